Source: an optimization exercise on an open RTL-to-GDS flow (aim: a short achievable clock period and few clock cycles). Production flows keep margins and buffers that such runs may drop.
The RTL was checked by simulation tests, not by an equivalence proof against the original design.
The runs stand in the order in which they began. Some may have run side by side, so a run need not build on the results above it, and the first need not be the original design.
Some runs may be left out. An edit can pass the tests and still lose a function that they never use.
Power and IR drop assume default switching activity.

===== design/flow/run.sh =====
#!/bin/bash
# synth_recipe.tcl (not shown) runs the flow's synth.tcl, then flattens the netlist and writes it again
# the make line also repeats each setting of config.mk as NAME=value (left out here)
make -C /OpenROAD-flow-scripts/flow DESIGN_CONFIG=/design/flow/config.mk WORK_HOME=/design/flow/orfs CLKGATE_MAP_FILE= SYNTH_SCRIPT=/design/flow/synth_recipe.tcl finish

===== design/flow/constraint.sdc =====
create_clock -name core_clock -period 11.0 [get_ports {clk}]
set_input_delay 2.2000 -clock core_clock [delete_from_list [all_inputs] [get_ports {clk}]]
set_output_delay 2.2000 -clock core_clock [all_outputs]
set_load 0.01 [all_outputs]

===== design/flow/config.mk =====
export PLATFORM = sky130hd
export DESIGN_NAME = matrix_calc_top
export DESIGN_NICKNAME = matrix_calc_top
export VERILOG_FILES = /design/flow/design.v
export SDC_FILE = /design/flow/constraint.sdc
export NUM_CORES = 4
export LEC_CHECK = 0
export CAP_MARGIN = 20
export CORE_MARGIN = 2
export CORE_UTILIZATION = 40
export SLEW_MARGIN = 20

===== design/flow/design.v =====
package matrix_calc_pkg;
	localparam int MAX_DIM  = 5;                   
	localparam int CELLS    = MAX_DIM * MAX_DIM;   
	localparam int ELEM_W   = 8;                   
	localparam int ELEM_MAX = 9;                   
	localparam int DIM_W    = 3;
	localparam int IDX_W    = 5;                   
	localparam int RES_W    = 16;                  
	localparam int TICK_CYCLES = 16;
	localparam int HOLD_TICKS  = 3;
	typedef logic [DIM_W-1:0]  dim_t;
	typedef logic [IDX_W-1:0]  idx_t;
	typedef logic [ELEM_W-1:0] elem_t;
	typedef logic [RES_W-1:0]  res_t;
	typedef elem_t [CELLS-1:0] mat_t;    
	typedef enum logic [2:0] {
		OP_TRANSPOSE = 3'd0,
		OP_SCALAR    = 3'd1,
		OP_ADD       = 3'd2,
		OP_MULTIPLY  = 3'd3
	} op_e;
	typedef enum logic [2:0] {
		IDLE,
		CHECK,
		COMPUTE,
		SEND,
		ERROR
	} calc_state_e;
	typedef enum logic [1:0] {
		GET_M,
		GET_N,
		GET_ELEM
	} load_state_e;
endpackage
`timescale 1ns/100ps
module matrix_loader (
	input  logic                   clk,
	input  logic                   rst_n,
	input  logic                   rx_valid,
	input  logic [7:0]             rx_data,
	output logic                   wr_en,
	output logic                   wr_slot,
	output matrix_calc_pkg::dim_t  wr_m,
	output matrix_calc_pkg::dim_t  wr_n,
	output matrix_calc_pkg::mat_t  wr_data,
	output logic                   load_error
);
	matrix_calc_pkg::load_state_e state;
	matrix_calc_pkg::dim_t        m_q;
	matrix_calc_pkg::dim_t        n_q;
	matrix_calc_pkg::idx_t        cnt;        
	matrix_calc_pkg::idx_t        last_idx;
	logic [matrix_calc_pkg::CELLS*matrix_calc_pkg::ELEM_W-1:0] elem_buf;   
	logic                         slot;       
	logic                         dim_ok;
	logic                         elem_ok;
	assign dim_ok   = (rx_data != 8'd0) && (rx_data <= 8'(matrix_calc_pkg::MAX_DIM));
	assign elem_ok  = rx_data <= 8'(matrix_calc_pkg::ELEM_MAX);
	assign last_idx = matrix_calc_pkg::idx_t'(m_q) * matrix_calc_pkg::idx_t'(n_q) - 1'b1;
	assign wr_slot = slot;
	assign wr_m    = m_q;
	assign wr_n    = n_q;
	assign wr_data = elem_buf;
	always_ff @(posedge clk or negedge rst_n) begin
		if (!rst_n) begin
			state      <= matrix_calc_pkg::GET_M;
			m_q        <= '0;
			n_q        <= '0;
			cnt        <= '0;
			slot       <= 1'b0;
			wr_en      <= 1'b0;
			load_error <= 1'b0;
		end else begin
			wr_en      <= 1'b0;
			load_error <= 1'b0;
			if (wr_en)
				slot <= ~slot;   
			if (rx_valid) begin
				unique case (state)
					matrix_calc_pkg::GET_M: begin
						m_q <= matrix_calc_pkg::dim_t'(rx_data);
						if (dim_ok)
							state <= matrix_calc_pkg::GET_N;
						else
							load_error <= 1'b1;
					end
					matrix_calc_pkg::GET_N: begin
						n_q <= matrix_calc_pkg::dim_t'(rx_data);
						cnt <= '0;
						load_error <= !dim_ok;
						state <= dim_ok ? matrix_calc_pkg::GET_ELEM : matrix_calc_pkg::GET_M;
					end
					default: begin   
						if (!elem_ok) begin
							load_error <= 1'b1;
							state <= matrix_calc_pkg::GET_M;
						end else if (cnt == last_idx) begin
							wr_en <= 1'b1;   
							state <= matrix_calc_pkg::GET_M;
						end else begin
							cnt <= cnt + 1'b1;
						end
					end
				endcase
			end
		end
	end
	always_ff @(posedge clk) begin
		if (rx_valid && elem_ok && state == matrix_calc_pkg::GET_ELEM)
			elem_buf[matrix_calc_pkg::ELEM_W*cnt +: matrix_calc_pkg::ELEM_W] <= rx_data;
	end
endmodule
`timescale 1ns/100ps
module matrix_store (
	input  logic                  clk,
	input  logic                  rst_n,
	input  logic                  wr_en,
	input  logic                  wr_slot,
	input  matrix_calc_pkg::dim_t wr_m,
	input  matrix_calc_pkg::dim_t wr_n,
	input  matrix_calc_pkg::mat_t wr_data,
	output matrix_calc_pkg::dim_t a_m,
	output matrix_calc_pkg::dim_t a_n,
	output matrix_calc_pkg::mat_t a_data,
	output logic                  a_valid,
	output matrix_calc_pkg::dim_t b_m,
	output matrix_calc_pkg::dim_t b_n,
	output matrix_calc_pkg::mat_t b_data,
	output logic                  b_valid
);
	matrix_calc_pkg::dim_t m_r    [2];
	matrix_calc_pkg::dim_t n_r    [2];
	matrix_calc_pkg::mat_t data_r [2];
	logic [1:0]            valid_r;
	always_ff @(posedge clk or negedge rst_n) begin
		if (!rst_n)
			valid_r <= '0;   
		else if (wr_en)
			valid_r[wr_slot] <= 1'b1;
	end
	always_ff @(posedge clk) begin
		if (wr_en) begin
			m_r[wr_slot]    <= wr_m;
			n_r[wr_slot]    <= wr_n;
			data_r[wr_slot] <= wr_data;
		end
	end
	assign a_m     = m_r[0];
	assign a_n     = n_r[0];
	assign a_data  = data_r[0];
	assign a_valid = valid_r[0];
	assign b_m     = m_r[1];
	assign b_n     = n_r[1];
	assign b_data  = data_r[1];
	assign b_valid = valid_r[1];
endmodule
`timescale 1ns/100ps
module matrix_alu (
	input  logic                   clk,
	input  logic                   rst_n,
	input  logic                   alu_start,
	input  matrix_calc_pkg::op_e   op,
	input  matrix_calc_pkg::elem_t scalar,
	input  matrix_calc_pkg::dim_t  a_m,
	input  matrix_calc_pkg::dim_t  a_n,
	input  matrix_calc_pkg::mat_t  a_data,
	input  logic                   a_valid,
	input  matrix_calc_pkg::dim_t  b_m,
	input  matrix_calc_pkg::dim_t  b_n,
	input  matrix_calc_pkg::mat_t  b_data,
	input  logic                   b_valid,
	input  matrix_calc_pkg::idx_t  rd_idx,
	output logic                   alu_done,
	output logic                   alu_ok,
	output matrix_calc_pkg::dim_t  res_m,
	output matrix_calc_pkg::dim_t  res_n,
	output matrix_calc_pkg::res_t  rd_elem
);
	matrix_calc_pkg::res_t res_buf [matrix_calc_pkg::CELLS];
	matrix_calc_pkg::dim_t r, c, k;      
	matrix_calc_pkg::dim_t rm, rn;       
	matrix_calc_pkg::res_t acc, val;
	matrix_calc_pkg::idx_t a_rc, a_cr, a_rk, b_kc, out_idx;
	logic running;
	logic fit;
	logic k_last;
	logic last_cell;
	logic [matrix_calc_pkg::CELLS*matrix_calc_pkg::ELEM_W-1:0] a_flat, b_flat;   
	assign a_flat = a_data;
	assign b_flat = b_data;
	assign a_rc    = matrix_calc_pkg::idx_t'(r) * matrix_calc_pkg::idx_t'(a_n) + matrix_calc_pkg::idx_t'(c);
	assign a_cr    = matrix_calc_pkg::idx_t'(c) * matrix_calc_pkg::idx_t'(a_n) + matrix_calc_pkg::idx_t'(r);
	assign a_rk    = matrix_calc_pkg::idx_t'(r) * matrix_calc_pkg::idx_t'(a_n) + matrix_calc_pkg::idx_t'(k);
	assign b_kc    = matrix_calc_pkg::idx_t'(k) * matrix_calc_pkg::idx_t'(b_n) + matrix_calc_pkg::idx_t'(c);
	assign out_idx = matrix_calc_pkg::idx_t'(r) * matrix_calc_pkg::idx_t'(rn) + matrix_calc_pkg::idx_t'(c);
	assign k_last    = (op != matrix_calc_pkg::OP_MULTIPLY) || (k == a_n - 1'b1);
	assign last_cell = (r == rm - 1'b1) && (c == rn - 1'b1);
	always_comb begin
		unique case (op)
			matrix_calc_pkg::OP_TRANSPOSE,
			matrix_calc_pkg::OP_SCALAR:   fit = a_valid;
			matrix_calc_pkg::OP_ADD:      fit = a_valid && b_valid && a_m == b_m && a_n == b_n;
			matrix_calc_pkg::OP_MULTIPLY: fit = a_valid && b_valid && a_n == b_m;
			default:                      fit = 1'b0;
		endcase
	end
	always_comb begin
		unique case (op)
			matrix_calc_pkg::OP_TRANSPOSE: val = matrix_calc_pkg::res_t'(a_flat[matrix_calc_pkg::ELEM_W*a_cr +: matrix_calc_pkg::ELEM_W]);
			matrix_calc_pkg::OP_SCALAR:    val = matrix_calc_pkg::res_t'(a_flat[matrix_calc_pkg::ELEM_W*a_rc +: matrix_calc_pkg::ELEM_W]) * matrix_calc_pkg::res_t'(scalar);
			matrix_calc_pkg::OP_ADD:       val = matrix_calc_pkg::res_t'(a_flat[matrix_calc_pkg::ELEM_W*a_rc +: matrix_calc_pkg::ELEM_W]) + matrix_calc_pkg::res_t'(b_flat[matrix_calc_pkg::ELEM_W*a_rc +: matrix_calc_pkg::ELEM_W]);
			matrix_calc_pkg::OP_MULTIPLY:  val = acc + matrix_calc_pkg::res_t'(a_flat[matrix_calc_pkg::ELEM_W*a_rk +: matrix_calc_pkg::ELEM_W]) * matrix_calc_pkg::res_t'(b_flat[matrix_calc_pkg::ELEM_W*b_kc +: matrix_calc_pkg::ELEM_W]);
			default:                       val = '0;
		endcase
	end
	always_ff @(posedge clk or negedge rst_n) begin
		if (!rst_n) begin
			running <= 1'b0;
			alu_done <= 1'b0;
			alu_ok <= 1'b0;
			{r, c, k} <= '0;
			{rm, rn} <= '0;
			acc <= '0;
		end else begin
			alu_done <= 1'b0;
			if (alu_start) begin
				{r, c, k} <= '0;
				acc <= '0;
				running <= fit;
				alu_done <= !fit;   
				alu_ok <= 1'b0;
				rm <= (op == matrix_calc_pkg::OP_TRANSPOSE) ? a_n : a_m;
				rn <= (op == matrix_calc_pkg::OP_TRANSPOSE) ? a_m :
					(op == matrix_calc_pkg::OP_MULTIPLY) ? b_n : a_n;
			end else if (running) begin
				if (!k_last) begin
					acc <= val;   
					k <= k + 1'b1;
				end else begin
					acc <= '0;
					k <= '0;
					if (last_cell) begin
						running <= 1'b0;
						alu_done <= 1'b1;
						alu_ok <= 1'b1;
					end else if (c == rn - 1'b1) begin
						c <= '0;
						r <= r + 1'b1;
					end else begin
						c <= c + 1'b1;
					end
				end
			end
		end
	end
	always_ff @(posedge clk) begin
		if (running && k_last)
			res_buf[out_idx] <= val;
	end
	assign res_m   = rm;
	assign res_n   = rn;
	assign rd_elem = res_buf[rd_idx];   
endmodule
`timescale 1ns/100ps
module result_sender (
	input  logic                  clk,
	input  logic                  rst_n,
	input  logic                  send_start,
	input  logic                  tx_busy,
	input  matrix_calc_pkg::dim_t res_m,
	input  matrix_calc_pkg::dim_t res_n,
	input  matrix_calc_pkg::res_t rd_elem,
	output matrix_calc_pkg::idx_t rd_idx,
	output logic                  tx_start,
	output logic [7:0]            tx_data,
	output logic                  send_done
);
	logic                              active;
	logic                              gap;         
	logic [matrix_calc_pkg::IDX_W:0]   byte_idx;    
	logic [matrix_calc_pkg::IDX_W:0]   elem_byte;
	logic [matrix_calc_pkg::IDX_W:0]   last_byte;
	assign last_byte = {matrix_calc_pkg::idx_t'(res_m) * matrix_calc_pkg::idx_t'(res_n), 1'b1};
	assign elem_byte = byte_idx - 2'd2;
	assign rd_idx    = elem_byte[matrix_calc_pkg::IDX_W:1];   
	assign tx_start = active && !gap && !tx_busy;
	always_comb begin
		if (byte_idx == '0)
			tx_data = 8'(res_m);
		else if (byte_idx == 1)
			tx_data = 8'(res_n);
		else if (!byte_idx[0])
			tx_data = rd_elem[matrix_calc_pkg::RES_W-1 -: 8];
		else
			tx_data = rd_elem[7:0];
	end
	always_ff @(posedge clk or negedge rst_n) begin
		if (!rst_n) begin
			active <= 1'b0;
			gap <= 1'b0;
			byte_idx <= '0;
			send_done <= 1'b0;
		end else begin
			send_done <= 1'b0;
			gap <= tx_start;
			if (send_start) begin
				active <= 1'b1;
				byte_idx <= '0;
			end else if (tx_start) begin
				if (byte_idx == last_byte) begin
					active <= 1'b0;
					send_done <= 1'b1;
				end else begin
					byte_idx <= byte_idx + 1'b1;
				end
			end
		end
	end
endmodule
`timescale 1ns/100ps
module countdown_timer (
	input  logic clk,
	input  logic rst_n,
	input  logic timer_start,
	output logic active,
	output logic expired
);
	logic [$clog2(matrix_calc_pkg::TICK_CYCLES)-1:0] presc;
	logic [$clog2(matrix_calc_pkg::HOLD_TICKS)-1:0]  ticks;   
	always_ff @(posedge clk or negedge rst_n) begin
		if (!rst_n) begin
			active <= 1'b0;
			expired <= 1'b0;
			presc <= '0;
			ticks <= '0;
		end else begin
			expired <= 1'b0;
			if (timer_start) begin
				active <= 1'b1;
				presc <= '0;
				ticks <= ($clog2(matrix_calc_pkg::HOLD_TICKS))'(matrix_calc_pkg::HOLD_TICKS - 1);
			end else if (active) begin
				if (presc == ($clog2(matrix_calc_pkg::TICK_CYCLES))'(matrix_calc_pkg::TICK_CYCLES - 1)) begin
					presc <= '0;
					if (ticks == '0) begin
						active <= 1'b0;
						expired <= 1'b1;   
					end else begin
						ticks <= ticks - 1'b1;
					end
				end else begin
					presc <= presc + 1'b1;
				end
			end
		end
	end
endmodule
`timescale 1ns/100ps
module calc_fsm (
	input  logic                   clk,
	input  logic                   rst_n,
	input  logic                   confirm,
	input  logic [7:0]             command,
	input  logic [7:0]             scalar_in,
	input  logic                   load_error,
	input  logic                   alu_done,
	input  logic                   alu_ok,
	input  logic                   send_done,
	input  logic                   timer_active,
	input  logic                   timer_expired,
	output logic                   alu_start,
	output matrix_calc_pkg::op_e   op,
	output matrix_calc_pkg::elem_t scalar,
	output logic                   send_start,
	output logic                   timer_start,
	output logic                   busy,
	output logic                   error
);
	matrix_calc_pkg::calc_state_e state, next_state;
	logic [2:0]                   op_q;        
	matrix_calc_pkg::elem_t       scalar_q;
	logic                         load_err_q;
	logic                         bad_cmd;
	assign bad_cmd = (op_q > 3'(matrix_calc_pkg::OP_MULTIPLY)) ||
		(op_q == matrix_calc_pkg::OP_SCALAR && scalar_q > 8'(matrix_calc_pkg::ELEM_MAX));
	always_comb begin
		next_state = state;
		unique case (state)
			matrix_calc_pkg::IDLE: begin
				if (load_error || load_err_q)
					next_state = matrix_calc_pkg::ERROR;
				else if (confirm && !timer_active)
					next_state = matrix_calc_pkg::CHECK;
			end
			matrix_calc_pkg::CHECK:
				next_state = bad_cmd ? matrix_calc_pkg::ERROR : matrix_calc_pkg::COMPUTE;
			matrix_calc_pkg::COMPUTE: begin
				if (alu_done)
					next_state = alu_ok ? matrix_calc_pkg::SEND : matrix_calc_pkg::ERROR;
			end
			matrix_calc_pkg::SEND: begin
				if (send_done)
					next_state = matrix_calc_pkg::IDLE;
			end
			matrix_calc_pkg::ERROR: begin
				if (timer_expired)
					next_state = matrix_calc_pkg::IDLE;
			end
			default: next_state = matrix_calc_pkg::IDLE;
		endcase
	end
	always_ff @(posedge clk or negedge rst_n) begin
		if (!rst_n) begin
			state <= matrix_calc_pkg::IDLE;
			op_q <= '0;
			scalar_q <= '0;
			load_err_q <= 1'b0;
			alu_start <= 1'b0;
			send_start <= 1'b0;
		end else begin
			state <= next_state;
			alu_start <= (state == matrix_calc_pkg::CHECK) && !bad_cmd;
			send_start <= (state == matrix_calc_pkg::COMPUTE) && alu_done && alu_ok;
			if (state == matrix_calc_pkg::IDLE && confirm && !timer_active) begin
				op_q <= command[2:0];
				scalar_q <= scalar_in;
			end
			if (state == matrix_calc_pkg::IDLE)
				load_err_q <= 1'b0;   
			else if (load_error && state != matrix_calc_pkg::ERROR)
				load_err_q <= 1'b1;
		end
	end
	assign timer_start = (next_state == matrix_calc_pkg::ERROR) && (state != matrix_calc_pkg::ERROR);
	assign error       = (state == matrix_calc_pkg::ERROR) && !timer_expired;
	assign busy        = (state == matrix_calc_pkg::CHECK) || (state == matrix_calc_pkg::COMPUTE) ||
		(state == matrix_calc_pkg::SEND);
	assign op          = matrix_calc_pkg::op_e'(op_q);
	assign scalar      = scalar_q;
endmodule
`timescale 1ns/100ps
module matrix_calc_top (
	input  logic       clk,
	input  logic       rst_n,
	input  logic       rx_valid,
	input  logic [7:0] rx_data,
	input  logic [7:0] command,
	input  logic [7:0] scalar_in,
	input  logic       confirm,
	input  logic       tx_busy,
	output logic       tx_start,
	output logic [7:0] tx_data,
	output logic       busy,
	output logic       error,
	output logic       timer_active
);
	logic                   wr_en, wr_slot, load_error;
	matrix_calc_pkg::dim_t  wr_m, wr_n;
	matrix_calc_pkg::mat_t  wr_data;
	matrix_calc_pkg::dim_t  a_m, a_n, b_m, b_n;
	matrix_calc_pkg::mat_t  a_data, b_data;
	logic                   a_valid, b_valid;
	logic                   alu_start, alu_done, alu_ok;
	logic                   send_start, send_done;
	logic                   timer_start, timer_expired;
	matrix_calc_pkg::op_e   op;
	matrix_calc_pkg::elem_t scalar;
	matrix_calc_pkg::dim_t  res_m, res_n;
	matrix_calc_pkg::idx_t  rd_idx;
	matrix_calc_pkg::res_t  rd_elem;
	matrix_loader u_loader (.clk, .rst_n, .rx_valid, .rx_data, .wr_en, .wr_slot,
		.wr_m, .wr_n, .wr_data, .load_error);
	matrix_store u_store (.clk, .rst_n, .wr_en, .wr_slot, .wr_m, .wr_n, .wr_data,
		.a_m, .a_n, .a_data, .a_valid, .b_m, .b_n, .b_data, .b_valid);
	matrix_alu u_alu (.clk, .rst_n, .alu_start, .op, .scalar,
		.a_m, .a_n, .a_data, .a_valid, .b_m, .b_n, .b_data, .b_valid,
		.rd_idx, .alu_done, .alu_ok, .res_m, .res_n, .rd_elem);
	result_sender u_sender (.clk, .rst_n, .send_start, .tx_busy, .res_m, .res_n,
		.rd_elem, .rd_idx, .tx_start, .tx_data, .send_done);
	countdown_timer u_timer (.clk, .rst_n, .timer_start, .active(timer_active),
		.expired(timer_expired));
	calc_fsm u_fsm (.clk, .rst_n, .confirm, .command, .scalar_in, .load_error,
		.alu_done, .alu_ok, .send_done, .timer_active, .timer_expired,
		.alu_start, .op, .scalar, .send_start, .timer_start, .busy, .error);
endmodule

==> flow_metrics.env, run 1 <==
export IMPL_critPathTopFamily="adder cells"
export IMPL_dpl_hpwl_mm=91.6
export IMPL_use_met3_pct=3.69
export IMPL_vdd_drop_max_uv=305
export IMPL_holdWs_ps=426
export IMPL_crit_slowest_cell="nor4b_2"
export IMPL_drt_total_wl_mm=141
export IMPL_setup_slack_ps=1790
export IMPL_syn_mean_instance_area_um2=16.3
export IMPL_grt_util_met1_pct=27.4
export IMPL_cpMostUsedCell="fa_1"
export IMPL_synth_cell_types=74
export IMPL_grt_pass1_vias=31227
export IMPL_tightest_slew_ps=1270
export IMPL_rr_worst_depth=25
export IMPL_worstSetupEndpointType="register"
export IMPL_worst_endpoint_arrival_ps=9800
export IMPL_fin_nets=3751
export IMPL_yosysMostFrequentCell="edfxtp_1"
export IMPL_r2r_end="u_alu.acc[11]$_DFFE_PN0P_"
export IMPL_slew_viol_final=0
export IMPL_setup_viol=0
export IMPL_cpPeakStageDelay_ps=910
export IMPL_cts_clk_slew_worst_paths_ps=60
export IMPL_clock_skew_ps=66.2
export IMPL_async_reset_ff_share_pct=7.83
export IMPL_wire_per_inst_um=26.3
export IMPL_design_area_um2=62100
export IMPL_crit_start="u_alu.k[2]$_DFFE_PN0P_"
export IMPL_core_um2=138000
export IMPL_met2_usage_pct=32.6
export IMPL_die_h_um=377
export IMPL_place_ws_ps=1550
export IMPL_syn_area_um2=55500
export IMPL_synth_edf_count=1012
export IMPL_drt_iter0_drc=3070
export IMPL_p_leak_nw=20.9
export IMPL_ys_seq_area_share_pct=58.6
export IMPL_synth_top_area_cell="edfxtp_1"
export IMPL_period_minus_slack_ps=9210
export IMPL_grt_busiest_layer="met2"
export IMPL_grt_first_pass_wirelength_mm=209
export IMPL_crit_fanout=26
export IMPL_relSlewSlack_pct=15.5
export IMPL_remaining_drc_errors=0
export IMPL_cts_resized=0
export IMPL_min_path_cells=0
export IMPL_clk_latency_ps=760
export IMPL_grt_max_degree=161
export IMPL_cts_sinks=1098
export IMPL_hp_start="u_loader.elem_buf[67]$_DFFE_PP_"
export IMPL_p_per_area_nw_per_um2=160
export IMPL_worstSetupStartpointType="register"
export IMPL_pin_count=41
export IMPL_gr_total_overflow=0
export IMPL_min_to="u_store.data_r[0][67]$_DFFE_PP_"
export IMPL_finalHoldViolations=0
export IMPL_yosysWarningCount=6
export IMPL_path_buf_inv=5
export IMPL_htree_num_levels=3
export IMPL_rsz0062_at_grt="false"
export IMPL_max_freq_ghz=0.109
export IMPL_postCtsHoldBufs=0
export IMPL_ant_nets=0
export IMPL_start_util_pct=40.3
export IMPL_drv_cap=0
export IMPL_placed_area_um2=58400
export IMPL_path_class="register to register"
export IMPL_yosysTopAreaCellShare_pct=54.7
export IMPL_period_share_pct=83.7
export IMPL_port_buffer_count=35
export IMPL_firstDrtPassIters=7
export IMPL_synthCells=3410
export IMPL_cts_tree="built"
export IMPL_die_w_um=377
export IMPL_numCtsBuffers=112
export IMPL_synth_nets=3682
export IMPL_drive_gt1_share_pct=26.0
export IMPL_viasPerCell=5.73
export IMPL_timing_rr_start="u_alu.k[2]$_DFFE_PN0P_"
export IMPL_gp_congestion=0.856
export IMPL_cts_root_buf="clkbuf_16"
export IMPL_antenna_found_initial=3
export IMPL_synthToLayoutAreaGrowth_pct=11.8
export IMPL_grt_util_all_layers_pct=20.0
export IMPL_cp_required_ps=11590
export IMPL_ys_flop_type="edfxtp_1"
export IMPL_clock_path_buffers=3
export IMPL_num_rows=136
export IMPL_status="no timing/DRC/antenna violations"
export IMPL_fin_setup_tns_ps=0
export IMPL_ys_ff_latch=1098
export IMPL_synthTopCellsByArea="edfxtp_1 55%, mux4_2 16%, mux2_2 4.4%, dfrtp_1 3.9%, fa_1 3.8%"
export IMPL_p_total_mw=9.93
export IMPL_dieArea_um2=142000
export IMPL_num_vias=30738
export IMPL_synth_common_cells="1012 x edfxtp_1, 386 x mux4_2, 215 x inv_1, 215 x mux2_2, 200 x nand2_1"
export IMPL_cts_setup_buffers=0
export IMPL_hold_path_class="register to register"
export IMPL_r2r_setup_slack_ps=1790
[per-layer routing]
metal / share of wire, % / wire length, um
met1: 42 / 59800
met4: 3.1 / 4330
met2: 48 / 67700
met5: 0 / 0
met3: 6.7 / 9500
[per-stage QoR]
stage | utilization [%] | cells
2_1_floorplan | - | 3410
3_3_place_gp | 42.4 | 5152
3_5_place_dp | 42.4 | 5157
4_1_cts | 45.0 | 5363
5_1_grt | 45.1 | 5366
6_report | 45.1 | 5368
[report_power, final]
part | total, mW | switching, mW | internal (mW)
Clock | 3.71 | 1.66 | 2.05
Sequential | 4.58 | 0.0581 | 4.52
Combinational | 1.64 | 0.914 | 0.724
[state kept, by name, indices dropped and copies added (netlist names), 4 cells and up]
signal / cells
u_timer.presc: 4
u_store.data_r: 400
u_alu.res_buf: 400
u_loader.cnt: 5
u_store.n_r: 6
u_loader.elem_buf: 200
u_sender.byte_idx: 6
u_fsm.scalar_q: 8
u_store.m_r: 6
u_alu.acc: 16
[logic make-up after synthesis]
logic type	count (synthesis)	share of synthesized area [%]
AOI/OAI and AO/OA	295	3.42
xor gates and xnor gates	99	1.70
adders and majority gates	243	6.88
buffers and inverters	387	2.80
DFF	1098	58.6
muxes	671	21.3
and+or+nand+nor	617	5.29
[final cells by class]
type / count / area [um2]
Fill cell: 11948 / 75600
Sequential cell: 1098 / 32500
Multi-Input combinational cell: 1925 / 21800
Clock buffer: 134 / 2890
Tap cell: 1794 / 2240
Timing Repair Buffer: 127 / 1130
Inverter: 215 / 807
Clock inverter: 72 / 679
Antenna cell: 3 / 7.51
[worst max path at each step]
stage	cells past startpoint	end	slack [ps]
final	25	u_alu.acc[11]$_DFFE_PN0P_	1790
after global routing	26	u_alu.res_buf[3][13]$_DFFE_PP_	1240
after CTS	23	u_alu.res_buf[4][11]$_DFFE_PP_	1540
after detailed placement	23	u_alu.res_buf[24][11]$_DFFE_PP_	1550
after global placement	23	u_alu.res_buf[11][11]$_DFFE_PP_	1620
after floorplan	2	u_store.valid_r[0]$_DFFE_PN0P_	500
[placed cells by master, fill, tap and decap left out, types with 11 or more instances in the layout]
cell             Yosys  final
a211oi_1            19     19
clkinv_1             0     30
clkdlybuf4s50_1      0     34
and2_1              44     43
nor3_1              13     12
inv_1              215    215
clkbuf_1           106     22
mux2i_1             70     70
a311oi_1            11     11
ha_1               139    132
nand2_1            200    200
buf_4                8     83
nand3_1             14     14
clkinv_2             0     16
a21o_1              17     17
a21oi_1             97     97
a22o_1              13     13
nand2b_1            36     36
edfxtp_1          1012   1012
xnor2_1             66     62
nor2b_1             41     40
xor2_1              25     24
dfrtp_1             86     85
nor2_2               0     22
fa_1               104    100
mux2_2             215    215
mux4_2             386    386
nor2_1             189    162
clkbuf_16            0    112
o21ai_0             46     45
[worst register-to-register path, delay by kind of cell, from the launching register on]
kind | cells | cell delay (ps)
AND/OR/NAND/NOR | 6 | 1910
buffers and inverters | 5 | 540
flip-flops | 1 | 540
AO/OA/AOI/OAI | 6 | 1930
adder cells (fa/ha/maj) | 8 | 4170
Testbench counts, summed over its fixed seeds: cycles 315,591.
==> run 2: changes to the inputs <==
==> design/flow/design.v (replaced) <==
package matrix_calc_pkg;
	localparam int MAX_DIM  = 5;                   
	localparam int CELLS    = MAX_DIM * MAX_DIM;   
	localparam int ELEM_W   = 8;                   
	localparam int NIB_W    = 4;                   
	localparam int ELEM_MAX = 9;                   
	localparam int DIM_W    = 3;
	localparam int IDX_W    = 5;                   
	localparam int RES_W    = 9;                   
	localparam int GRID_W   = CELLS * NIB_W;       
	localparam int TICK_CYCLES = 16;
	localparam int HOLD_TICKS  = 3;
	typedef logic [DIM_W-1:0]  dim_t;
	typedef logic [IDX_W-1:0]  idx_t;
	typedef logic [ELEM_W-1:0] elem_t;
	typedef logic [NIB_W-1:0]  nib_t;
	typedef logic [RES_W-1:0]  res_t;
	typedef logic [GRID_W-1:0] grid_t;   
	typedef enum logic [2:0] {
		OP_TRANSPOSE = 3'd0,
		OP_SCALAR    = 3'd1,
		OP_ADD       = 3'd2,
		OP_MULTIPLY  = 3'd3
	} op_e;
	typedef enum logic [1:0] {
		IDLE,
		BUSY,
		ERROR
	} calc_state_e;
	typedef enum logic [1:0] {
		GET_M,
		GET_N,
		GET_ELEM
	} load_state_e;
	typedef enum logic [1:0] {
		PH_M,
		PH_N,
		PH_HI,
		PH_LO
	} tx_phase_e;
endpackage
`timescale 1ns/100ps
module matrix_loader (
	input  logic                   clk,
	input  logic                   rst_n,
	input  logic                   rx_valid,
	input  logic [7:0]             rx_data,
	input  logic                   hold,       
	output logic                   wr_en,
	output logic                   wr_slot,
	output matrix_calc_pkg::dim_t  wr_m,
	output matrix_calc_pkg::dim_t  wr_n,
	output matrix_calc_pkg::grid_t wr_data,
	output logic                   load_error
);
	matrix_calc_pkg::load_state_e state;
	matrix_calc_pkg::dim_t        m_q;
	matrix_calc_pkg::dim_t        n_q;
	matrix_calc_pkg::dim_t        r, c;       
	matrix_calc_pkg::grid_t       elem_buf;
	logic                         slot;       
	logic                         pend;       
	logic                         dim_ok;
	logic                         elem_ok;
	logic                         c_last, r_last;
	assign dim_ok  = (rx_data != 8'd0) && (rx_data <= 8'(matrix_calc_pkg::MAX_DIM));
	assign elem_ok = rx_data <= 8'(matrix_calc_pkg::ELEM_MAX);
	assign c_last  = (c == n_q - 1'b1);
	assign r_last  = (r == m_q - 1'b1);
	assign wr_en   = pend && !hold;
	assign wr_slot = slot;
	assign wr_m    = m_q;
	assign wr_n    = n_q;
	assign wr_data = elem_buf;
	always_ff @(posedge clk or negedge rst_n) begin
		if (!rst_n) begin
			state      <= matrix_calc_pkg::GET_M;
			m_q        <= '0;
			n_q        <= '0;
			r          <= '0;
			c          <= '0;
			slot       <= 1'b0;
			pend       <= 1'b0;
			load_error <= 1'b0;
		end else begin
			load_error <= 1'b0;
			if (wr_en) begin
				pend <= 1'b0;
				slot <= ~slot;   
			end
			if (rx_valid) begin
				unique case (state)
					matrix_calc_pkg::GET_M: begin
						m_q <= matrix_calc_pkg::dim_t'(rx_data);
						if (dim_ok)
							state <= matrix_calc_pkg::GET_N;
						else
							load_error <= 1'b1;
					end
					matrix_calc_pkg::GET_N: begin
						n_q <= matrix_calc_pkg::dim_t'(rx_data);
						r <= '0;
						c <= '0;
						load_error <= !dim_ok;
						state <= dim_ok ? matrix_calc_pkg::GET_ELEM : matrix_calc_pkg::GET_M;
					end
					default: begin   
						if (!elem_ok) begin
							load_error <= 1'b1;
							state <= matrix_calc_pkg::GET_M;
						end else if (r_last && c_last) begin
							pend <= 1'b1;   
							state <= matrix_calc_pkg::GET_M;
						end else if (c_last) begin
							c <= '0;
							r <= r + 1'b1;
						end else begin
							c <= c + 1'b1;
						end
					end
				endcase
			end
		end
	end
	always_ff @(posedge clk) begin
		for (int i = 0; i < matrix_calc_pkg::MAX_DIM; i++)
			for (int j = 0; j < matrix_calc_pkg::MAX_DIM; j++)
				if (rx_valid && state == matrix_calc_pkg::GET_ELEM &&
						r == matrix_calc_pkg::dim_t'(i) && c == matrix_calc_pkg::dim_t'(j))
					elem_buf[matrix_calc_pkg::NIB_W*(matrix_calc_pkg::MAX_DIM*i+j) +: matrix_calc_pkg::NIB_W] <= rx_data[3:0];
	end
endmodule
`timescale 1ns/100ps
module matrix_store (
	input  logic                   clk,
	input  logic                   rst_n,
	input  logic                   wr_en,
	input  logic                   wr_slot,
	input  matrix_calc_pkg::dim_t  wr_m,
	input  matrix_calc_pkg::dim_t  wr_n,
	input  matrix_calc_pkg::grid_t wr_data,
	output matrix_calc_pkg::grid_t a_data,
	output matrix_calc_pkg::grid_t b_data,
	output matrix_calc_pkg::dim_t  a_m_nx,
	output matrix_calc_pkg::dim_t  a_n_nx,
	output logic                   a_valid_nx,
	output matrix_calc_pkg::dim_t  b_m_nx,
	output matrix_calc_pkg::dim_t  b_n_nx,
	output logic                   b_valid_nx
);
	matrix_calc_pkg::dim_t  a_m, a_n, b_m, b_n;
	logic                   a_valid, b_valid;
	logic                   wr_a, wr_b;
	assign wr_a = wr_en && !wr_slot;
	assign wr_b = wr_en && wr_slot;
	always_ff @(posedge clk or negedge rst_n) begin
		if (!rst_n) begin
			a_valid <= 1'b0;   
			b_valid <= 1'b0;
		end else begin
			if (wr_a) a_valid <= 1'b1;
			if (wr_b) b_valid <= 1'b1;
		end
	end
	always_ff @(posedge clk) begin
		if (wr_a) begin
			a_m    <= wr_m;
			a_n    <= wr_n;
			a_data <= wr_data;
		end
		if (wr_b) begin
			b_m    <= wr_m;
			b_n    <= wr_n;
			b_data <= wr_data;
		end
	end
	assign a_valid_nx = a_valid || wr_a;
	assign b_valid_nx = b_valid || wr_b;
	assign a_m_nx     = wr_a ? wr_m : a_m;
	assign a_n_nx     = wr_a ? wr_n : a_n;
	assign b_m_nx     = wr_b ? wr_m : b_m;
	assign b_n_nx     = wr_b ? wr_n : b_n;
endmodule
`timescale 1ns/100ps
module matrix_alu (
	input  logic                   clk,
	input  logic                   rst_n,
	input  logic                   run,       
	input  logic [1:0]             op,
	input  matrix_calc_pkg::nib_t  scalar,
	input  matrix_calc_pkg::dim_t  rm,        
	input  matrix_calc_pkg::dim_t  rn,
	input  matrix_calc_pkg::dim_t  an,
	input  matrix_calc_pkg::grid_t a_data,
	input  matrix_calc_pkg::grid_t b_data,
	input  matrix_calc_pkg::dim_t  rd_r,
	input  matrix_calc_pkg::dim_t  rd_c,
	output matrix_calc_pkg::res_t  rd_elem
);
	localparam int D = matrix_calc_pkg::MAX_DIM;
	localparam int W = matrix_calc_pkg::NIB_W;
	matrix_calc_pkg::dim_t r, c;              
	logic                  v1, v2, v3;
	matrix_calc_pkg::dim_t r1, c1, r2, c2;
	matrix_calc_pkg::nib_t x  [D];
	matrix_calc_pkg::nib_t y  [D];
	matrix_calc_pkg::nib_t x1 [D];
	matrix_calc_pkg::nib_t y1 [D];
	logic [7:0]            p2 [D];
	matrix_calc_pkg::res_t sum;
	matrix_calc_pkg::res_t res_buf [D*D];
	always_ff @(posedge clk or negedge rst_n) begin
		if (!rst_n) begin
			r <= '0;
			c <= '0;
			v1 <= 1'b0;
			v2 <= 1'b0;
			v3 <= 1'b0;
		end else begin
			v1 <= run && (r < rm);
			v2 <= v1;
			v3 <= v2;
			if (!run) begin
				r <= '0;
				c <= '0;
			end else if (r < rm) begin
				if (c == rn - 1'b1) begin
					c <= '0;
					r <= r + 1'b1;
				end else begin
					c <= c + 1'b1;
				end
			end
		end
	end
	function automatic matrix_calc_pkg::nib_t get_cell(input matrix_calc_pkg::grid_t g,
		input matrix_calc_pkg::dim_t i, input matrix_calc_pkg::dim_t j);
		get_cell = '0;
		for (int ii = 0; ii < D; ii++)
			for (int jj = 0; jj < D; jj++)
				if (i == matrix_calc_pkg::dim_t'(ii) && j == matrix_calc_pkg::dim_t'(jj))
					get_cell = g[W*(D*ii+jj) +: W];
	endfunction
	always_comb begin
		for (int k = 0; k < D; k++) begin
			x[k] = '0;
			y[k] = '0;
		end
		unique case (op)
			2'd0: begin   
				x[0] = get_cell(a_data, c, r);
				y[0] = 4'd1;
			end
			2'd1: begin   
				x[0] = get_cell(a_data, r, c);
				y[0] = scalar;
			end
			2'd2: begin   
				x[0] = get_cell(a_data, r, c);
				y[0] = 4'd1;
				x[1] = get_cell(b_data, r, c);
				y[1] = 4'd1;
			end
			default: begin   
				for (int k = 0; k < D; k++) begin
					x[k] = (matrix_calc_pkg::dim_t'(k) < an) ? get_cell(a_data, r, matrix_calc_pkg::dim_t'(k)) : '0;
					y[k] = get_cell(b_data, matrix_calc_pkg::dim_t'(k), c);
				end
			end
		endcase
	end
	always_ff @(posedge clk) begin
		for (int k = 0; k < D; k++) begin
			x1[k] <= x[k];
			y1[k] <= y[k];
			p2[k] <= x1[k] * y1[k];
		end
		r1 <= r;
		c1 <= c;
		r2 <= r1;
		c2 <= c1;
	end
	always_comb begin
		sum = '0;
		for (int k = 0; k < D; k++)
			sum = sum + matrix_calc_pkg::res_t'(p2[k]);
	end
	always_ff @(posedge clk) begin
		if (v2)
			res_buf[D*r2+c2] <= sum;
	end
	assign rd_elem = res_buf[D*rd_r+rd_c];
endmodule
`timescale 1ns/100ps
module result_sender (
	input  logic                  clk,
	input  logic                  rst_n,
	input  logic                  busy,
	input  logic                  refused,     
	input  logic                  start_ok,    
	input  matrix_calc_pkg::dim_t start_m,     
	input  logic                  tx_busy,
	input  matrix_calc_pkg::dim_t res_m,
	input  matrix_calc_pkg::dim_t res_n,
	input  matrix_calc_pkg::res_t rd_elem,
	output matrix_calc_pkg::dim_t rd_r,
	output matrix_calc_pkg::dim_t rd_c,
	output logic                  tx_start,
	output logic [7:0]            tx_data,
	output logic                  send_done
);
	logic                        pend;       
	logic [7:0]                  tx_q;
	matrix_calc_pkg::tx_phase_e  ph;         
	matrix_calc_pkg::dim_t       sr, sc;     
	logic                        last;
	assign last      = (ph == matrix_calc_pkg::PH_LO) && (sr == res_m - 1'b1) && (sc == res_n - 1'b1);
	assign tx_start  = pend && !tx_busy;
	assign tx_data   = tx_q;
	assign send_done = tx_start && last;
	assign rd_r      = sr;
	assign rd_c      = sc;
	always_ff @(posedge clk or negedge rst_n) begin
		if (!rst_n) begin
			pend <= 1'b0;
			ph <= matrix_calc_pkg::PH_M;
			sr <= '0;
			sc <= '0;
		end else if (!busy) begin
			pend <= start_ok;
			ph <= matrix_calc_pkg::PH_M;
			sr <= '0;
			sc <= '0;
		end else if (tx_start) begin
			pend <= 1'b0;
			unique case (ph)
				matrix_calc_pkg::PH_M:  ph <= matrix_calc_pkg::PH_N;
				matrix_calc_pkg::PH_N:  ph <= matrix_calc_pkg::PH_HI;
				matrix_calc_pkg::PH_HI: ph <= matrix_calc_pkg::PH_LO;
				default: begin
					ph <= matrix_calc_pkg::PH_HI;
					if (sc == res_n - 1'b1) begin
						sc <= '0;
						sr <= sr + 1'b1;
					end else begin
						sc <= sc + 1'b1;
					end
				end
			endcase
		end else if (!pend && !refused) begin
			pend <= 1'b1;
		end
	end
	always_ff @(posedge clk) begin
		if (!busy)
			tx_q <= 8'(start_m);
		else if (!pend) begin
			unique case (ph)
				matrix_calc_pkg::PH_N:  tx_q <= 8'(res_n);
				matrix_calc_pkg::PH_HI: tx_q <= 8'(rd_elem[matrix_calc_pkg::RES_W-1:8]);
				default:                tx_q <= rd_elem[7:0];
			endcase
		end
	end
endmodule
`timescale 1ns/100ps
module countdown_timer (
	input  logic clk,
	input  logic rst_n,
	input  logic timer_start,
	output logic active,
	output logic expired
);
	logic [$clog2(matrix_calc_pkg::TICK_CYCLES)-1:0] presc;
	logic [$clog2(matrix_calc_pkg::HOLD_TICKS)-1:0]  ticks;   
	always_ff @(posedge clk or negedge rst_n) begin
		if (!rst_n) begin
			active <= 1'b0;
			expired <= 1'b0;
			presc <= '0;
			ticks <= '0;
		end else begin
			expired <= 1'b0;
			if (timer_start) begin
				active <= 1'b1;
				presc <= '0;
				ticks <= ($clog2(matrix_calc_pkg::HOLD_TICKS))'(matrix_calc_pkg::HOLD_TICKS - 1);
			end else if (active) begin
				if (presc == ($clog2(matrix_calc_pkg::TICK_CYCLES))'(matrix_calc_pkg::TICK_CYCLES - 1)) begin
					presc <= '0;
					if (ticks == '0) begin
						active <= 1'b0;
						expired <= 1'b1;   
					end else begin
						ticks <= ticks - 1'b1;
					end
				end else begin
					presc <= presc + 1'b1;
				end
			end
		end
	end
endmodule
`timescale 1ns/100ps
module calc_fsm (
	input  logic                   clk,
	input  logic                   rst_n,
	input  logic                   confirm,
	input  logic [7:0]             command,
	input  logic [7:0]             scalar_in,
	input  logic                   load_error,
	input  logic                   send_done,
	input  logic                   timer_active,
	input  logic                   timer_expired,
	input  matrix_calc_pkg::dim_t  a_m,        
	input  matrix_calc_pkg::dim_t  a_n,
	input  logic                   a_valid,
	input  matrix_calc_pkg::dim_t  b_m,
	input  matrix_calc_pkg::dim_t  b_n,
	input  logic                   b_valid,
	output logic [1:0]             op,
	output matrix_calc_pkg::nib_t  scalar,
	output matrix_calc_pkg::dim_t  res_m,
	output matrix_calc_pkg::dim_t  res_n,
	output matrix_calc_pkg::dim_t  in_n,       
	output logic                   refused,
	output logic                   start_ok,
	output matrix_calc_pkg::dim_t  start_m,
	output logic                   timer_start,
	output logic                   busy,
	output logic                   error
);
	matrix_calc_pkg::calc_state_e state, next_state;
	logic [2:0]                   cmd;
	logic                         bad;
	logic                         take;
	matrix_calc_pkg::dim_t        m_nx, n_nx;
	logic                         load_err_q;
	assign cmd = command[2:0];
	always_comb begin
		unique case (cmd)
			3'(matrix_calc_pkg::OP_TRANSPOSE): bad = !a_valid;
			3'(matrix_calc_pkg::OP_SCALAR):    bad = !a_valid || scalar_in > 8'(matrix_calc_pkg::ELEM_MAX);
			3'(matrix_calc_pkg::OP_ADD):       bad = !(a_valid && b_valid && a_m == b_m && a_n == b_n);
			3'(matrix_calc_pkg::OP_MULTIPLY):  bad = !(a_valid && b_valid && a_n == b_m);
			default:                           bad = 1'b1;
		endcase
	end
	assign m_nx = (cmd[1:0] == 2'd0) ? a_n : a_m;
	assign n_nx = (cmd[1:0] == 2'd0) ? a_m : (cmd[1:0] == 2'd3) ? b_n : a_n;
	assign take = (state == matrix_calc_pkg::IDLE) && !(load_error || load_err_q) &&
		confirm && !timer_active;
	always_comb begin
		next_state = state;
		unique case (state)
			matrix_calc_pkg::IDLE: begin
				if (load_error || load_err_q)
					next_state = matrix_calc_pkg::ERROR;
				else if (confirm && !timer_active)
					next_state = matrix_calc_pkg::BUSY;
			end
			matrix_calc_pkg::BUSY: begin
				if (refused)
					next_state = matrix_calc_pkg::ERROR;
				else if (send_done)
					next_state = matrix_calc_pkg::IDLE;
			end
			matrix_calc_pkg::ERROR: begin
				if (timer_expired)
					next_state = matrix_calc_pkg::IDLE;
			end
			default: next_state = matrix_calc_pkg::IDLE;
		endcase
	end
	always_ff @(posedge clk or negedge rst_n) begin
		if (!rst_n) begin
			state <= matrix_calc_pkg::IDLE;
			op <= '0;
			scalar <= '0;
			res_m <= '0;
			res_n <= '0;
			in_n <= '0;
			refused <= 1'b0;
			load_err_q <= 1'b0;
		end else begin
			state <= next_state;
			if (!busy) begin
				op <= cmd[1:0];
				scalar <= scalar_in[3:0];
				res_m <= m_nx;
				res_n <= n_nx;
				in_n <= a_n;
				refused <= bad;
			end
			if (state == matrix_calc_pkg::IDLE)
				load_err_q <= 1'b0;   
			else if (load_error && state != matrix_calc_pkg::ERROR)
				load_err_q <= 1'b1;
		end
	end
	assign start_ok = take && !bad;
	assign start_m  = m_nx;
	assign timer_start = (next_state == matrix_calc_pkg::ERROR) && (state != matrix_calc_pkg::ERROR);
	assign error       = (state == matrix_calc_pkg::ERROR) && !timer_expired;
	assign busy        = (state == matrix_calc_pkg::BUSY);
endmodule
`timescale 1ns/100ps
module matrix_calc_top (
	input  logic       clk,
	input  logic       rst_n,
	input  logic       rx_valid,
	input  logic [7:0] rx_data,
	input  logic [7:0] command,
	input  logic [7:0] scalar_in,
	input  logic       confirm,
	input  logic       tx_busy,
	output logic       tx_start,
	output logic [7:0] tx_data,
	output logic       busy,
	output logic       error,
	output logic       timer_active
);
	logic                   wr_en, wr_slot, load_error;
	matrix_calc_pkg::dim_t  wr_m, wr_n;
	matrix_calc_pkg::grid_t wr_data;
	matrix_calc_pkg::dim_t  a_m, a_n, b_m, b_n;
	matrix_calc_pkg::grid_t a_data, b_data;
	logic                   a_valid, b_valid;
	logic [1:0]             op;
	matrix_calc_pkg::nib_t  scalar;
	matrix_calc_pkg::dim_t  res_m, res_n, in_n, start_m, rd_r, rd_c;
	logic                   refused, start_ok, send_done;
	logic                   timer_start, timer_expired;
	matrix_calc_pkg::res_t  rd_elem;
	matrix_loader u_loader (.clk, .rst_n, .rx_valid, .rx_data, .hold(busy), .wr_en, .wr_slot,
		.wr_m, .wr_n, .wr_data, .load_error);
	matrix_store u_store (.clk, .rst_n, .wr_en, .wr_slot, .wr_m, .wr_n, .wr_data,
		.a_data, .b_data, .a_m_nx(a_m), .a_n_nx(a_n), .a_valid_nx(a_valid),
		.b_m_nx(b_m), .b_n_nx(b_n), .b_valid_nx(b_valid));
	calc_fsm u_fsm (.clk, .rst_n, .confirm, .command, .scalar_in, .load_error,
		.send_done, .timer_active, .timer_expired,
		.a_m, .a_n, .a_valid, .b_m, .b_n, .b_valid,
		.op, .scalar, .res_m, .res_n, .in_n, .refused, .start_ok, .start_m,
		.timer_start, .busy, .error);
	matrix_alu u_alu (.clk, .rst_n, .run(busy), .op, .scalar, .rm(res_m), .rn(res_n),
		.an(in_n), .a_data, .b_data, .rd_r, .rd_c, .rd_elem);
	result_sender u_sender (.clk, .rst_n, .busy, .refused, .start_ok, .start_m,
		.tx_busy, .res_m, .res_n, .rd_elem, .rd_r, .rd_c, .tx_start, .tx_data, .send_done);
	countdown_timer u_timer (.clk, .rst_n, .timer_start, .active(timer_active),
		.expired(timer_expired));
endmodule
==> run 2 against run 1 <==
Setup slack better by 3200 ps. Clock power decreased by 32%. Largest power group unchanged. Core utilization up 0.51 points. Register-to-register slack improved by 4200 ps. Hold slack worse by 100 ps. First-iteration DRC count decreased by 19%. Cell count shrank 31%. Critical path type is now primary input to output pin. Synthesized area down 41%. Clock-buffer cell count shrank 45. Combinational power decreased by 85%. Sequential cell count down 398. Total power fell by 43%.
==> flow_metrics.env, run 2 <==
export IMPL_drt_iter0_drc=2493
export IMPL_ant_nets=0
export IMPL_drt_total_wl_mm=94.3
export IMPL_hold_path_class="register to register"
export IMPL_vdd_drop_max_uv=127
export IMPL_port_buffer_count=35
export IMPL_worst_endpoint_arrival_ps=3860
export IMPL_clock_path_buffers=3
export IMPL_min_path_cells=0
export IMPL_drv_cap=0
export IMPL_rsz0062_at_grt="false"
export IMPL_yosysMostFrequentCell="edfxtp_1"
export IMPL_numCtsBuffers=75
export IMPL_synthToLayoutAreaGrowth_pct=12.6
export IMPL_grt_first_pass_wirelength_mm=140
export IMPL_cts_sinks=700
export IMPL_crit_fanout=10
export IMPL_clk_latency_ps=650
export IMPL_num_rows=104
export IMPL_viasPerCell=5.89
export IMPL_ys_flop_type="edfxtp_1"
export IMPL_period_minus_slack_ps=6060
export IMPL_p_per_area_nw_per_um2=154
export IMPL_setup_slack_ps=4940
export IMPL_dpl_hpwl_mm=67.0
export IMPL_status="no timing/DRC/antenna violations"
export IMPL_start_util_pct=40.5
export IMPL_setup_viol=0
export IMPL_slew_viol_final=0
export IMPL_placed_area_um2=34300
export IMPL_cts_tree="built"
export IMPL_worstSetupStartpointType="primary input"
export IMPL_utilization_pct=45.6
export IMPL_drive_gt1_share_pct=10.2
export IMPL_relSlewSlack_pct=12.3
export IMPL_postCtsHoldBufs=0
export IMPL_cts_resized=0
export IMPL_yosysWarningCount=11
export IMPL_tightest_slew_ps=1280
export IMPL_max_freq_ghz=0.165
export IMPL_timing_rr_start="u_alu.c[1]$_DFFE_PN0P_"
export IMPL_antenna_found_initial=4
export IMPL_synth_edf_count=528
export IMPL_synth_top_area_cell="edfxtp_1"
export IMPL_ys_ff_latch=700
export IMPL_period_share_pct=55.1
export IMPL_worstSetupEndpointType="output pin"
export IMPL_min_to="u_alu.c2[1]$_DFF_P_"
export IMPL_pin_count=41
export IMPL_fin_setup_tns_ps=0
export IMPL_grt_pass1_vias=21720
export IMPL_place_ws_ps=4960
export IMPL_p_leak_nw=13.4
export IMPL_regMostFlops="u_alu.res_buf"
export IMPL_gp_congestion=0.978
export IMPL_synth_nets=2738
export IMPL_syn_mean_instance_area_um2=12.9
export IMPL_cts_setup_buffers=0
export IMPL_clock_skew_ps=52.8
export IMPL_largest_reg_flops=225
export IMPL_wire_per_inst_um=25.6
export IMPL_gr_total_overflow=0
export IMPL_cp_required_ps=8800
export IMPL_num_vias=21702
export IMPL_grt_max_degree=67
export IMPL_final_cell_mix="528 x edfxtp_1, 217 x nor2_1, 192 x nand2_1"
export IMPL_async_reset_ff_share_pct=9.00
export IMPL_synthCells=2539
export IMPL_r2r_end="u_alu.x1[1][1]$_DFF_P_"
export IMPL_fill_cells=7183
export IMPL_grt_util_all_layers_pct=22.1
export IMPL_hp_start="u_alu.c1[1]$_DFF_P_"
export IMPL_p_total_mw=5.69
export IMPL_synthTopCellsByArea="edfxtp_1 48%, dfxtp_1 6.7%, dfrtp_1 4.8%, ha_1 4.8%, mux4_2 4.3%"
export IMPL_remaining_drc_errors=0
export IMPL_path_class="primary input to output pin"
export IMPL_mostFrequentLayoutCell="edfxtp_1"
export IMPL_cts_clk_slew_worst_paths_ps=50
export IMPL_die_h_um=290
export IMPL_ys_seq_area_share_pct=59.9
export IMPL_yosysTopAreaCellShare_pct=48.5
export IMPL_cts_root_buf="clkbuf_16"
export IMPL_rr_worst_depth=10
export IMPL_fin_nets=2764
export IMPL_synth_common_cells="528 x edfxtp_1, 217 x nor2_1, 192 x nand2_1, 129 x o21ai_0, 125 x ha_1"
export IMPL_design_area_um2=36800
export IMPL_htree_num_levels=3
export IMPL_firstDrtPassIters=6
export IMPL_synth_cell_types=89
export IMPL_syn_area_um2=32700
export IMPL_dieArea_um2=84100
export IMPL_die_w_um=290
export IMPL_finalHoldViolations=0
export IMPL_core_um2=80800
export IMPL_r2r_setup_slack_ps=6040
run 2: per-stage QoR:
stage | cells | hold WS, ps
global placement | 3548 | 313
floorplan | 2539 | 310
finish | 3687 | 324
detailed placement | 3548 | 312
CTS | 3686 | 325
global route | 3687 | 327
run 2: routing by layer:
metal	GRT usage (%)	routed length, um
met3	3.80	6160
met5	0	0
met2	36.2	44600
met1	28.5	38400
met4	11.0	5130
run 2: report_power, final:
group,total (mW),internal (mW),switching [mW]
clock,2.51,1.44,1.07
combinational,0.240,0.0865,0.154
sequential,2.94,2.90,0.0347
run 2: critical path, cell delays in order:
cell and delay, ps:
clkdlybuf4s50_1 400, nor2b_1 590, clkdlybuf4s50_1 670
run 2: area by class of cell:
cell class / count / area, um2 / area share (%)
antenna: 1 / 2.50 / 0.00679
clock buffer: 89 / 1990 / 5.40
clock inverter: 49 / 512 / 1.39
inverter: 103 / 389 / 1.06
multi-input combinational: 1604 / 12300 / 33.4
sequential: 700 / 19600 / 53.2
tap: 1060 / 1330 / 3.60
timing repair buffer: 81 / 691 / 1.87
run 2: logic make-up (layout without fill, tap and decap cells):
| logic type | Yosys count | count (layout) | synth area share (%) |
|---|---|---|---|
| AOI/OAI and AO/OA | 574 | 574 | 11.9 |
| xor gates and xnor gates | 70 | 70 | 1.87 |
| adders and majority gates | 170 | 170 | 7.53 |
| buffers and inverters | 235 | 322 | 2.92 |
| DFF | 700 | 700 | 59.9 |
| muxes | 99 | 99 | 5.57 |
| other | 0 | 1 | 0 |
| and+or+nand+nor | 691 | 691 | 10.3 |
run 2: worst max-delay path by stage:
stage	end	depth (start not counted)	slack [ps]	from
after global routing	tx_start	3	4840	tx_busy
after detailed placement	tx_start	3	4960	tx_busy
after global placement	tx_start	3	4980	tx_busy
after CTS	tx_start	3	4950	tx_busy
after floorplan	tx_start	2	6200	tx_busy
final	tx_start	3	4940	tx_busy
Testbench counts for the RTL of run 2, summed over its fixed seeds: cycles 244,618.
==> run 3: changes to the inputs <==
--- a/design/flow/config.mk
+++ b/design/flow/config.mk
@@ -8,4 +8,5 @@
 export CAP_MARGIN = 20
 export CORE_MARGIN = 2
 export CORE_UTILIZATION = 40
+export SETUP_SLACK_MARGIN = 5
 export SLEW_MARGIN = 20
==> run 3 against run 2 <==
Non-clock buffer count stayed put. Cell count barely moved. Clock skew is 1.3 ps lower. Critical path depth is the same. Synthesized area unchanged. Total power is essentially flat. Clock-buffer cell count stayed put. Critical path type unchanged. Largest power group unchanged.
==> flow_metrics.env, run 3 <==
export IMPL_status="no timing/DRC/antenna violations"
export IMPL_stdcell_count=3688
export IMPL_die_w_um=290
export IMPL_synthToLayoutAreaGrowth_pct=12.6
export IMPL_dpl_hpwl_mm=67.0
export IMPL_clk_latency_ps=650
export IMPL_path_class="primary input to output pin"
export IMPL_utilization_pct=45.6
export IMPL_synthTopCellsByArea="edfxtp_1 48%, dfxtp_1 6.7%, dfrtp_1 4.8%, ha_1 4.8%, mux4_2 4.3%"
export IMPL_finalHoldViolations=0
export IMPL_drive_gt1_share_pct=10.3
export IMPL_core_um2=80800
export IMPL_synth_edf_count=528
export IMPL_synthCells=2539
export IMPL_syn_area_um2=32700
export IMPL_dieArea_um2=84100
export IMPL_syn_mean_instance_area_um2=12.9
export IMPL_die_h_um=290
export IMPL_relSlewSlack_pct=9.97
export IMPL_mostFrequentLayoutCell="edfxtp_1"
export IMPL_wire_per_inst_um=25.6
export IMPL_cpPeakStageDelay_ps=630
export IMPL_max_freq_ghz=0.171
export IMPL_gr_total_overflow=0
export IMPL_final_cell_mix="528 x edfxtp_1, 217 x nor2_1, 192 x nand2_1"
export IMPL_ys_ff_latch=700
export IMPL_crit_fanout=10
export IMPL_setup_viol=0
export IMPL_cts_tree="built"
export IMPL_num_vias=21730
export IMPL_gp_congestion=0.978
export IMPL_clock_path_buffers=3
export IMPL_synth_nets=2738
export IMPL_port_buffer_count=35
export IMPL_pin_count=41
export IMPL_num_rows=104
export IMPL_drv_cap=0
export IMPL_grt_util_all_layers_pct=22.1
export IMPL_fin_setup_tns_ps=0
export IMPL_yosysWarningCount=11
export IMPL_firstDrtPassIters=6
export IMPL_p_total_mw=5.69
export IMPL_grt_max_degree=67
export IMPL_ant_nets=0
export IMPL_grt_first_pass_wirelength_mm=140
export IMPL_dp_cells=3548
export IMPL_fin_nets=2764
export IMPL_yosysMostFrequentCell="edfxtp_1"
export IMPL_p_per_area_nw_per_um2=154
export IMPL_vdd_drop_max_uv=126
export IMPL_tightest_slew_ps=1320
export IMPL_regMostFlops="u_alu.res_buf"
export IMPL_p_leak_nw=13.4
export IMPL_placed_area_um2=34300
export IMPL_worstSetupStartpointType="primary input"
export IMPL_antenna_found_initial=4
export IMPL_htree_num_levels=3
export IMPL_slew_viol_final=0
export IMPL_synth_common_cells="528 x edfxtp_1, 217 x nor2_1, 192 x nand2_1, 129 x o21ai_0, 125 x ha_1"
export IMPL_rsz0062_at_grt="false"
export IMPL_synth_cell_types=89
export IMPL_viasPerCell=5.89
export IMPL_remaining_drc_errors=0
export IMPL_cp_required_ps=8800
export IMPL_cts_root_buf="clkbuf_16"
export IMPL_async_reset_ff_share_pct=9.00
export IMPL_ys_seq_area_share_pct=59.9
export IMPL_design_area_um2=36800
export IMPL_cpMostUsedCell="clkdlybuf4s50_1"
export IMPL_grt_pass1_vias=21724
export IMPL_numCtsBuffers=75
export IMPL_clock_skew_ps=51.5
export IMPL_period_minus_slack_ps=5840
export IMPL_largest_reg_flops=225
export IMPL_start_util_pct=40.5
export IMPL_cts_sinks=700
export IMPL_crit_slowest_cell="clkdlybuf4s50_1"
export IMPL_drt_total_wl_mm=94.5
export IMPL_synth_top_area_cell="edfxtp_1"
export IMPL_fill_cells=7185
export IMPL_hold_path_class="register to register"
export IMPL_ys_flop_type="edfxtp_1"
export IMPL_yosysTopAreaCellShare_pct=48.5
export IMPL_drt_iter0_drc=2610
export IMPL_worstPathCellList="clkdlybuf4s50_1 -> nor2b_2 -> clkdlybuf4s50_1"
export IMPL_worst_endpoint_arrival_ps=3640
export IMPL_period_share_pct=53.1
export IMPL_cts_clk_slew_worst_paths_ps=50
export IMPL_worstSetupEndpointType="output pin"
## run 3: cell counts after synthesis
No cell type changed its count.
## run 3: what timing repair did
item,in CTS,in global routing
hold buffers,0,0
setup endpoints to repair,1,0
gates resized for setup,1,0
setup buffers,0,0
## run 3: routing by layer
metal,track usage [%],vias up,wire [um]
met5,0,-,34
met4,11.0,2,5060
met3,3.80,260,6580
met2,36.2,983,44700
met1,28.5,10797,38100
li1,-,9688,-
## run 3: layout make-up
class                           count  area, um2  share of cell area (%)
Sequential cell                   700      19600                    53.2
Multi-Input combinational cell   1604      12300                    33.4
Clock buffer                       89       1990                    5.40
Tap cell                         1060       1330                    3.60
Timing Repair Buffer               81        691                    1.87
Clock inverter                     49        512                    1.39
Inverter                          103        389                    1.06
Antenna cell                        2       5.00                  0.0136
## run 3: metrics by stage
stage | hold slack (ps) | setup slack [ps]
floorplan | 310 | 6200
global placement | 313 | 4980
detailed placement | 312 | 4960
CTS | 325 | 5180
global route | 327 | 5090
finish | 324 | 5160
## run 3: power breakdown
group          switching, mW  total (mW)  internal (mW)
sequential            0.0345        2.94           2.90
clock                   1.07        2.51           1.44
combinational          0.154       0.240         0.0866
total                   1.26        5.69           4.43
## run 3: final timing paths
path                                   startpoint                   endpoint  slack [ps]  cells past startpoint
max                                       tx_busy                   tx_start        5160                      3
min reg2reg                   u_alu.c1[1]$_DFF_P_        u_alu.c2[1]$_DFF_P_         320                      0
min in group asynchronous                   rst_n  u_loader.r[0]$_DFFE_PN0P_        1740                      2
min                           u_alu.c1[1]$_DFF_P_        u_alu.c2[1]$_DFF_P_         320                      0
max in group asynchronous                   rst_n  u_fsm.in_n[0]$_DFFE_PN0N_        8670                      2
max reg2reg                u_alu.c[1]$_DFFE_PN0P_     u_alu.x1[1][1]$_DFF_P_        6070                     10
## run 3: worst max-delay path: cells and delay by family
family	cells	cell delay, ps
buffers and inverters	2	1050
AND/OR/NAND/NOR	1	390
## run 3: logic make-up after synthesis
kind of cell	Yosys count	share of synthesized area [%]
multiplexers	99	5.57
buffers and inverters	235	2.92
adder cells (fa/ha/maj)	170	7.53
AND/OR/NAND/NOR	691	10.3
XOR/XNOR	70	1.87
flip-flops	700	59.9
AO/OA/AOI/OAI	574	11.9
==> run 4: changes to the inputs <==
==> design/flow/flow/run.sh (new file) <==
#!/bin/bash
set -euo pipefail
bash standard.sh SETUP_SLACK_MARGIN=6.4 \
	"BUFFER_PORTS_ARGS=-buffer_cell sky130_fd_sc_hd__buf_4" finish > standard_flow.log 2>&1
==> design/flow/standard.sh (new file) <==
#!/bin/bash
# synth_recipe.tcl (not shown) runs the flow's synth.tcl, then flattens the netlist and writes it again
# the make line also repeats each setting of config.mk as NAME=value (left out here)
make -C /OpenROAD-flow-scripts/flow DESIGN_CONFIG=/design/flow/config.mk WORK_HOME=/design/flow/orfs CLKGATE_MAP_FILE= SYNTH_SCRIPT=/design/flow/synth_recipe.tcl "${@:-finish}"
--- a/design/flow/config.mk
+++ b/design/flow/config.mk
@@ -8,5 +8,4 @@
 export CAP_MARGIN = 20
 export CORE_MARGIN = 2
 export CORE_UTILIZATION = 40
-export SETUP_SLACK_MARGIN = 5
 export SLEW_MARGIN = 20
removed: design/flow/run.sh
==> run 4 against run 3 <==
Setup slack improved by 1100 ps. Clock power increased by 2%. Clock-buffer cell count increased by 9. Largest power group unchanged. Critical endpoint unchanged. Cell area increased by 0.27%. Still clean. Maximum frequency increased by 24%. Via count decreased by 0.44%. Global-route usage increased by 0.18 points. Sequential power about the same. Core utilization increased by 0.12 points. Cell count increased by 0.22%. Critical path type unchanged.
==> flow_metrics.env, run 4 <==
export IMPL_status="no timing/DRC/antenna violations"
export IMPL_slew_viol_final=0
export IMPL_intPower_mw=4.47
export IMPL_relSlewSlack_pct=24.1
export IMPL_largest_reg_flops=225
export IMPL_grt_pass1_vias=21571
export IMPL_period_minus_slack_ps=4710
export IMPL_drv_cap=0
export IMPL_start_util_pct=40.5
export IMPL_cts_tree="built"
export IMPL_p_per_area_nw_per_um2=155
export IMPL_viasPerCell=5.85
export IMPL_num_rows=104
export IMPL_power_switching_mw=1.26
export IMPL_yosysMostFrequentCell="edfxtp_1"
export IMPL_path_class="primary input to output pin"
export IMPL_drt_iter0_drc=2351
export IMPL_grt_max_degree=71
export IMPL_htree_num_levels=3
export IMPL_ant_nets=0
export IMPL_clock_skew_ps=44.6
export IMPL_rsz0062_at_grt="true"
export IMPL_worstSetupStartpointType="primary input"
export IMPL_grt_util_all_layers_pct=22.3
export IMPL_worstPathCellList="buf_6 -> nor2b_4 -> buf_6"
export IMPL_pwr_share_clk_pct=44.6
export IMPL_dieArea_um2=84100
export IMPL_cpPeakStageDelay_ps=110
export IMPL_ys_flop_type="edfxtp_1"
export IMPL_die_w_um=290
export IMPL_fin_nets=2772
export IMPL_ys_seq_area_share_pct=59.9
export IMPL_worstSetupEndpointType="output pin"
export IMPL_drt_total_wl_mm=95.2
export IMPL_dp_cells=3548
export IMPL_synth_nets=2738
export IMPL_crit_fanout=2
export IMPL_yosysWarningCount=11
export IMPL_final_cell_mix="528 x edfxtp_1, 214 x nor2_1, 192 x nand2_1"
export IMPL_gp_congestion=1.02
export IMPL_dpl_hpwl_mm=67.2
export IMPL_period_share_pct=42.9
export IMPL_holdWs_ps=324
export IMPL_setup_viol=0
export IMPL_cpMostUsedCell="buf_6"
export IMPL_async_reset_ff_share_pct=9.00
export IMPL_comb_power_share_pct=4.1
export IMPL_cts_sinks=700
export IMPL_synth_common_cells="528 x edfxtp_1, 217 x nor2_1, 192 x nand2_1, 129 x o21ai_0, 125 x ha_1"
export IMPL_num_vias=21635
export IMPL_grt_first_pass_wirelength_mm=141
export IMPL_fill_cells=7162
export IMPL_stdcell_count=3696
export IMPL_netSwitchingFraction_pct=22.0
export IMPL_yosysTopAreaCellShare_pct=48.5
export IMPL_regArea_um2=19600
export IMPL_syn_area_um2=32700
export IMPL_cts_root_buf="clkbuf_16"
export IMPL_multi_input_area_um2=12400
export IMPL_clk_latency_ps=650
export IMPL_mostFrequentLayoutCell="edfxtp_1"
export IMPL_critPathTopFamily="buffers and inverters"
export IMPL_synthCells=2539
export IMPL_pin_count=41
export IMPL_synth_top_area_cell="edfxtp_1"
export IMPL_synthTopCellsByArea="edfxtp_1 48%, dfxtp_1 6.7%, dfrtp_1 4.8%, ha_1 4.8%, mux4_2 4.3%"
export IMPL_crit_slowest_cell="nor2b_4"
export IMPL_drive_gt1_share_pct=12.1
export IMPL_cp_required_ps=8800
export IMPL_synth_cell_types=89
export IMPL_tightest_slew_ps=1110
export IMPL_wire_per_inst_um=25.7
export IMPL_regMostFlops="u_alu.res_buf"
export IMPL_firstDrtPassIters=6
export IMPL_vdd_drop_max_uv=134
export IMPL_power_frac_seq_pct=51.2
export IMPL_port_buffer_count=35
export IMPL_numCtsBuffers=76
export IMPL_clock_path_buffers=3
export IMPL_max_freq_ghz=0.212
export IMPL_die_h_um=290
export IMPL_antenna_found_initial=2
export IMPL_synth_edf_count=528
export IMPL_core_um2=80800
export IMPL_path_buf_inv=2
export IMPL_hold_path_class="register to register"
export IMPL_synthToLayoutAreaGrowth_pct=12.9
export IMPL_gr_total_overflow=0
export IMPL_fin_setup_tns_ps=0
export IMPL_cts_clk_slew_worst_paths_ps=50
export IMPL_ys_ff_latch=700
export IMPL_p_leak_nw=13.5
export IMPL_worst_endpoint_arrival_ps=2510
export IMPL_finalHoldViolations=0
export IMPL_remaining_drc_errors=0
export IMPL_syn_mean_instance_area_um2=12.9
==> run 4: repair_timing <==
item / 4_1_cts / 5_1_grt
setup endpoints to repair: 2 / 52
gates cloned: 0 / 2
resized for setup: 6 / 5
setup buffers: 1 / 4
hold buffers: 0 / 0
pin swaps: 0 / 3
==> run 4: cell type report <==
class                           instances  area share, %
Sequential cell                       700           53.1
Antenna cell                            1        0.00677
Multi-Input combinational cell       1606           33.5
Clock inverter                         42           1.36
Timing Repair Buffer                   86           1.80
Tap cell                             1060           3.59
Inverter                              103           1.05
Clock buffer                           98           5.56
==> run 4: worst register-to-register path: stages, from the launching register on <==
cell and delay (ps):
dfrtp_1 360, buf_4 320, inv_2 290, ha_2 220, buf_4 580, a21boi_1 650
a22oi_1 120, o21ai_1 340, a21oi_1 220, o41ai_2 610, a2111oi_0 380, o21bai_1 360
==> run 4: metrics by stage <==
| stage | cell area (um2) | setup WS [ps] | total power, mW | utilization [%] |
|---|---|---|---|---|
| finish | 36900 | 6290 | 5.73 | 45.7 |
| global route | 36900 | 6270 | 5.92 | 45.7 |
| CTS | 36800 | 6290 | 5.79 | 45.5 |
| detailed placement | 34200 | 5690 | 3.22 | 42.3 |
| global placement | 34200 | 5700 | 3.21 | 42.3 |
| floorplan | 32700 | 6330 | 3.12 | - |
==> run 4: path summary, 6_finish.rpt <==
check                                  startpoint                   endpoint  slack, ps  cells after the start
setup / recovery                          tx_busy                   tx_start       6290                      3
hold / removal                u_alu.c1[1]$_DFF_P_        u_alu.c2[1]$_DFF_P_        320                      0
setup reg to reg           u_alu.c[2]$_DFFE_PN0P_     u_alu.x1[1][1]$_DFF_P_       6460                     11
hold reg to reg               u_alu.c1[1]$_DFF_P_        u_alu.c2[1]$_DFF_P_        320                      0
max in group asynchronous                   rst_n  u_fsm.in_n[0]$_DFFE_PN0N_       8780                      1
min in group asynchronous                   rst_n  u_loader.r[1]$_DFFE_PN0P_       1650                      1
==> run 4: logic make-up after synthesis <==
kind of cell / synth area share (%)
flip-flops: 59.9
AND/OR/NAND/NOR: 10.3
AO/OA/AOI/OAI: 11.9
buffers and inverters: 2.92
adder cells (fa/ha/maj): 7.53
multiplexers: 5.57
XOR/XNOR: 1.87
==> run 4: per-layer routing <==
| layer | track usage [%] | vias up | wire length, um |
|---|---|---|---|
| li1 | - | 9679 | - |
| met4 | 9.60 | 0 | 4270 |
| met2 | 37.2 | 920 | 46200 |
| met3 | 3.94 | 233 | 6260 |
| met5 | 0 | - | 0 |
| met1 | 28.7 | 10803 | 38400 |
==> run 4: power by group through the flow <==
stage / registers, mW / logic, mW / clock network [mW]
after floorplan: 2.98 / 0.140 / 0
after global placement: 2.99 / 0.219 / 0
after detailed placement: 2.99 / 0.231 / 0
after CTS: 2.94 / 0.233 / 2.61
after global routing: 2.94 / 0.267 / 2.71
final: 2.94 / 0.236 / 2.56
==> run 5: changes to the inputs <==
--- a/design/flow/design.v
+++ b/design/flow/design.v
@@ -200,47 +200,89 @@
 	localparam int D = matrix_calc_pkg::MAX_DIM;
 	localparam int W = matrix_calc_pkg::NIB_W;
 	matrix_calc_pkg::dim_t r, c;              
-	logic                  v1, v2, v3;
-	matrix_calc_pkg::dim_t r1, c1, r2, c2;
-	matrix_calc_pkg::nib_t x  [D];
-	matrix_calc_pkg::nib_t y  [D];
-	matrix_calc_pkg::nib_t x1 [D];
-	matrix_calc_pkg::nib_t y1 [D];
+	logic [D-1:0]          rh, ch;            
+	logic                  walk;              
+	logic                  c_end;             
+	logic                  v1, v2;
+	logic [D*D-1:0]        cell1, we2;        
+	matrix_calc_pkg::nib_t rar [D];           
+	matrix_calc_pkg::nib_t bcc [D];           
+	matrix_calc_pkg::nib_t rac [D];           
+	matrix_calc_pkg::nib_t rbr [D];           
+	matrix_calc_pkg::nib_t ea_rc, ea_cr, eb_rc;
+	matrix_calc_pkg::nib_t rar1 [D];
+	matrix_calc_pkg::nib_t bcc1 [D];
+	matrix_calc_pkg::nib_t ea_rc1, ea_cr1, eb_rc1;
+	matrix_calc_pkg::nib_t x [D];
+	matrix_calc_pkg::nib_t y [D];
 	logic [7:0]            p2 [D];
 	matrix_calc_pkg::res_t sum;
 	matrix_calc_pkg::res_t res_buf [D*D];
+	assign walk  = (r < rm);
+	assign c_end = (c == rn - 1'b1);
 	always_ff @(posedge clk or negedge rst_n) begin
 		if (!rst_n) begin
 			r <= '0;
 			c <= '0;
+			rh <= D'(1);
+			ch <= D'(1);
 			v1 <= 1'b0;
 			v2 <= 1'b0;
-			v3 <= 1'b0;
 		end else begin
-			v1 <= run && (r < rm);
+			v1 <= run && walk;
 			v2 <= v1;
-			v3 <= v2;
 			if (!run) begin
 				r <= '0;
 				c <= '0;
-			end else if (r < rm) begin
-				if (c == rn - 1'b1) begin
+				rh <= D'(1);
+				ch <= D'(1);
+			end else if (walk) begin
+				if (c_end) begin
 					c <= '0;
+					ch <= D'(1);
 					r <= r + 1'b1;
+					rh <= {rh[D-2:0], 1'b0};
 				end else begin
 					c <= c + 1'b1;
+					ch <= {ch[D-2:0], 1'b0};
 				end
 			end
 		end
 	end
-	function automatic matrix_calc_pkg::nib_t get_cell(input matrix_calc_pkg::grid_t g,
-		input matrix_calc_pkg::dim_t i, input matrix_calc_pkg::dim_t j);
-		get_cell = '0;
-		for (int ii = 0; ii < D; ii++)
-			for (int jj = 0; jj < D; jj++)
-				if (i == matrix_calc_pkg::dim_t'(ii) && j == matrix_calc_pkg::dim_t'(jj))
-					get_cell = g[W*(D*ii+jj) +: W];
-	endfunction
+	always_comb begin
+		for (int k = 0; k < D; k++) begin
+			rar[k] = '0;
+			bcc[k] = '0;
+			rac[k] = '0;
+			rbr[k] = '0;
+			for (int i = 0; i < D; i++) begin
+				rar[k] = rar[k] | ({W{rh[i]}} & a_data[W*(D*i+k) +: W]);
+				rbr[k] = rbr[k] | ({W{rh[i]}} & b_data[W*(D*i+k) +: W]);
+				rac[k] = rac[k] | ({W{ch[i]}} & a_data[W*(D*i+k) +: W]);
+				bcc[k] = bcc[k] | ({W{ch[i]}} & b_data[W*(D*k+i) +: W]);
+			end
+		end
+		ea_rc = '0;
+		eb_rc = '0;
+		ea_cr = '0;
+		for (int k = 0; k < D; k++) begin
+			ea_rc = ea_rc | ({W{ch[k]}} & rar[k]);
+			eb_rc = eb_rc | ({W{ch[k]}} & rbr[k]);
+			ea_cr = ea_cr | ({W{rh[k]}} & rac[k]);
+		end
+	end
+	always_ff @(posedge clk) begin
+		for (int k = 0; k < D; k++) begin
+			rar1[k] <= (matrix_calc_pkg::dim_t'(k) < an) ? rar[k] : '0;
+			bcc1[k] <= bcc[k];
+		end
+		ea_rc1 <= ea_rc;
+		ea_cr1 <= ea_cr;
+		eb_rc1 <= eb_rc;
+		for (int i = 0; i < D; i++)
+			for (int j = 0; j < D; j++)
+				cell1[D*i+j] <= rh[i] && ch[j];
+	end
 	always_comb begin
 		for (int k = 0; k < D; k++) begin
 			x[k] = '0;
@@ -248,37 +290,31 @@
 		end
 		unique case (op)
 			2'd0: begin   
-				x[0] = get_cell(a_data, c, r);
+				x[0] = ea_cr1;
 				y[0] = 4'd1;
 			end
 			2'd1: begin   
-				x[0] = get_cell(a_data, r, c);
+				x[0] = ea_rc1;
 				y[0] = scalar;
 			end
 			2'd2: begin   
-				x[0] = get_cell(a_data, r, c);
+				x[0] = ea_rc1;
 				y[0] = 4'd1;
-				x[1] = get_cell(b_data, r, c);
+				x[1] = eb_rc1;
 				y[1] = 4'd1;
 			end
 			default: begin   
 				for (int k = 0; k < D; k++) begin
-					x[k] = (matrix_calc_pkg::dim_t'(k) < an) ? get_cell(a_data, r, matrix_calc_pkg::dim_t'(k)) : '0;
-					y[k] = get_cell(b_data, matrix_calc_pkg::dim_t'(k), c);
+					x[k] = rar1[k];
+					y[k] = bcc1[k];
 				end
 			end
 		endcase
 	end
 	always_ff @(posedge clk) begin
-		for (int k = 0; k < D; k++) begin
-			x1[k] <= x[k];
-			y1[k] <= y[k];
-			p2[k] <= x1[k] * y1[k];
-		end
-		r1 <= r;
-		c1 <= c;
-		r2 <= r1;
-		c2 <= c1;
+		for (int k = 0; k < D; k++)
+			p2[k] <= x[k] * y[k];
+		we2 <= v1 ? cell1 : '0;
 	end
 	always_comb begin
 		sum = '0;
@@ -286,10 +322,17 @@
 			sum = sum + matrix_calc_pkg::res_t'(p2[k]);
 	end
 	always_ff @(posedge clk) begin
-		if (v2)
-			res_buf[D*r2+c2] <= sum;
+		for (int e = 0; e < D*D; e++)
+			if (we2[e])
+				res_buf[e] <= sum;
+	end
+	always_comb begin
+		rd_elem = '0;
+		for (int i = 0; i < D; i++)
+			for (int j = 0; j < D; j++)
+				if (rd_r == matrix_calc_pkg::dim_t'(i) && rd_c == matrix_calc_pkg::dim_t'(j))
+					rd_elem = res_buf[D*i+j];
 	end
-	assign rd_elem = res_buf[D*rd_r+rd_c];
 endmodule
 `timescale 1ns/100ps
 module result_sender (
==> run 5 against run 4 <==
Non-clock buffer count is 24 lower. Still clean on timing, DRC and antenna. Largest power group unchanged. Sequential cell count is 59 higher. Register-to-register slack better by 170 ps. Clock-buffer cell count is 10 higher. Wire length is 14% lower. Total power is 1.9% higher. Hold slack better by 110 ps.
==> flow_metrics.env, run 5 <==
export IMPL_synth_nets=2583
export IMPL_synth_xor_area_share_pct=1.69
export IMPL_grt_pass1_vias=19953
export IMPL_worst_endpoint_arrival_ps=2510
export IMPL_dp_cells=3378
export IMPL_synth_edf_count=528
export IMPL_firstDrtPassIters=10
export IMPL_remaining_drc_errors=0
export IMPL_pin_count=41
export IMPL_drive_gt1_share_pct=8.79
export IMPL_synthToLayoutAreaGrowth_pct=11.8
export IMPL_r2r_setup_slack_ps=6630
export IMPL_period_minus_slack_ps=4710
export IMPL_yosysTopAreaCellShare_pct=49.7
export IMPL_drv_cap=0
export IMPL_syn_area_um2=31900
export IMPL_die_h_um=286
export IMPL_regMostFlops="u_alu.res_buf"
export IMPL_period_share_pct=42.9
export IMPL_drt_total_wl_mm=81.4
export IMPL_status="no timing/DRC/antenna violations"
export IMPL_relSlewSlack_pct=21.9
export IMPL_num_rows=103
export IMPL_r2r_end="u_alu.res_buf[24][7]$_DFFE_PP_"
export IMPL_path_class="primary input to output pin"
export IMPL_final_cell_mix="528 x edfxtp_1, 216 x nand2_1, 159 x dfxtp_1"
export IMPL_grt_first_pass_wirelength_mm=124
export IMPL_tightest_slew_ps=1170
export IMPL_clock_path_buffers=3
export IMPL_vdd_drop_max_uv=162
export IMPL_synth_cell_types=85
export IMPL_mostFrequentLayoutCell="edfxtp_1"
export IMPL_cts_sinks=759
export IMPL_cpPeakStageDelay_ps=110
export IMPL_crit_slowest_cell="nor2b_4"
export IMPL_synth_compound_area_share_pct=12.2
export IMPL_start_util_pct=40.4
export IMPL_synth_common_cells="528 x edfxtp_1, 216 x nand2_1, 159 x dfxtp_1, 121 x nor2_1"
export IMPL_crit_fanout=2
export IMPL_fin_setup_tns_ps=0
export IMPL_clock_skew_ps=23.8
export IMPL_synthCells=2401
export IMPL_gr_total_overflow=0
export IMPL_rr_worst_depth=14
export IMPL_dpl_hpwl_mm=54.3
export IMPL_cpMostUsedCell="buf_6"
export IMPL_numCtsBuffers=76
export IMPL_ys_seq_area_share_pct=65.3
export IMPL_async_reset_ff_share_pct=9.49
export IMPL_grt_util_all_layers_pct=19.8
export IMPL_hold_path_class="register to register"
export IMPL_yosys_area_share_simple_pct=10.3
export IMPL_gp_congestion=0.876
export IMPL_hp_start="u_alu.cell1[16]$_DFF_P_"
export IMPL_cts_clk_slew_worst_paths_ps=60
export IMPL_setup_viol=0
export IMPL_ant_nets=0
export IMPL_viasPerCell=5.78
export IMPL_cp_required_ps=8800
export IMPL_fill_cells=6924
export IMPL_port_buffer_count=35
export IMPL_max_freq_ghz=0.212
export IMPL_postCtsHoldBufs=0
export IMPL_htree_num_levels=3
export IMPL_slew_viol_final=0
export IMPL_cts_root_buf="clkbuf_16"
export IMPL_antennaDiodeCount=0
export IMPL_stdcell_count=3519
export IMPL_synth_top_area_cell="edfxtp_1"
export IMPL_largest_reg_flops=225
export IMPL_antenna_found_initial=5
export IMPL_grt_max_degree=73
export IMPL_drt_iter0_drc=2936
export IMPL_synthTopCellsByArea="edfxtp_1 50%, dfxtp_1 10%, dfrtp_1 5.5%, ha_1 4.3%, fa_1 2.7%"
export IMPL_synthMuxAreaShare_pct=0.780
export IMPL_synth_comb_area_leader="compound AO/OA/AOI/OAI gates"
export IMPL_yosysWarningCount=16
export IMPL_dieArea_um2=82000
export IMPL_yosysMostFrequentCell="edfxtp_1"
export IMPL_p_per_area_nw_per_um2=164
export IMPL_finalHoldViolations=0
export IMPL_worstSetupEndpointType="output pin"
export IMPL_p_leak_nw=13.4
export IMPL_timing_rr_start="u_alu.p2[4][1]$_DFF_P_"
export IMPL_worstSetupStartpointType="primary input"
export IMPL_min_to="u_alu.we2[16]$_SDFF_PN0_"
export IMPL_syn_mean_instance_area_um2=13.3
export IMPL_cts_tree="built"
export IMPL_yosys_area_share_adder_pct=7.01
export IMPL_worstPathCellList="buf_6 -> nor2b_4 -> buf_6"
export IMPL_wire_per_inst_um=23.1
export IMPL_ys_ff_latch=759
export IMPL_min_path_cells=1
export IMPL_rsz0062_at_grt="true"
export IMPL_die_w_um=286
export IMPL_clk_latency_ps=620
export IMPL_ys_flop_type="edfxtp_1"
export IMPL_num_vias=20348
export IMPL_fin_nets=2589
export IMPL_core_um2=79000
## run 5: changes by cell type after synthesis, sizes merged, moves of 52 or more
cell / delta
o21ai: -69
mux4: -63
a222oi: +84
nor2: -96
a22oi: +78
a221oi: -52
## run 5: layer usage
metal  track usage, %  routed length, um
met4             7.37               2890
met3             2.68               6320
met5                0                 15
met2             32.3              38400
met1             27.1              33800
## run 5: layout make-up
| type | count | area (um2) | share of cell area (%) |
|---|---|---|---|
| Clock buffer | 108 | 2130 | 5.98 |
| Clock inverter | 32 | 269 | 0.754 |
| Inverter | 91 | 347 | 0.972 |
| Multi-Input combinational cell | 1417 | 10300 | 28.8 |
| Sequential cell | 759 | 20800 | 58.5 |
| Tap cell | 1050 | 1310 | 3.68 |
| Timing Repair Buffer | 62 | 473 | 1.33 |
## run 5: worst max-delay path by stage
stage            start  endpoint  slack [ps]  cells past startpoint
2_1_floorplan  tx_busy  tx_start        6330                      2
3_3_place_gp   tx_busy  tx_start        5820                      3
3_5_place_dp   tx_busy  tx_start        5780                      3
4_1_cts        tx_busy  tx_start        6290                      3
5_1_grt        tx_busy  tx_start        6270                      3
6_report       tx_busy  tx_start        6290                      3
## run 5: kinds of logic (layout without fill, tap and decap cells)
kind of cell,count (synthesis),in the layout
DFF,759,759
and+or+nand+nor,649,649
AOI/OAI and AO/OA,532,532
buffers and inverters,225,293
adders and majority gates,153,153
xor gates and xnor gates,60,60
muxes,23,23
## run 5: critical path: cells and delay by family
kind                   cells  cell delay (ps)
buffers and inverters      2              210
and+or+nand+nor            1              110
## run 5: through the flow
step | instance area, um2 | utilization, % | hold WS [ps] | worst slack, ps | power, mW
after floorplan | 31900 | - | 406 | 6330 | 3.30
after global placement | 33200 | 42.1 | 417 | 5820 | 3.38
after detailed placement | 33200 | 42.1 | 419 | 5780 | 3.39
after CTS | 35700 | 45.1 | 433 | 6290 | 5.89
after global routing | 35700 | 45.1 | 447 | 6270 | 6.04
final | 35700 | 45.1 | 432 | 6290 | 5.84
## run 5: power by group
part / internal (mW) / leakage (nW) / switching [mW]
clock network: 1.43 / 1.17 / 1.08
logic: 0.0801 / 5.17 / 0.135
registers: 3.08 / 7.03 / 0.0343
## run 5: repair_timing
| action | 4_1_cts | 5_1_grt |
|---|---|---|
| resized for setup | 5 | 0 |
| setup endpoints to repair | 2 | 1 |
| endpoints found under the hold margin | 0 | 0 |
| setup buffers | 1 | 0 |
Testbench counts for the RTL of run 5, summed over its fixed seeds: cycles 244,618.
==> run 6: changes to the inputs <==
==> design/flow/run.sh (new file) <==
#!/bin/bash
# synth_recipe.tcl (not shown) runs the flow's synth.tcl, then flattens the netlist and writes it again
# the make line also repeats each setting of config.mk as NAME=value (left out here)
make -C /OpenROAD-flow-scripts/flow DESIGN_CONFIG=/design/flow/config.mk WORK_HOME=/design/flow/orfs CLKGATE_MAP_FILE= SYNTH_SCRIPT=/design/flow/synth_recipe.tcl finish
--- a/design/flow/config.mk
+++ b/design/flow/config.mk
@@ -8,4 +8,5 @@
 export CAP_MARGIN = 20
 export CORE_MARGIN = 2
 export CORE_UTILIZATION = 40
+export SETUP_SLACK_MARGIN = 5
 export SLEW_MARGIN = 20
removed: design/flow/flow/run.sh
removed: design/flow/standard.sh
==> run 6 against run 5 <==
Critical path depth stayed put. Critical endpoint unchanged. Clock-buffer cell count fell by 4. Highest routed layer is now met4. Via count up 0.20%. Largest power group unchanged. Critical path type unchanged. Largest cell class unchanged.
==> flow_metrics.env, run 6 <==
export IMPL_status="no timing/DRC/antenna violations"
export IMPL_core_um2=79000
export IMPL_regArea_um2=20800
export IMPL_worstSetupStartpointType="primary input"
export IMPL_cpMostUsedCell="clkdlybuf4s50_1"
export IMPL_gr_total_overflow=0
export IMPL_crit_fanout=9
export IMPL_place_ws_ps=5030
export IMPL_r2r_end="u_alu.res_buf[8][7]$_DFFE_PP_"
export IMPL_crit_start="tx_busy"
export IMPL_cts_clk_slew_worst_paths_ps=50
export IMPL_drt_total_wl_mm=81.7
export IMPL_period_minus_slack_ps=5770
export IMPL_path_class="primary input to output pin"
export IMPL_firstDrtPassIters=13
export IMPL_timing_rr_start="u_alu.p2[4][1]$_DFF_P_"
export IMPL_antennaDiodeCount=0
export IMPL_vdd_drop_max_uv=123
export IMPL_async_reset_ff_share_pct=9.49
export IMPL_cts_root_buf="clkbuf_16"
export IMPL_syn_mean_instance_area_um2=13.3
export IMPL_rr_worst_depth=14
export IMPL_htree_num_levels=3
export IMPL_num_vias=20388
export IMPL_crit_slowest_cell="clkdlybuf4s50_1"
export IMPL_worstPathCellList="clkdlybuf4s50_1 -> nor2b_2 -> clkdlybuf4s50_1"
export IMPL_viasPerCell=5.79
export IMPL_dieArea_um2=82000
export IMPL_dp_cells=3382
export IMPL_final_cell_mix="528 x edfxtp_1, 216 x nand2_1, 159 x dfxtp_1"
export IMPL_pin_count=41
export IMPL_clock_path_buffers=3
export IMPL_start_util_pct=40.4
export IMPL_wire_per_inst_um=23.2
export IMPL_yosysMostFrequentCell="edfxtp_1"
export IMPL_clk_latency_ps=620
export IMPL_period_share_pct=52.4
export IMPL_max_freq_ghz=0.173
export IMPL_cts_tree="built"
export IMPL_synth_common_cells="528 x edfxtp_1, 216 x nand2_1, 159 x dfxtp_1, 121 x nor2_1"
export IMPL_die_w_um=286
export IMPL_cts_setup_buffers=0
export IMPL_yosysTopAreaCellShare_pct=49.7
export IMPL_drive_gt1_share_pct=7.69
export IMPL_synth_nets=2583
export IMPL_tightest_slew_ps=1170
export IMPL_postCtsHoldBufs=0
export IMPL_synth_cell_types=85
export IMPL_drv_cap=0
export IMPL_remaining_drc_errors=0
export IMPL_rsz0062_at_grt="false"
export IMPL_holdWs_ps=430
export IMPL_p_per_area_nw_per_um2=165
export IMPL_antenna_found_initial=1
export IMPL_ys_ff_latch=759
export IMPL_num_rows=103
export IMPL_syn_area_um2=31900
export IMPL_setup_slack_ps=5230
export IMPL_yosysWarningCount=16
export IMPL_relSlewSlack_pct=22.2
export IMPL_regMostFlops="u_alu.res_buf"
export IMPL_stdcell_count=3522
export IMPL_worst_endpoint_arrival_ps=3570
export IMPL_ys_flop_type="edfxtp_1"
export IMPL_fin_nets=2592
export IMPL_synthTopCellsByArea="edfxtp_1 50%, dfxtp_1 10%, dfrtp_1 5.5%, ha_1 4.3%, fa_1 2.7%"
export IMPL_p_leak_nw=13.4
export IMPL_drt_iter0_drc=2717
export IMPL_synthToLayoutAreaGrowth_pct=12.4
export IMPL_grt_max_degree=66
export IMPL_fill_cells=6979
export IMPL_finalHoldViolations=0
export IMPL_worstSetupEndpointType="output pin"
export IMPL_grt_util_all_layers_pct=19.9
export IMPL_critPathCapture="tx_start"
export IMPL_cpPeakStageDelay_ps=620
export IMPL_largest_reg_flops=225
export IMPL_fin_setup_tns_ps=0
export IMPL_ys_seq_area_share_pct=65.3
export IMPL_cp_required_ps=8800
export IMPL_ant_nets=0
export IMPL_hold_path_class="register to register"
export IMPL_gp_congestion=0.841
export IMPL_multi_input_area_um2=10300
export IMPL_synth_edf_count=528
export IMPL_grt_pass1_vias=20025
export IMPL_r2r_setup_slack_ps=6550
export IMPL_setup_viol=0
export IMPL_cts_sinks=759
export IMPL_numCtsBuffers=76
export IMPL_slew_viol_final=0
export IMPL_synthCells=2401
export IMPL_synth_top_area_cell="edfxtp_1"
export IMPL_clock_skew_ps=20.9
export IMPL_die_h_um=286
export IMPL_cts_resized=0
export IMPL_mostFrequentLayoutCell="edfxtp_1"
export IMPL_grt_first_pass_wirelength_mm=124
export IMPL_dpl_hpwl_mm=54.7
export IMPL_port_buffer_count=35
## run 6: logic make-up after synthesis
logic type,count (synthesis),share of synthesized area [%]
compound gates,532,12.2
flops,759,65.3
simple gates,649,10.3
buf+inv,225,2.72
xor+xnor,60,1.69
mux,23,0.780
fa+ha+maj,153,7.01
## run 6: report_power, final
part	leakage, nW	switching (mW)	internal (mW)
Clock	1.22	1.08	1.51
Combinational	5.15	0.135	0.0844
Sequential	7.03	0.0350	3.08
## run 6: layout make-up
class,instances,share of cell area (%)
flip-flops and latches,759,58.1
multi-input cells,1417,28.7
clock buffers,104,5.98
well taps,1050,3.66
repair buffers,65,1.60
clock inverters,36,0.991
inverters,91,0.959
## run 6: worst min-delay path by stage
stage / cells after the start / to / start
after floorplan: 1 / u_alu.we2[24]$_SDFF_PN0_ / u_alu.cell1[24]$_DFF_P_
after global placement: 1 / u_alu.we2[15]$_SDFF_PN0_ / u_alu.cell1[15]$_DFF_P_
after detailed placement: 1 / u_alu.we2[17]$_SDFF_PN0_ / u_alu.cell1[17]$_DFF_P_
after CTS: 1 / u_alu.we2[17]$_SDFF_PN0_ / u_alu.cell1[17]$_DFF_P_
after global routing: 1 / u_alu.we2[13]$_SDFF_PN0_ / u_alu.cell1[13]$_DFF_P_
final: 1 / u_alu.we2[17]$_SDFF_PN0_ / u_alu.cell1[17]$_DFF_P_
## run 6: per-layer routing
layer	up-vias	share of wire, %	track usage, %
li1	9170	-	-
met1	10036	42	27.2
met2	1021	47	32.3
met3	161	7.4	2.58
met4	0	3.7	7.76
met5	-	0	0
## run 6: worst max-delay path, delay by kind of cell
kind	cells	cell delay (ps)
buffers and inverters	2	1030
AND/OR/NAND/NOR	1	340
## run 6: per-stage QoR
step	power, mW	area (um2)	utilization, %
floorplan	3.30	31900	-
global placement	3.39	33400	42.2
detailed placement	3.40	33400	42.2
CTS	5.97	35900	45.4
global route	6.12	35900	45.4
finish	5.93	35900	45.4

[port drivers added, routing unchanged]
In the flow no input, the clock included, has a driving cell. The finished layouts below were timed again as built, in two steps.
Step 1: set_driving_cell puts a clkbuf_16 on clk and a buf_2 on each other input, an assumption about the parent block.
Step 2, shift: input delay + t, output delay - t, t = (earliest + latest rising clock arrival at the registers) / 2. This alone moves slack from input paths to output paths.
Slacks: ideal ports / drivers / drivers and shift; pairs: ideal ports / drivers.
run | shift t [ns] | setup WS [ns] | worst hold slack (ns) | latest minus earliest clock arrival (ns) | pins driven straight from the clock port
run 1 | 0.799 | 1.790 / 1.790 / 1.790 | 0.426 / 0.426 / 0.426 | 0.069 / 0.069 | 1
run 2 | 0.692 | 4.943 / 4.918 / 4.918 | 0.324 / 0.324 / 0.324 | 0.056 / 0.056 | 1
run 3 | 0.689 | 5.157 / 5.133 / 5.133 | 0.324 / 0.324 / 0.324 | 0.054 / 0.054 | 1
run 4 | 0.694 | 6.285 / 6.252 / 6.252 | 0.324 / 0.324 / 0.324 | 0.046 / 0.046 | 1
run 5 | 0.669 | 6.286 / 6.254 / 6.254 | 0.432 / 0.432 / 0.432 | 0.032 / 0.031 | 1
run 6 | 0.673 | 5.231 / 5.210 / 5.210 | 0.430 / 0.430 / 0.430 | 0.027 / 0.027 | 1
After both steps setup and hold are still met in every run listed. The setup slack of run 4, which loses most, moves by -0.033 ns with the drivers and by -0.033 ns with both steps.
